This is an optimization exercise on Yosys and OpenROAD, whose aim is a short achievable clock period and few clock cycles per item, not a production implementation.
In this exercise RTL edits were held to simulation tests only and were not proved equivalent to the original.
Order is by start time. A run may have started before the one above it ended, and the first run may already hold edits.
Not every run is shown, and edits may drop behaviour that the tests do not exercise.
No activity file was given, so power comes from the tool's default toggle rates.

==> config.mk <==
export PLATFORM = sky130hd
export DESIGN_NAME = cpu_pipe
export DESIGN_NICKNAME = cpu_pipe
export VERILOG_FILES = /design/flow/design.v
export SDC_FILE = /design/flow/constraint.sdc
export NUM_CORES = 4
export LEC_CHECK = 0
export ABC_CLOCK_PERIOD_IN_PS = 2400
export CAP_MARGIN = 20
export CORE_MARGIN = 2
export CORE_UTILIZATION = 28
export SETUP_SLACK_MARGIN = 3.6
export SLEW_MARGIN = 20
==> constraint.sdc <==
create_clock -name core_clock -period 6.0 [get_ports {clk}]
set_input_delay 1.2000 -clock core_clock [delete_from_list [all_inputs] [get_ports {clk}]]
set_output_delay 1.2000 -clock core_clock [all_outputs]
set_load 0.01 [all_outputs]
==> design.v <==
package rv32i_pkg;
    localparam int xlen = 32;
endpackage
`timescale 1ns/1ps
module cpu_pipe (
    input  logic        clk,
    input  logic        rst,
    input  logic        fetch_valid,
    input  logic [31:0] fetch_pc,
    input  logic [31:0] fetch_instr,
    output logic        fetch_stall,
    output logic        retire_valid,
    output logic [31:0] retire_pc,
    output logic [4:0]  retire_rd,
    output logic        retire_reg_we,
    output logic [31:0] retire_value
);
    logic rst_q;
    always_ff @(posedge clk) rst_q <= rst;
    logic stall_q;
    assign fetch_stall = stall_q;
    logic        f_valid;
    logic [31:0] f_pc;
    logic [31:0] f_instr;
    logic [31:1] f_oh1;      
    logic [31:1] f_oh2;      
    always_ff @(posedge clk) begin
        if (!stall_q) begin
            f_pc    <= fetch_pc;
            f_instr <= fetch_instr;
            for (int i = 1; i < 32; i++) begin
                f_oh1[i] <= (fetch_instr[19:15] == 5'(i));
                f_oh2[i] <= (fetch_instr[24:20] == 5'(i));
            end
        end
        if (rst) f_valid <= 1'b0;
        else if (!stall_q) f_valid <= fetch_valid;
    end
    logic [31:0] rf [1:31];
    logic        q_valid;
    logic        q_wr;       
    logic [4:0]  q_rd;
    logic        q_we;
    logic [31:0] q_pc;
    logic [31:0] q_val;
    always_ff @(posedge clk) begin
        for (int i = 1; i < 32; i++) begin
            if (rst_q) rf[i] <= '0;
            else if (q_wr && q_rd == 5'(i)) rf[i] <= q_val;
        end
    end
    logic [31:0] r_rf1, r_rf2;
    always_comb begin
        r_rf1 = '0;
        r_rf2 = '0;
        for (int i = 1; i < 32; i++) begin
            r_rf1 = r_rf1 | ({32{f_oh1[i]}} & rf[i]);
            r_rf2 = r_rf2 | ({32{f_oh2[i]}} & rf[i]);
        end
    end
    logic        g_valid;
    logic [31:0] g_pc;
    logic [31:0] g_instr;
    logic [31:0] g_rf1;
    logic [31:0] g_rf2;
    always_ff @(posedge clk) begin
        if (!stall_q) begin
            g_pc    <= f_pc;
            g_instr <= f_instr;
            g_rf1   <= r_rf1;
            g_rf2   <= r_rf2;
        end
        if (rst) g_valid <= 1'b0;
        else if (!stall_q) g_valid <= f_valid;
    end
    logic [6:0] d_opc;
    logic [2:0] d_f3;
    logic [6:0] d_f7;
    logic [4:0] d_rs1;
    logic [4:0] d_rs2;
    logic [4:0] d_rdf;
    logic d_isr, d_add, d_sub, d_xor, d_or, d_and, d_addi, d_lw, d_sw, d_we;
    logic [31:0] d_imm;
    logic d_go;
    assign d_opc = g_instr[6:0];
    assign d_f3  = g_instr[14:12];
    assign d_f7  = g_instr[31:25];
    assign d_rs1 = g_instr[19:15];
    assign d_rs2 = g_instr[24:20];
    assign d_rdf = g_instr[11:7];
    assign d_isr  = (d_opc == 7'b0110011);
    assign d_add  = d_isr && (d_f7 == 7'b0000000) && (d_f3 == 3'b000);
    assign d_sub  = d_isr && (d_f7 == 7'b0100000) && (d_f3 == 3'b000);
    assign d_xor  = d_isr && (d_f7 == 7'b0000000) && (d_f3 == 3'b100);
    assign d_or   = d_isr && (d_f7 == 7'b0000000) && (d_f3 == 3'b110);
    assign d_and  = d_isr && (d_f7 == 7'b0000000) && (d_f3 == 3'b111);
    assign d_addi = (d_opc == 7'b0010011) && (d_f3 == 3'b000);
    assign d_lw   = (d_opc == 7'b0000011) && (d_f3 == 3'b010);
    assign d_sw   = (d_opc == 7'b0100011) && (d_f3 == 3'b010);
    assign d_we   = d_add | d_sub | d_xor | d_or | d_and | d_addi | d_lw;
    assign d_imm  = d_sw ? {{20{g_instr[31]}}, g_instr[31:25], g_instr[11:7]}
                         : {{20{g_instr[31]}}, g_instr[31:20]};
    assign d_go = g_valid & ~stall_q & ~rst;
    logic [6:0] f_opc;
    logic r_rs1_use;
    logic r_rs2_use;
    assign f_opc     = f_instr[6:0];
    assign r_rs1_use = (f_opc == 7'b0110011) || (f_opc == 7'b0010011) ||
                       (f_opc == 7'b0000011) || (f_opc == 7'b0100011);
    assign r_rs2_use = (f_opc == 7'b0110011);
    always_ff @(posedge clk) begin
        stall_q <= ~rst & ~stall_q & f_valid & g_valid & d_lw & (d_rdf != 5'd0) &
                   ((r_rs1_use && f_instr[19:15] == d_rdf) ||
                    (r_rs2_use && f_instr[24:20] == d_rdf));
    end
    logic        p_valid;
    logic        p_wr;
    logic        p_lw;
    logic        p_sw;
    logic        p_fq;       
    logic [4:0]  p_rd;
    logic        p_we;
    logic [31:0] p_pc;
    logic [31:0] p_val;
    logic [63:0] p_oh;       
    logic [31:0] rdata;
    logic        w_wr;
    logic [4:0]  w_rd;
    logic [31:0] w_val;
    logic        w2_wr;
    logic [4:0]  w2_rd;
    logic [31:0] w2_val;
    logic [31:0] d_rv1, d_rv2;
    always_comb begin
        d_rv1 = g_rf1;
        d_rv2 = g_rf2;
        if (w2_wr && w2_rd == d_rs1) d_rv1 = w2_val;
        if (w2_wr && w2_rd == d_rs2) d_rv2 = w2_val;
        if (w_wr && w_rd == d_rs1) d_rv1 = w_val;
        if (w_wr && w_rd == d_rs2) d_rv2 = w_val;
        if (q_wr && q_rd == d_rs1) d_rv1 = q_val;
        if (q_wr && q_rd == d_rs2) d_rv2 = q_val;
        if (p_wr && p_rd == d_rs1) d_rv1 = p_lw ? rdata : p_val;
        if (p_wr && p_rd == d_rs2) d_rv2 = p_lw ? rdata : p_val;
    end
    logic        x_valid;
    logic        x_wr;       
    logic        x_lw;
    logic        x_sw;
    logic [4:0]  x_rd;       
    logic        x_we;       
    logic [31:0] x_pc;
    logic [31:0] x_a;        
    logic [31:0] x_b;        
    logic [31:0] x_st;       
    logic [7:0]  x_imm;      
    logic        x_fa;       
    logic        x_fbp;      
    logic        x_fbn;      
    logic        x_nfb;      
    logic        x_fs;       
    logic        x_fsl;      
    logic        x_sub;
    logic        s_sum, s_and, s_or, s_xor, s_st;
    logic d_fb;
    assign d_fb = x_wr && !x_lw && (x_rd == d_rs2) && d_isr;
    always_ff @(posedge clk) begin
        x_valid <= d_go;
        x_wr    <= d_go & d_we & (d_rdf != 5'd0);
        x_lw    <= d_go & d_lw;
        x_sw    <= d_go & d_sw;
        x_rd    <= d_we ? d_rdf : 5'd0;
        x_we    <= d_we;
        x_pc    <= g_pc;
        x_a     <= d_rv1;
        x_b     <= d_isr ? (d_sub ? ~d_rv2 : d_rv2) : d_imm;
        x_st    <= d_rv2;
        x_imm   <= d_imm[7:0];
        x_fa    <= x_wr && !x_lw && (x_rd == d_rs1);
        x_fbp   <= d_fb && !d_sub;
        x_fbn   <= d_fb && d_sub;
        x_nfb   <= !d_fb;
        x_fs    <= x_wr && !x_lw && (x_rd == d_rs2);
        x_fsl   <= x_wr && x_lw && (x_rd == d_rs2) && d_sw;
        x_sub   <= d_sub;
        s_sum   <= d_add | d_sub | d_addi;
        s_and   <= d_and;
        s_or    <= d_or;
        s_xor   <= d_xor;
        s_st    <= d_sw;
    end
    logic [31:0] a;
    logic [31:0] b;
    logic [31:0] st;
    logic [31:0] sum;
    logic [7:0]  addr8;
    logic [31:0] res;
    assign a   = x_fa ? p_val : x_a;
    assign b   = ({32{x_fbp}} & p_val) | ({32{x_fbn}} & ~p_val) | ({32{x_nfb}} & x_b);
    assign st  = x_fs ? p_val : x_st;
    logic [32:0] sum33;
    assign sum33 = {a, 1'b1} + {b, x_sub};
    assign sum   = sum33[32:1];
    assign addr8 = a[7:0] + x_imm;
    assign res = ({32{s_sum}} & sum) |
                 ({32{s_and}} & (a & b)) |
                 ({32{s_or}}  & (a | b)) |
                 ({32{s_xor}} & (a ^ b)) |
                 ({32{s_st}}  & st);
    always_ff @(posedge clk) begin
        p_valid <= x_valid & ~rst;
        p_wr    <= x_wr & ~rst;
        p_lw    <= x_lw & ~rst;
        p_sw    <= x_sw & ~rst;
        p_fq    <= x_fsl;
        p_rd    <= x_rd;
        p_we    <= x_we;
        p_pc    <= x_pc;
        p_val   <= res;
        for (int k = 0; k < 64; k++) p_oh[k] <= (addr8[7:2] == 6'(k));
    end
    logic [31:0] mem [64];
    logic [31:0] stv;
    assign stv = p_fq ? q_val : p_val;
    always_comb begin
        rdata = '0;
        for (int k = 0; k < 64; k++) rdata = rdata | ({32{p_oh[k]}} & mem[k]);
    end
    always_ff @(posedge clk) begin
        for (int k = 0; k < 64; k++) begin
            if (rst_q) mem[k] <= '0;
            else if (p_sw && p_oh[k]) mem[k] <= stv;
        end
    end
    always_ff @(posedge clk) begin
        q_valid <= p_valid & ~rst;
        q_wr    <= p_wr & ~rst;
        q_rd    <= p_rd;
        q_we    <= p_we;
        q_pc    <= p_pc;
        q_val   <= p_lw ? rdata : stv;
        w_wr    <= q_wr & ~rst;
        w_rd    <= q_rd;
        w_val   <= q_val;
        w2_wr   <= w_wr & ~rst;
        w2_rd   <= w_rd;
        w2_val  <= w_val;
    end
    assign retire_valid  = q_valid;
    assign retire_pc     = q_pc;
    assign retire_rd     = q_rd;
    assign retire_reg_we = q_we;
    assign retire_value  = q_val;
endmodule
==> run.sh <==
#!/bin/bash
# synth_recipe.tcl (not shown) runs the flow's synth.tcl, then flattens the netlist and writes it again
# the make line also repeats each setting of config.mk as NAME=value (left out here)
make -C /OpenROAD-flow-scripts/flow DESIGN_CONFIG=/design/flow/config.mk WORK_HOME=/design/flow/orfs CLKGATE_MAP_FILE= SYNTH_SCRIPT=/design/flow/synth_recipe.tcl finish
==> results.txt, run 1 <==
- Status: finished clean
- CP Capture Type: register
- Clock sink total: 3743
- Clk pwr share: 0.483
- Mapped Avg Cell Area: 8.88 um2
- DRC viols: 0
- WP data arrival: 4090 ps
- Setup_tns: 0 ps
- Relative slew slack: 0.0940
- Worst Max-Slew Pin Slew: 1360 ps
- Power per cell area: 273 nW/um2
- Routed length per instance: 36.4 um
- Pwr Total: 51500 uW
- Post-synth net total: 17100
- Critical path, cell by cell: buf_12, mux2i_4, inv_2, ha_4, nand3_2, o211ai_4, a41oi_4, a211oi_4, nor3_4, or4_4, a211oi_2, nand3b_1
- Initial antenna violation count: 111
- Min cycle time layout: 3120 ps
- Area growth syn-to-layout: 25.6%
- Crit Path Class: register to register
- Share of post-route cells with drive strength above 1: 0.176
- R2R depth: 12
- Final Skew: 102 ps
- Switching power: 12100 uW
- Clock buffer depth: 4
- CTS tree: built
- Max FO, Critical Path: 6
- Worst vdd ir: 0.253 mV
- Largest net degree at the start of global routing: 222
- Cts bufs inserted: 376
- Detail Route Antenna Nets: 0
- Final Cycle Share: 0.519
- Row count: 269
- Post-detail-place hpwl: 427000 um
- Vias/cell: 6.55
- Final Util: 0.352
- Logic pwr share: 0.026
- Cell variety after synth: 73
- GRT Total Usage: 0.301
- Port buffer count: 138
- CTS Root Cell: clkbuf_16
- Final Max Tran Viols: 0
- Crit path buffers/inverters: 2
- Reg2Reg Launch Point: x_fa
- Top Ports: 139
- Max Cap Violations: 0
- Die ar.: 543000 um2
- RR Endpoint: p_val[30]
- Switching share of power: 0.234
- Post-synthesis async set-or-reset flop share: 0
- Die span in y: 737 um
- Via count: 160000
- Clock transition at path regs: 70 ps
- RePlAce Congestion: 0.930
- HP Class: register to register
- Slowest stage delay, CP: 460 ps
- Seq/Total Area, Yosys: 0.515
- Iter 0 DRT Violations: 35100
- CTS HTree Levels: 5
- Post-synthesis register bit count: 3743
- CP top delay family: compound AO/OA/AOI/OAI gates
- Setup violators final: 0
- Reg power frac: 0.490
- Drt pass-1 iters: 12
- Internal: 39400 uW
- Pleak: 0.0605 uW
- R2r setup slk: 2880 ps
- Crit path launch: x_fa
- Synth Flop Type: dfxtp_1
- Mapped cell area: 150000 um2
- Final Hold Vio Count: 0
- Yosys warning count: 3
- Global-route wire length before repair: 1160000 um
- Die W: 737 um
- Core Region: 536000 um2
- Post-Syn Instances: 16900
- Post-synth EDFFs: 254
- Initial Util: 0.280
- Gr ovfl total: 0
- Worst path slowest cell: dfxtp_4
- Startpoint Class: register
- Setup crit end: p_val[30]
- DRT Wirelength: 893000 um
- Clk latency of the worst-skew pair: 1100 ps
- Number of cells on the critical path: 12
- Fmax: 0.321 GHz
- Hold-fix buffers, CTS: 0
- Vias in the first global route: 138000
- Final #Nets: 17000
- RSZ-0062 raised after global routing: yes
- Filler Cells Inserted: 53500
- Req. time, crit path: 6970 ps
## layout by cell type, fill, tap and decap left out, drive strengths merged, types with 98 or more instances in the layout
| cell type | n |
|---|---|
| diode | 122 |
| or4 | 100 |
| a221oi | 402 |
| nand4 | 199 |
| edfxtp | 254 |
| a211oi | 2150 |
| and2 | 133 |
| a22o | 353 |
| clkbuf | 552 |
| buf | 1267 |
| clkinv | 98 |
| dfxtp | 3489 |
| a21oi | 1125 |
| inv | 108 |
| mux2i | 143 |
| nand3 | 312 |
| a22oi | 1120 |
| nand2 | 2227 |
| nor2 | 2272 |
## cell families (layout without fill, tap and decap cells)
group | Yosys count | after routing | synth area share
AND/OR/NAND/NOR | 5415 | 5485 | 0.148
buffers and inverters | 1957 | 2154 | 0.0499
flip-flops | 3743 | 3743 | 0.515
other | 0 | 122 | 0
AO/OA/AOI/OAI | 5478 | 5479 | 0.263
XOR/XNOR | 84 | 85 | 0.00494
multiplexers | 176 | 177 | 0.0121
adder cells (fa/ha/maj) | 71 | 71 | 0.00596
## repair_timing
| item | 4_1_cts | 5_1_grt |
|---|---|---|
| gates cloned | 79 | 44 |
| setup endpoints to repair | 3198 | 2012 |
| setup buffers | 524 | 230 |
| resized for setup | 1711 | 454 |
| pin swaps | 260 | 217 |
## registers in the layout (all words and copies together) (netlist names), 8 cells and up
signal / cells
f_instr: 32
f_oh1: 31
f_oh2: 31
f_pc: 32
g_instr: 32
g_pc: 32
g_rf1: 32
g_rf2: 32
mem: 2048
p_oh: 64
p_pc: 32
p_val: 32
q_pc: 32
q_val: 32
rf: 992
w2_val: 32
w_val: 32
x_a: 32
x_b: 32
x_imm: 8
x_pc: 32
x_st: 32
## how the worst min path moves through the flow
| stage | depth (start not counted) | slack [ps] | from | end |
|---|---|---|---|---|
| 3_3_place_gp | 0 | 310 | p_pc[26] | q_pc[26] |
| 3_5_place_dp | 0 | 310 | p_pc[22] | q_pc[22] |
| 6_report | 0 | 310 | x_pc[29] | p_pc[29] |
| 4_1_cts | 0 | 290 | x_pc[29] | p_pc[29] |
| 2_1_floorplan | 0 | 310 | x_fsl | p_fq |
| 5_1_grt | 0 | 320 | x_pc[29] | p_pc[29] |
## layer usage
metal | global-route usage | share of wire | wire length [um]
met1 | 0.345 | 0.33 | 292000
met3 | 0.166 | 0.18 | 163000
met4 | 0.253 | 0.12 | 104000
met2 | 0.401 | 0.37 | 331000
met5 | 0.0218 | 0.0033 | 2980
## synthesized netlist by cell type (7+ instances only)
cell type | n | area share
nand2b_1 | 20 | 0.00083
o2111ai_1 | 7 | 0.00041
a21oi_1 | 1121 | 0.037
buf_2 | 61 | 0.0020
a22oi_1 | 1120 | 0.056
nor2b_1 | 49 | 0.0020
buf_6 | 9 | 0.00067
a21o_1 | 10 | 0.00050
xnor2_1 | 38 | 0.0022
or4_1 | 99 | 0.0049
o31ai_1 | 8 | 0.00040
nor4_1 | 25 | 0.0010
buf_1 | 366 | 0.0091
o22ai_1 | 13 | 0.00054
nand3_1 | 311 | 0.010
a222oi_1 | 96 | 0.0064
o211ai_1 | 7 | 0.00035
nor2_1 | 2272 | 0.057
mux2i_1 | 140 | 0.0093
nor3_1 | 84 | 0.0028
a221o_1 | 33 | 0.0022
clkbuf_1 | 1424 | 0.036
o31a_1 | 11 | 0.00064
o21ai_0 | 59 | 0.0020
mux2_2 | 33 | 0.0025
nand3b_1 | 7 | 0.00035
ha_1 | 70 | 0.0058
or3_1 | 7 | 0.00029
xor2_1 | 45 | 0.0026
edfxtp_1 | 254 | 0.051
nand4_1 | 199 | 0.0083
dfxtp_1 | 3489 | 0.46
and2_1 | 71 | 0.0030
a211oi_1 | 2149 | 0.11
a221oi_1 | 399 | 0.023
inv_1 | 92 | 0.0023
nand2_1 | 2226 | 0.056
o21a_1 | 11 | 0.00055
a311oi_1 | 22 | 0.0013
a22o_1 | 353 | 0.021
and3_1 | 31 | 0.0013
o21bai_1 | 29 | 0.0014
## final cells by class
| cell class | instances | area, um2 | share of cell area |
|---|---|---|---|
| Antenna cell | 122 | 305 | 0.00162 |
| Clock buffer | 538 | 10900 | 0.0580 |
| Clock inverter | 153 | 1670 | 0.00886 |
| Inverter | 93 | 355 | 0.00188 |
| Multi-Input combinational cell | 11300 | 71700 | 0.380 |
| Sequential cell | 3743 | 77900 | 0.413 |
| Tap cell | 7181 | 8980 | 0.0476 |
| Timing Repair Buffer | 1369 | 16800 | 0.0891 |
| Timing Repair inverter | 1 | 5.00 | 0.0000265 |
## power by group through the flow
stage / logic (uW) / clock network (uW) / registers [uW]
final: 1360 / 24900 / 25300
after global routing: 1320 / 25600 / 25200
after CTS: 1180 / 24600 / 25300
after detailed placement: 967 / 0 / 25900
after global placement: 970 / 0 / 25900
after floorplan: 545 / 0 / 25800
## per-stage QoR
stage | worst slack, ps | cell area, um2 | hold WS (ps) | std cells
final | 2880 | 189000 | 306 | 24500
after global routing | 2850 | 188000 | 323 | 24400
after CTS | 2960 | 184000 | 289 | 24100
after detailed placement | 2030 | 159000 | 312 | 22800
after global placement | 1760 | 159000 | 310 | 22800
after floorplan | 1440 | 151000 | 310 | 16900
Testbench counts, summed over its fixed seeds: cycles 16,575, instructions 16,000.
==> run 2: changes to the inputs <==
--- a/design.v
+++ b/design.v
@@ -122,6 +122,7 @@
     logic        p_we;
     logic [31:0] p_pc;
     logic [31:0] p_val;
+    logic [31:0] p_alu;      
     logic [63:0] p_oh;       
     logic [31:0] rdata;
     logic        w_wr;
@@ -155,6 +156,7 @@
     logic [31:0] x_st;       
     logic [7:0]  x_imm;      
     logic        x_fa;       
+    logic        x_fam;      
     logic        x_fbp;      
     logic        x_fbn;      
     logic        x_nfb;      
@@ -176,7 +178,8 @@
         x_b     <= d_isr ? (d_sub ? ~d_rv2 : d_rv2) : d_imm;
         x_st    <= d_rv2;
         x_imm   <= d_imm[7:0];
-        x_fa    <= x_wr && !x_lw && (x_rd == d_rs1);
+        x_fa    <= x_wr && !x_lw && (x_rd == d_rs1) && !(d_lw || d_sw);
+        x_fam   <= x_wr && !x_lw && (x_rd == d_rs1) && (d_lw || d_sw);
         x_fbp   <= d_fb && !d_sub;
         x_fbn   <= d_fb && d_sub;
         x_nfb   <= !d_fb;
@@ -193,20 +196,38 @@
     logic [31:0] b;
     logic [31:0] st;
     logic [31:0] sum;
-    logic [7:0]  addr8;
+    logic [7:0]  base8;
     logic [31:0] res;
-    assign a   = x_fa ? p_val : x_a;
-    assign b   = ({32{x_fbp}} & p_val) | ({32{x_fbn}} & ~p_val) | ({32{x_nfb}} & x_b);
+    assign a   = x_fa ? p_alu : x_a;
+    assign b   = ({32{x_fbp}} & p_alu) | ({32{x_fbn}} & ~p_alu) | ({32{x_nfb}} & x_b);
     assign st  = x_fs ? p_val : x_st;
     logic [32:0] sum33;
     assign sum33 = {a, 1'b1} + {b, x_sub};
     assign sum   = sum33[32:1];
-    assign addr8 = a[7:0] + x_imm;
-    assign res = ({32{s_sum}} & sum) |
-                 ({32{s_and}} & (a & b)) |
-                 ({32{s_or}}  & (a | b)) |
-                 ({32{s_xor}} & (a ^ b)) |
-                 ({32{s_st}}  & st);
+    assign base8 = x_fam ? p_val[7:0] : x_a[7:0];
+    logic [31:0] res_alu;
+    assign res_alu = ({32{s_sum}} & sum) |
+                     ({32{s_and}} & (a & b)) |
+                     ({32{s_or}}  & (a | b)) |
+                     ({32{s_xor}} & (a ^ b));
+    assign res = res_alu | ({32{s_st}} & st);
+    logic [7:0] sp;      
+    logic [7:0] sg;      
+    logic       c2;      
+    logic [63:0] hit;
+    assign sp = base8 ^ x_imm;
+    assign sg = base8 & x_imm;
+    assign c2 = sg[1] | (sp[1] & sg[0]);
+    always_comb begin
+        for (int k = 0; k < 64; k++) begin
+            logic [7:2] r;       
+            logic ok;
+            for (int j = 2; j < 8; j++) r[j] = sp[j] ^ k[j-2];
+            ok = (r[2] == c2);
+            for (int j = 2; j < 7; j++) ok = ok & (r[j+1] == (sg[j] | (sp[j] & r[j])));
+            hit[k] = ok;
+        end
+    end
     always_ff @(posedge clk) begin
         p_valid <= x_valid & ~rst;
         p_wr    <= x_wr & ~rst;
@@ -217,7 +238,8 @@
         p_we    <= x_we;
         p_pc    <= x_pc;
         p_val   <= res;
-        for (int k = 0; k < 64; k++) p_oh[k] <= (addr8[7:2] == 6'(k));
+        p_alu   <= res_alu;
+        p_oh    <= hit;
     end
     logic [31:0] mem [64];
     logic [31:0] stv;
--- a/config.mk
+++ b/config.mk
@@ -6,8 +6,8 @@
 export NUM_CORES = 4
 export LEC_CHECK = 0
 export ABC_CLOCK_PERIOD_IN_PS = 2400
-export CAP_MARGIN = 20
+export CAP_MARGIN = 40
 export CORE_MARGIN = 2
 export CORE_UTILIZATION = 28
 export SETUP_SLACK_MARGIN = 3.6
-export SLEW_MARGIN = 20
+export SLEW_MARGIN = 65
==> results.txt, run 2 <==
- Slowest stage delay, CP: 400 ps
- Mapped cell area: 152000 um2
- Iter 0 DRT Violations: 31200
- Met2 Usage GRT: 0.400
- Cts bufs inserted: 382
- Port buffer count: 138
- Seq/Total Area, Yosys: 0.516
- Area of the multi-input gates: 71400 um2
- Pwr Total: 52500 uW
- Row count: 270
- Switching share of power: 0.231
- Detail Route Antenna Nets: 0
- Final Util: 0.360
- Die W: 740 um
- Largest registers: mem x2048, rf x992, p_oh x64
- Fmax: 0.315 GHz
- Post-synthesis async set-or-reset flop share: 0
- Most flop-heavy register: mem
- Clock sink total: 3776
- Req. time, crit path: 6890 ps
- R2r setup slk: 2820 ps
- Final Skew: 88.2 ps
- CTS tree: built
- Filler Cells Inserted: 53400
- Yosys warning count: 3
- Cells after DPL: 23200
- Clock buffer depth: 4
- Vias/cell: 6.30
- Reg2Reg Launch Point: x_fbn
- M1 GR Usage: 0.334
- Most common cell in the netlist: dfxtp_1
- Clock transition at path regs: 60 ps
- RePlAce Congestion: 0.943
- GRT Total Usage: 0.287
- Post-synth net total: 17100
- Final Max Tran Viols: 0
- Setup crit end: p_val[28]
- Startpoint Class: register
- Max FO, Critical Path: 9
- CTS HTree Levels: 5
- Top Ports: 139
- Min cycle time layout: 3180 ps
- Cell variety after synth: 77
- Commonest cells after routing, fill and taps aside: 3376 x dfxtp_1, 2280 x nor2_1, 2178 x a211oi_1
- Reg power frac: 0.485
- Hold-fix buffers, CTS: 0
- Final Cycle Share: 0.530
- Critical path, cell by cell: buf_12, nor2b_1, a221o_1, ha_4, and4_4, and3_4, and3_4, a311o_1, nor2_4, o31a_1, o21ai_1, a31o_2, a21o_1
- Routed length per instance: 34.1 um
- Area contributors post-synth: dfxtp_1 47%, a211oi_1 11%, a22oi_1 5.9%
- Setup_tns: 0 ps
- Status: finished clean
- Vias in the first global route: 139000
- HP Class: register to register
- Finished Layout Cells: 24600
- Initial Util: 0.281
- Core Region: 540000 um2
- Worst Max-Slew Pin Slew: 730 ps
- Most frequent CP cell: and3_4
- Power per cell area: 270 nW/um2
- Mapped Avg Cell Area: 8.92 um2
- CP Capture Type: register
- Crit path launch: x_fbn
- RSZ-0062 raised after global routing: yes
- Clk pwr share: 0.485
- Most common cell after layout, fill and taps aside: dfxtp_1
- Routing usage on met3: 0.123
- Max Cap Violations: 0
- Largest net degree at the start of global routing: 104
- Clk latency of the worst-skew pair: 1060 ps
- Register area: 78600 um2
- WP data arrival: 4070 ps
- Pleak: 0.0634 uW
- Post-synthesis register bit count: 3776
- R2R depth: 13
- Most frequent cells after synthesis: 3522 x dfxtp_1, 2322 x nor2_1, 2203 x a211oi_1
- DRC viols: 0
- Max reg flops: 2048
- Crit Path Class: register to register
- Final #Nets: 17200
- Drt pass-1 iters: 17
- Worst path slowest cell: dfxtp_4
- Logic pwr share: 0.029
- Die ar.: 547000 um2
- Relative slew slack: 0.514
- Area growth syn-to-layout: 28.1%
- Initial antenna violation count: 54
- Via count: 155000
- Post-Syn Instances: 17000
- Gr ovfl total: 0
- Switching power: 12100 uW
- DRT Wirelength: 840000 um
- Final Hold Vio Count: 0
- Setup violators final: 0
- CTS Root Cell: clkbuf_16
- Global-route wire length before repair: 1130000 um
- Post-detail-place hpwl: 496000 um
- Post-synth EDFFs: 254
- RR Endpoint: p_val[28]
- Synth Flop Type: dfxtp_1
- Synth top area share: 0.465
- Worst vdd ir: 0.274 mV
- Share of post-route cells with drive strength above 1: 0.181
- Internal: 40400 uW
- Top cell type by total area after synthesis: dfxtp_1
- Grt peak-use layer: met2
- Die span in y: 740 um
-- run 2: changes by cell type after synthesis, moves of 33 or more --
cell / before / now
nand2_1: 2226 / 2164
a211oi_1: 2149 / 2203
a22oi_1: 1120 / 1194
a21o_1: 10 / 52
nor2_1: 2272 / 2322
a221oi_1: 399 / 324
a22o_1: 353 / 316
clkbuf_1: 1424 / 1485
buf_1: 366 / 272
dfxtp_1: 3489 / 3522
-- run 2: routing by layer --
| metal | share of wire | vias to the layer above |
|---|---|---|
| met1 | 0.33 | 72800 |
| met5 | 0.0011 | - |
| met4 | 0.12 | 46 |
| met2 | 0.39 | 15100 |
| li1 | - | 62100 |
| met3 | 0.16 | 5349 |
-- run 2: stage by stage --
step | hold WS, ps | worst slack, ps | cell area (um2)
2_1_floorplan | 310 | 1440 | 152000
3_3_place_gp | 310 | 2060 | 160000
3_5_place_dp | 312 | 2420 | 168000
4_1_cts | 322 | 2910 | 190000
5_1_grt | 324 | 2750 | 194000
6_report | 325 | 2820 | 194000
-- run 2: power groups by stage --
stage               combinational [uW]  clock (uW)  sequential, uW
detailed placement                1160           0           26100
finish                            1550       25500           25500
floorplan                          577           0           26000
global placement                  1030           0           26100
CTS                               1370       25300           25500
global route                      1520       26300           25500
-- run 2: final cells by class --
cell class,instances,area share
clock buffer,558,0.0576
multi-input combinational,11300,0.368
tap,7208,0.0465
clock inverter,148,0.00958
sequential,3776,0.405
inverter,95,0.00188
timing repair buffer,1553,0.111
antenna,49,0.000632
-- run 2: cell families after synthesis --
kind of cell | after synthesis | share of synthesized area
compound gates | 5519 | 0.264
mux | 175 | 0.0120
xor+xnor | 96 | 0.00555
buf+inv | 1952 | 0.0496
flops | 3776 | 0.516
fa+ha+maj | 76 | 0.00633
simple gates | 5383 | 0.147
-- run 2: critical path, delay by kind of cell, from the launching register on --
kind,cells,cell delay (ps)
adders and majority gates,1,260
and+or+nand+nor,5,810
buffers and inverters,1,160
DFF,1,400
AOI/OAI and AO/OA,6,1430
-- run 2: worst min-delay path by stage --
| stage | start | endpoint | slack (ps) | cells after the start |
|---|---|---|---|---|
| after floorplan | x_fsl | p_fq | 310 | 0 |
| after global placement | x_pc[28] | p_pc[28] | 310 | 0 |
| after detailed placement | x_pc[12] | p_pc[12] | 310 | 0 |
| after CTS | p_pc[5] | q_pc[5] | 320 | 0 |
| after global routing | p_pc[5] | q_pc[5] | 320 | 0 |
| final | p_pc[12] | q_pc[12] | 320 | 0 |
-- run 2: timing repair --
action / CTS / global route
resized for setup: 1244 / 380
cloned: 28 / 17
setup buffers: 442 / 156
pin swaps: 265 / 166
endpoints found under the setup margin: 1102 / 949
Testbench counts for the RTL of run 2, summed over its fixed seeds: cycles 16,575, instructions 16,000.
==> run 3: changes to the inputs <==
--- a/design.v
+++ b/design.v
@@ -18,7 +18,8 @@
     logic rst_q;
     always_ff @(posedge clk) rst_q <= rst;
     logic stall_q;
-    assign fetch_stall = stall_q;
+    logic stall_o;       
+    assign fetch_stall = stall_o;
     logic        f_valid;
     logic [31:0] f_pc;
     logic [31:0] f_instr;
@@ -82,6 +83,7 @@
     logic d_isr, d_add, d_sub, d_xor, d_or, d_and, d_addi, d_lw, d_sw, d_we;
     logic [31:0] d_imm;
     logic d_go;
+    logic d_late;    
     assign d_opc = g_instr[6:0];
     assign d_f3  = g_instr[14:12];
     assign d_f7  = g_instr[31:25];
@@ -108,10 +110,13 @@
     assign r_rs1_use = (f_opc == 7'b0110011) || (f_opc == 7'b0010011) ||
                        (f_opc == 7'b0000011) || (f_opc == 7'b0100011);
     assign r_rs2_use = (f_opc == 7'b0110011);
+    logic stall_n;
+    assign stall_n = f_valid & g_valid & d_lw & d_late & (d_rdf != 5'd0) &
+                     ((r_rs1_use && f_instr[19:15] == d_rdf) ||
+                      (r_rs2_use && f_instr[24:20] == d_rdf));
     always_ff @(posedge clk) begin
-        stall_q <= ~rst & ~stall_q & f_valid & g_valid & d_lw & (d_rdf != 5'd0) &
-                   ((r_rs1_use && f_instr[19:15] == d_rdf) ||
-                    (r_rs2_use && f_instr[24:20] == d_rdf));
+        stall_q <= ~rst & ~stall_q & stall_n;
+        stall_o <= ~(rst | stall_q | ~stall_n);
     end
     logic        p_valid;
     logic        p_wr;
@@ -125,72 +130,126 @@
     logic [31:0] p_alu;      
     logic [63:0] p_oh;       
     logic [31:0] rdata;
+    logic [31:0] mem [64];
+    logic [31:0] stv;
     logic        w_wr;
     logic [4:0]  w_rd;
     logic [31:0] w_val;
     logic        w2_wr;
     logic [4:0]  w2_rd;
     logic [31:0] w2_val;
+    logic b1_rf, b1_w2, b1_w, b1_q, b1_pv, b1_pl;
+    logic b2_rf, b2_w2, b2_w, b2_q, b2_pv, b2_pl;
     logic [31:0] d_rv1, d_rv2;
+    assign d_rv1 = ({32{b1_rf}} & g_rf1) | ({32{b1_w2}} & w2_val) | ({32{b1_w}} & w_val) |
+                   ({32{b1_q}} & q_val) | ({32{b1_pv}} & p_val) | ({32{b1_pl}} & rdata);
+    assign d_rv2 = ({32{b2_rf}} & g_rf2) | ({32{b2_w2}} & w2_val) | ({32{b2_w}} & w_val) |
+                   ({32{b2_q}} & q_val) | ({32{b2_pv}} & p_val) | ({32{b2_pl}} & rdata);
+    logic [7:0] d_b8;
+    assign d_b8 = ({8{b1_rf}} & g_rf1[7:0]) | ({8{b1_w2}} & w2_val[7:0]) |
+                  ({8{b1_w}} & w_val[7:0]) | ({8{b1_q}} & q_val[7:0]) |
+                  ({8{b1_pv}} & p_val[7:0]);
+    logic [7:0]  dsp;
+    logic [7:0]  dsg;
+    logic        dc2;
+    logic [63:0] d_hit;
+    assign dsp = d_b8 ^ d_imm[7:0];
+    assign dsg = d_b8 & d_imm[7:0];
+    assign dc2 = dsg[1] | (dsp[1] & dsg[0]);
     always_comb begin
-        d_rv1 = g_rf1;
-        d_rv2 = g_rf2;
-        if (w2_wr && w2_rd == d_rs1) d_rv1 = w2_val;
-        if (w2_wr && w2_rd == d_rs2) d_rv2 = w2_val;
-        if (w_wr && w_rd == d_rs1) d_rv1 = w_val;
-        if (w_wr && w_rd == d_rs2) d_rv2 = w_val;
-        if (q_wr && q_rd == d_rs1) d_rv1 = q_val;
-        if (q_wr && q_rd == d_rs2) d_rv2 = q_val;
-        if (p_wr && p_rd == d_rs1) d_rv1 = p_lw ? rdata : p_val;
-        if (p_wr && p_rd == d_rs2) d_rv2 = p_lw ? rdata : p_val;
+        for (int k = 0; k < 64; k++) begin
+            logic [7:2] r;
+            logic ok;
+            for (int j = 2; j < 8; j++) r[j] = dsp[j] ^ k[j-2];
+            ok = (r[2] == dc2);
+            for (int j = 2; j < 7; j++) ok = ok & (r[j+1] == (dsg[j] | (dsp[j] & r[j])));
+            d_hit[k] = ok;
+        end
     end
     logic        x_valid;
     logic        x_wr;       
-    logic        x_lw;
+    logic        x_lw;       
     logic        x_sw;
+    logic [63:0] x_oh;       
     logic [4:0]  x_rd;       
     logic        x_we;       
     logic [31:0] x_pc;
     logic [31:0] x_a;        
+    logic [31:0] x_an;       
     logic [31:0] x_b;        
     logic [31:0] x_st;       
     logic [7:0]  x_imm;      
     logic        x_fa;       
     logic        x_fam;      
-    logic        x_fbp;      
-    logic        x_fbn;      
-    logic        x_nfb;      
+    logic        x_fb;       
+    logic        k00, k10, k01p, k01n, k11;    
     logic        x_fs;       
     logic        x_fsl;      
     logic        x_sub;
-    logic        s_sum, s_and, s_or, s_xor, s_st;
-    logic d_fb;
-    assign d_fb = x_wr && !x_lw && (x_rd == d_rs2) && d_isr;
+    logic        s_and, s_or, s_xor, s_st, s_eld;
+    logic d_fa, d_fb, d_sum;
+    assign d_fa  = x_wr && !x_lw && (x_rd == d_rs1);
+    assign d_fb  = x_wr && !x_lw && (x_rd == d_rs2) && d_isr;
+    assign d_sum = d_add | d_sub | d_addi;
+    assign d_late = (x_wr && (x_rd == d_rs1)) || b1_pl;
+    logic [4:0] n_rs1;
+    logic [4:0] n_rs2;
+    logic n1_p, n1_q, n1_w, n1_w2;
+    logic n2_p, n2_q, n2_w, n2_w2;
+    assign n_rs1 = stall_q ? d_rs1 : f_instr[19:15];
+    assign n_rs2 = stall_q ? d_rs2 : f_instr[24:20];
+    assign n1_p  = x_wr && (x_rd == n_rs1);
+    assign n1_q  = p_wr && (p_rd == n_rs1);
+    assign n1_w  = q_wr && (q_rd == n_rs1);
+    assign n1_w2 = w_wr && (w_rd == n_rs1);
+    assign n2_p  = x_wr && (x_rd == n_rs2);
+    assign n2_q  = p_wr && (p_rd == n_rs2);
+    assign n2_w  = q_wr && (q_rd == n_rs2);
+    assign n2_w2 = w_wr && (w_rd == n_rs2);
+    always_ff @(posedge clk) begin
+        b1_pl <= ~rst & n1_p & x_lw;
+        b1_pv <= ~rst & n1_p & ~x_lw;
+        b1_q  <= ~rst & ~n1_p & n1_q;
+        b1_w  <= ~rst & ~n1_p & ~n1_q & n1_w;
+        b1_w2 <= ~rst & ~n1_p & ~n1_q & ~n1_w & n1_w2;
+        b1_rf <= rst | (~n1_p & ~n1_q & ~n1_w & ~n1_w2);
+        b2_pl <= ~rst & n2_p & x_lw;
+        b2_pv <= ~rst & n2_p & ~x_lw;
+        b2_q  <= ~rst & ~n2_p & n2_q;
+        b2_w  <= ~rst & ~n2_p & ~n2_q & n2_w;
+        b2_w2 <= ~rst & ~n2_p & ~n2_q & ~n2_w & n2_w2;
+        b2_rf <= rst | (~n2_p & ~n2_q & ~n2_w & ~n2_w2);
+    end
     always_ff @(posedge clk) begin
         x_valid <= d_go;
         x_wr    <= d_go & d_we & (d_rdf != 5'd0);
-        x_lw    <= d_go & d_lw;
+        x_lw    <= d_go & d_lw & d_late;
+        x_oh    <= d_hit;
         x_sw    <= d_go & d_sw;
         x_rd    <= d_we ? d_rdf : 5'd0;
         x_we    <= d_we;
         x_pc    <= g_pc;
         x_a     <= d_rv1;
         x_b     <= d_isr ? (d_sub ? ~d_rv2 : d_rv2) : d_imm;
+        x_an    <= d_sub ? ~d_rv1 : d_rv1;
         x_st    <= d_rv2;
         x_imm   <= d_imm[7:0];
-        x_fa    <= x_wr && !x_lw && (x_rd == d_rs1) && !(d_lw || d_sw);
+        x_fa    <= d_fa && !(d_add || d_sub || d_addi || d_lw || d_sw);
         x_fam   <= x_wr && !x_lw && (x_rd == d_rs1) && (d_lw || d_sw);
-        x_fbp   <= d_fb && !d_sub;
-        x_fbn   <= d_fb && d_sub;
-        x_nfb   <= !d_fb;
+        x_fb    <= d_fb && !(d_add || d_sub);
+        k00     <= d_sum && !d_fa && !d_fb;
+        k10     <= d_sum &&  d_fa && !d_fb;
+        k01p    <= d_sum && !d_fa &&  d_fb && !d_sub;
+        k01n    <= d_sum && !d_fa &&  d_fb &&  d_sub;
+        k11     <= d_sum &&  d_fa &&  d_fb && !d_sub;    
         x_fs    <= x_wr && !x_lw && (x_rd == d_rs2);
         x_fsl   <= x_wr && x_lw && (x_rd == d_rs2) && d_sw;
         x_sub   <= d_sub;
-        s_sum   <= d_add | d_sub | d_addi;
         s_and   <= d_and;
         s_or    <= d_or;
         s_xor   <= d_xor;
         s_st    <= d_sw;
+        s_eld   <= d_lw & !d_late;
     end
     logic [31:0] a;
     logic [31:0] b;
@@ -199,14 +258,35 @@
     logic [7:0]  base8;
     logic [31:0] res;
     assign a   = x_fa ? p_alu : x_a;
-    assign b   = ({32{x_fbp}} & p_alu) | ({32{x_fbn}} & ~p_alu) | ({32{x_nfb}} & x_b);
+    assign b   = x_fb ? p_alu : x_b;
     assign st  = x_fs ? p_val : x_st;
-    logic [32:0] sum33;
-    assign sum33 = {a, 1'b1} + {b, x_sub};
-    assign sum   = sum33[32:1];
+    logic [32:0] sum00;
+    logic [32:0] sum10;
+    logic [31:0] sum01;
+    assign sum00 = {x_a, 1'b1} + {x_b, x_sub};
+    assign sum10 = {p_alu, 1'b1} + {x_b, x_sub};
+    assign sum01 = x_an + p_alu;
+    assign sum   = ({32{k00}}  & sum00[32:1]) |
+                   ({32{k10}}  & sum10[32:1]) |
+                   ({32{k01p}} & sum01) |
+                   ({32{k01n}} & ~sum01) |
+                   ({32{k11}}  & {p_alu[30:0], 1'b0});
     assign base8 = x_fam ? p_val[7:0] : x_a[7:0];
+    logic [31:0] eld_mem;
+    logic        eld_st;
+    logic [31:0] eld;
+    always_comb begin
+        eld_mem = '0;
+        eld_st  = 1'b0;
+        for (int k = 0; k < 64; k++) begin
+            eld_mem = eld_mem | ({32{x_oh[k]}} & mem[k]);
+            eld_st  = eld_st | (x_oh[k] & p_oh[k]);
+        end
+    end
+    assign eld = (p_sw && eld_st) ? stv : eld_mem;
     logic [31:0] res_alu;
-    assign res_alu = ({32{s_sum}} & sum) |
+    assign res_alu = sum |
+                     ({32{s_eld}} & eld) |
                      ({32{s_and}} & (a & b)) |
                      ({32{s_or}}  & (a | b)) |
                      ({32{s_xor}} & (a ^ b));
@@ -241,8 +321,6 @@
         p_alu   <= res_alu;
         p_oh    <= hit;
     end
-    logic [31:0] mem [64];
-    logic [31:0] stv;
     assign stv = p_fq ? q_val : p_val;
     always_comb begin
         rdata = '0;
@@ -268,9 +346,15 @@
         w2_rd   <= w_rd;
         w2_val  <= w_val;
     end
+    logic [4:0]  o_rd;
+    logic [31:0] o_val;
+    always_ff @(posedge clk) begin
+        o_rd  <= p_valid ? p_rd : 5'd0;
+        o_val <= p_valid ? (p_lw ? rdata : stv) : 32'd0;
+    end
     assign retire_valid  = q_valid;
     assign retire_pc     = q_pc;
-    assign retire_rd     = q_rd;
+    assign retire_rd     = o_rd;
     assign retire_reg_we = q_we;
-    assign retire_value  = q_val;
+    assign retire_value  = o_val;
 endmodule
--- a/config.mk
+++ b/config.mk
@@ -7,6 +7,8 @@
 export LEC_CHECK = 0
 export ABC_CLOCK_PERIOD_IN_PS = 2400
 export CAP_MARGIN = 40
+export CELL_PAD_IN_SITES_DETAIL_PLACEMENT = 1
+export CELL_PAD_IN_SITES_GLOBAL_PLACEMENT = 2
 export CORE_MARGIN = 2
 export CORE_UTILIZATION = 28
 export SETUP_SLACK_MARGIN = 3.6
==> results.txt, run 3 <==
- Final Hold Vio Count: 0
- Clk latency of the worst-skew pair: 1190 ps
- Max FO, Critical Path: 18
- Initial antenna violation count: 143
- GRT Total Usage: 0.434
- Mapped Avg Cell Area: 8.82 um2
- Top cell type by total area after synthesis: dfxtp_1
- Area contributors post-synth: dfxtp_1 43%, a211oi_1 9.0%, a221oi_1 6.0%
- Seq/Total Area, Yosys: 0.472
- Fmax: 0.268 GHz
- Worst Max-Slew Pin Slew: 642 ps
- Vias/cell: 6.91
- Iter 0 DRT Violations: 32200
- Vias in the first global route: 181000
- Switching share of power: 0.252
- Crit path buffers/inverters: 3
- Largest registers: mem x2048, rf x992
- Global-route wire length before repair: 1810000 um
- Post-synthesis register bit count: 3918
- Logic pwr share: 0.040
- Register area: 81700 um2
- Cell variety after synth: 85
- Critical path, cell by cell: buf_12, buf_8, a22o_1, a221oi_1, nand4_1, buf_4, nor4_4, a21oi_2, a2111oi_4, nand3_1
- Switching power: 14700 uW
- Status: finished clean
- Post-synth net total: 19700
- Setup violators final: 0
- Crit Path Class: register to register
- Cts bufs inserted: 460
- Req. time, crit path: 6960 ps
- Drt pass-1 iters: 11
- RSZ-0062 raised after global routing: yes
- Post-detail-place hpwl: 934000 um
- Via count: 198000
- Top Ports: 139
- Most common cell in the netlist: dfxtp_1
- Clock sink total: 3918
- HP Class: register to register
- Post-DP Area: 195000 um2
- Share of post-route cells with drive strength above 1: 0.211
- Die ar.: 619000 um2
- Die W: 787 um
- Hold-fix buffers, CTS: 0
- Synth Flop Type: dfxtp_1
- Final Max Tran Viols: 0
- Die span in y: 787 um
- Core Region: 610000 um2
- Post-synthesis async set-or-reset flop share: 0
- Detail Route Antenna Nets: 0
- Power per cell area: 255 nW/um2
- Startpoint Class: register
- Most flop-heavy register: mem
- Yosys warning count: 3
- Max reg flops: 2048
- Row count: 287
- Clk pwr share: 0.507
- Min cycle time layout: 3730 ps
- Gr ovfl total: 0
- Largest net degree at the start of global routing: 100
- Most frequent cells after synthesis: 3664 x dfxtp_1, 2396 x nor2_1, 2352 x nand2_1
- Filler Cells Inserted: 67500
- Reg power frac: 0.453
- CTS HTree Levels: 5
- Clock transition at path regs: 60 ps
- WP data arrival: 4690 ps
- Synth top area share: 0.428
- Post-Syn Instances: 19400
- Max Cap Violations: 0
- CTS tree: built
- RePlAce Congestion: 1.04
- Post-synth EDFFs: 254
- Worst path slowest cell: dfxtp_4
- Pleak: 0.0782 uW
- Clock buffer depth: 4
- Mapped cell area: 171000 um2
- Area growth syn-to-layout: 33.6%
- Design Area, Final: 229000 um2
- CP Capture Type: register
- Internal: 43700 uW
- Worst vdd ir: 0.281 mV
- Relative slew slack: 0.572
- Initial Util: 0.281
- CTS Root Cell: clkbuf_16
- DRC viols: 0
- Slowest stage delay, CP: 460 ps
- Port buffer count: 138
- Most common cell after layout, fill and taps aside: dfxtp_1
- Final #Nets: 20200
- Routed length per instance: 49.3 um
- Final Skew: 110 ps
- CP top delay family: compound AO/OA/AOI/OAI gates
- Setup_tns: 0 ps
- Final Cycle Share: 0.621
- Commonest cells after routing, fill and taps aside: 3414 x dfxtp_1, 2257 x nor2_1, 2207 x nand2_1
- DRT Wirelength: 1410000 um
- Area of the multi-input gates: 89900 um2
[run 3: cell count changes after synthesis, moves of 89 or more]
cell	before	now
a22oi_1	1194	784
a211oi_1	2203	2066
a221oi_1	324	1165
nand2_1	2164	2352
clkbuf_1	1485	1671
dfxtp_1	3522	3664
ha_1	75	179
buf_1	272	445
a22o_1	316	1144
o21ai_0	30	119
nand4_1	197	349
[run 3: per-stage QoR]
stage	setup WS (ps)	util	cells	hold slack (ps)	power, uW
2_1_floorplan	1170	-	19400	310	27700
3_3_place_gp	1600	0.299	26200	310	28700
3_5_place_dp	2080	0.319	26700	313	28800
4_1_cts	2580	0.365	28100	321	58300
5_1_grt	2520	0.375	28400	330	59500
6_report	2270	0.375	28600	319	58400
[run 3: layout make-up]
type,count,area share
antenna,194,0.00212
clock buffer,654,0.0580
clock inverter,188,0.00907
inverter,144,0.00241
multi-input combinational,13200,0.393
sequential,3918,0.357
tap,8092,0.0442
timing repair buffer,2167,0.135
[run 3: path summary, 6_finish.rpt]
| check | startpoint | endpoint | slack (ps) | cells after the start |
|---|---|---|---|---|
| worst min-delay path | x_pc[26] | p_pc[26] | 320 | 0 |
| worst max register to register | x_oh[21] | p_val[19] | 2270 | 10 |
| worst min register to register | x_pc[26] | p_pc[26] | 320 | 0 |
| worst max-delay path | x_oh[21] | p_val[19] | 2270 | 10 |
[run 3: worst reg2reg max path, cell delays in order (launching register included)]
cell       delay (ps)
dfxtp_4           460
buf_12            240
buf_8             230
a22o_1            410
a221oi_1          460
nand4_1           380
buf_4             310
nor4_4            430
a21oi_2           140
a2111oi_4         350
nand3_1           120
[run 3: cell families (layout without fill, tap and decap cells)]
family / after synthesis / count (layout) / share of synthesized area
AO/OA/AOI/OAI: 6761 / 6761 / 0.297
AND/OR/NAND/NOR: 5874 / 5877 / 0.144
flip-flops: 3918 / 3918 / 0.472
buffers and inverters: 2280 / 3153 / 0.0502
XOR/XNOR: 214 / 214 / 0.0109
multiplexers: 205 / 205 / 0.0124
adder cells (fa/ha/maj): 182 / 182 / 0.0134
other: 0 / 194 / 0
[run 3: routing by layer]
layer,global-route usage,vias up,part of all wire
met5,0.00753,-,0.00054
met4,0.364,62,0.11
met3,0.187,7173,0.13
met2,0.625,17800,0.41
met1,0.495,98400,0.36
li1,-,74200,-
[run 3: power groups by stage]
stage          clock, uW  sequential (uW)  combinational (uW)
6_report           29600            26500                2310
3_5_place_dp           0            27100                1740
2_1_floorplan          0            27000                 710
3_3_place_gp           0            27200                1450
4_1_cts            29800            26500                2030
5_1_grt            30700            26500                2240
[run 3: what timing repair did]
action,4_1_cts,5_1_grt
setup endpoints to repair,1592,1048
setup buffers,533,213
resized for setup,1849,525
pin swaps,364,265
cloned,30,18
Testbench counts for the RTL of run 3, summed over its fixed seeds: cycles 16,085, instructions 16,000.
==> run 4: changes to the inputs <==
--- a/design.v
+++ b/design.v
@@ -64,10 +64,14 @@
     logic [31:0] g_instr;
     logic [31:0] g_rf1;
     logic [31:0] g_rf2;
+    logic [31:0] g_imm;      
     always_ff @(posedge clk) begin
         if (!stall_q) begin
             g_pc    <= f_pc;
             g_instr <= f_instr;
+            g_imm   <= (f_instr[6:0] == 7'b0100011) ?
+                       {{20{f_instr[31]}}, f_instr[31:25], f_instr[11:7]} :
+                       {{20{f_instr[31]}}, f_instr[31:20]};
             g_rf1   <= r_rf1;
             g_rf2   <= r_rf2;
         end
@@ -100,8 +104,7 @@
     assign d_lw   = (d_opc == 7'b0000011) && (d_f3 == 3'b010);
     assign d_sw   = (d_opc == 7'b0100011) && (d_f3 == 3'b010);
     assign d_we   = d_add | d_sub | d_xor | d_or | d_and | d_addi | d_lw;
-    assign d_imm  = d_sw ? {{20{g_instr[31]}}, g_instr[31:25], g_instr[11:7]}
-                         : {{20{g_instr[31]}}, g_instr[31:20]};
+    assign d_imm  = g_imm;
     assign d_go = g_valid & ~stall_q & ~rst;
     logic [6:0] f_opc;
     logic r_rs1_use;
@@ -109,7 +112,7 @@
     assign f_opc     = f_instr[6:0];
     assign r_rs1_use = (f_opc == 7'b0110011) || (f_opc == 7'b0010011) ||
                        (f_opc == 7'b0000011) || (f_opc == 7'b0100011);
-    assign r_rs2_use = (f_opc == 7'b0110011);
+    assign r_rs2_use = (f_opc == 7'b0110011) || (f_opc == 7'b0100011);
     logic stall_n;
     assign stall_n = f_valid & g_valid & d_lw & d_late & (d_rdf != 5'd0) &
                      ((r_rs1_use && f_instr[19:15] == d_rdf) ||
@@ -122,7 +125,6 @@
     logic        p_wr;
     logic        p_lw;
     logic        p_sw;
-    logic        p_fq;       
     logic [4:0]  p_rd;
     logic        p_we;
     logic [31:0] p_pc;
@@ -131,7 +133,6 @@
     logic [63:0] p_oh;       
     logic [31:0] rdata;
     logic [31:0] mem [64];
-    logic [31:0] stv;
     logic        w_wr;
     logic [4:0]  w_rd;
     logic [31:0] w_val;
@@ -184,7 +185,6 @@
     logic        x_fb;       
     logic        k00, k10, k01p, k01n, k11;    
     logic        x_fs;       
-    logic        x_fsl;      
     logic        x_sub;
     logic        s_and, s_or, s_xor, s_st, s_eld;
     logic d_fa, d_fb, d_sum;
@@ -243,7 +243,6 @@
         k01n    <= d_sum && !d_fa &&  d_fb &&  d_sub;
         k11     <= d_sum &&  d_fa &&  d_fb && !d_sub;    
         x_fs    <= x_wr && !x_lw && (x_rd == d_rs2);
-        x_fsl   <= x_wr && x_lw && (x_rd == d_rs2) && d_sw;
         x_sub   <= d_sub;
         s_and   <= d_and;
         s_or    <= d_or;
@@ -272,18 +271,11 @@
                    ({32{k01n}} & ~sum01) |
                    ({32{k11}}  & {p_alu[30:0], 1'b0});
     assign base8 = x_fam ? p_val[7:0] : x_a[7:0];
-    logic [31:0] eld_mem;
-    logic        eld_st;
     logic [31:0] eld;
     always_comb begin
-        eld_mem = '0;
-        eld_st  = 1'b0;
-        for (int k = 0; k < 64; k++) begin
-            eld_mem = eld_mem | ({32{x_oh[k]}} & mem[k]);
-            eld_st  = eld_st | (x_oh[k] & p_oh[k]);
-        end
+        eld = '0;
+        for (int k = 0; k < 64; k++) eld = eld | ({32{x_oh[k]}} & mem[k]);
     end
-    assign eld = (p_sw && eld_st) ? stv : eld_mem;
     logic [31:0] res_alu;
     assign res_alu = sum |
                      ({32{s_eld}} & eld) |
@@ -313,7 +305,6 @@
         p_wr    <= x_wr & ~rst;
         p_lw    <= x_lw & ~rst;
         p_sw    <= x_sw & ~rst;
-        p_fq    <= x_fsl;
         p_rd    <= x_rd;
         p_we    <= x_we;
         p_pc    <= x_pc;
@@ -321,7 +312,6 @@
         p_alu   <= res_alu;
         p_oh    <= hit;
     end
-    assign stv = p_fq ? q_val : p_val;
     always_comb begin
         rdata = '0;
         for (int k = 0; k < 64; k++) rdata = rdata | ({32{p_oh[k]}} & mem[k]);
@@ -329,7 +319,7 @@
     always_ff @(posedge clk) begin
         for (int k = 0; k < 64; k++) begin
             if (rst_q) mem[k] <= '0;
-            else if (p_sw && p_oh[k]) mem[k] <= stv;
+            else if (x_sw && hit[k]) mem[k] <= st;
         end
     end
     always_ff @(posedge clk) begin
@@ -338,7 +328,7 @@
         q_rd    <= p_rd;
         q_we    <= p_we;
         q_pc    <= p_pc;
-        q_val   <= p_lw ? rdata : stv;
+        q_val   <= p_lw ? rdata : p_val;
         w_wr    <= q_wr & ~rst;
         w_rd    <= q_rd;
         w_val   <= q_val;
@@ -350,7 +340,7 @@
     logic [31:0] o_val;
     always_ff @(posedge clk) begin
         o_rd  <= p_valid ? p_rd : 5'd0;
-        o_val <= p_valid ? (p_lw ? rdata : stv) : 32'd0;
+        o_val <= p_valid ? (p_lw ? rdata : p_val) : 32'd0;
     end
     assign retire_valid  = q_valid;
     assign retire_pc     = q_pc;
--- a/config.mk
+++ b/config.mk
@@ -10,6 +10,6 @@
 export CELL_PAD_IN_SITES_DETAIL_PLACEMENT = 1
 export CELL_PAD_IN_SITES_GLOBAL_PLACEMENT = 2
 export CORE_MARGIN = 2
-export CORE_UTILIZATION = 28
+export CORE_UTILIZATION = 35
 export SETUP_SLACK_MARGIN = 3.6
 export SLEW_MARGIN = 65
==> results.txt, run 4 <==
- Status: aborted with a tool error
- Halt Stage: 5_1_grt
- Error: [ERROR GRT-0116] Global routing finished with congestion. Check the congestion regions in the DRC Viewer.
- Clock buffer depth: 4
- Synth Flop Type: dfxtp_1
- Synth top area share: 0.428
- Post-DP Area: 194000 um2
- CTS HTree Levels: 5
- Vias in the first global route: 229000
- Clock sink total: 3920
- Cell variety after synth: 84
- Hold-fix buffers, CTS: 0
- Adder-Cell Fraction of Synth Area: 0.0134
- Yosys warning count: 3
- Compound-gate portion of the synthesized area: 0.290
- Post-synth net total: 19600
- Cts bufs inserted: 450
- Cells after DPL: 25300
- Post-detail-place hpwl: 926000 um
- Global-route wire length before repair: 2520000 um
- RePlAce Congestion: 1.02
- Largest net degree at the start of global routing: 85
- Mux contribution to synthesized area: 0.00926
- Port buffer count: 138
- Seq/Total Area, Yosys: 0.473
- Post-Syn Instances: 19400
- Most common cell in the netlist: dfxtp_1
- XOR/XNOR Fraction of Synth Area: 0.0125
- Top cell type by total area after synthesis: dfxtp_1
- Gr ovfl total: 581
- Die span in y: 704 um
- Most frequent cells after synthesis: 3661 x dfxtp_1, 2366 x nor2_1, 2348 x nand2_1
- Mapped Avg Cell Area: 8.85 um2
- CTS Root Cell: clkbuf_16
- Post-synthesis async set-or-reset flop share: 0
- Die W: 704 um
- Area contributors post-synth: dfxtp_1 43%, a211oi_1 9.0%, a22oi_1 7.6%
- Top Ports: 139
- Post-synth EDFFs: 259
- Post-synthesis register bit count: 3920
- Largest family of logic cells by synthesized area: compound AO/OA/AOI/OAI gates
- GRT Total Usage: 0.755
- Post-synthesis simple-gate area fraction: 0.151
- Initial Util: 0.352
- Row count: 256
- Mapped cell area: 171000 um2
[run 4: how the worst max path moves through the flow]
stage	start	to	cells after the start
after global placement	x_oh[40]	p_val[22]	10
after detailed placement	p_oh[44]	x_b[29]	12
after CTS	x_oh[21]	p_val[10]	13
after floorplan	stall_q	f_instr[0]	3
[run 4: power by group through the flow]
stage	registers, uW	logic [uW]	clock network, uW
after CTS	26500	2250	29600
after global placement	27200	1440	0
after floorplan	27000	698	0
after detailed placement	27100	1760	0
[run 4: cell families after synthesis]
logic type | Yosys count
compound gates | 6726
xor+xnor | 238
fa+ha+maj | 182
buf+inv | 2117
flops | 3920
mux | 154
simple gates | 6013
[run 4: per-layer routing]
metal	track usage	overflow
met4	0.737	229
met2	0.888	317
met1	0.770	12
met5	0.437	3
met3	0.611	20
[run 4: stage by stage]
stage / util / setup WS (ps)
floorplan: - / 1110
global placement: 0.372 / 1480
detailed placement: 0.398 / 2050
CTS: 0.544 / 2530
[run 4: repair_timing]
| item | 4_1_cts |
|---|---|
| setup buffers | 1560 |
| setup endpoints to repair | 2949 |
| pin swaps | 2307 |
| gates resized for setup | 6984 |
| gates cloned | 400 |
Testbench counts for the RTL of run 4, summed over its fixed seeds: cycles 16,097, instructions 16,000.
==> run 5: changes to the inputs <==
--- a/design.v
+++ b/design.v
@@ -87,7 +87,6 @@
     logic d_isr, d_add, d_sub, d_xor, d_or, d_and, d_addi, d_lw, d_sw, d_we;
     logic [31:0] d_imm;
     logic d_go;
-    logic d_late;    
     assign d_opc = g_instr[6:0];
     assign d_f3  = g_instr[14:12];
     assign d_f7  = g_instr[31:25];
@@ -112,9 +111,9 @@
     assign f_opc     = f_instr[6:0];
     assign r_rs1_use = (f_opc == 7'b0110011) || (f_opc == 7'b0010011) ||
                        (f_opc == 7'b0000011) || (f_opc == 7'b0100011);
-    assign r_rs2_use = (f_opc == 7'b0110011) || (f_opc == 7'b0100011);
+    assign r_rs2_use = (f_opc == 7'b0110011);
     logic stall_n;
-    assign stall_n = f_valid & g_valid & d_lw & d_late & (d_rdf != 5'd0) &
+    assign stall_n = f_valid & g_valid & d_lw & (d_rdf != 5'd0) &
                      ((r_rs1_use && f_instr[19:15] == d_rdf) ||
                       (r_rs2_use && f_instr[24:20] == d_rdf));
     always_ff @(posedge clk) begin
@@ -125,6 +124,7 @@
     logic        p_wr;
     logic        p_lw;
     logic        p_sw;
+    logic        p_fq;       
     logic [4:0]  p_rd;
     logic        p_we;
     logic [31:0] p_pc;
@@ -133,6 +133,7 @@
     logic [63:0] p_oh;       
     logic [31:0] rdata;
     logic [31:0] mem [64];
+    logic [31:0] stv;
     logic        w_wr;
     logic [4:0]  w_rd;
     logic [31:0] w_val;
@@ -146,32 +147,10 @@
                    ({32{b1_q}} & q_val) | ({32{b1_pv}} & p_val) | ({32{b1_pl}} & rdata);
     assign d_rv2 = ({32{b2_rf}} & g_rf2) | ({32{b2_w2}} & w2_val) | ({32{b2_w}} & w_val) |
                    ({32{b2_q}} & q_val) | ({32{b2_pv}} & p_val) | ({32{b2_pl}} & rdata);
-    logic [7:0] d_b8;
-    assign d_b8 = ({8{b1_rf}} & g_rf1[7:0]) | ({8{b1_w2}} & w2_val[7:0]) |
-                  ({8{b1_w}} & w_val[7:0]) | ({8{b1_q}} & q_val[7:0]) |
-                  ({8{b1_pv}} & p_val[7:0]);
-    logic [7:0]  dsp;
-    logic [7:0]  dsg;
-    logic        dc2;
-    logic [63:0] d_hit;
-    assign dsp = d_b8 ^ d_imm[7:0];
-    assign dsg = d_b8 & d_imm[7:0];
-    assign dc2 = dsg[1] | (dsp[1] & dsg[0]);
-    always_comb begin
-        for (int k = 0; k < 64; k++) begin
-            logic [7:2] r;
-            logic ok;
-            for (int j = 2; j < 8; j++) r[j] = dsp[j] ^ k[j-2];
-            ok = (r[2] == dc2);
-            for (int j = 2; j < 7; j++) ok = ok & (r[j+1] == (dsg[j] | (dsp[j] & r[j])));
-            d_hit[k] = ok;
-        end
-    end
     logic        x_valid;
     logic        x_wr;       
-    logic        x_lw;       
+    logic        x_lw;
     logic        x_sw;
-    logic [63:0] x_oh;       
     logic [4:0]  x_rd;       
     logic        x_we;       
     logic [31:0] x_pc;
@@ -185,13 +164,13 @@
     logic        x_fb;       
     logic        k00, k10, k01p, k01n, k11;    
     logic        x_fs;       
+    logic        x_fsl;      
     logic        x_sub;
-    logic        s_and, s_or, s_xor, s_st, s_eld;
+    logic        s_and, s_or, s_xor, s_st;
     logic d_fa, d_fb, d_sum;
     assign d_fa  = x_wr && !x_lw && (x_rd == d_rs1);
     assign d_fb  = x_wr && !x_lw && (x_rd == d_rs2) && d_isr;
     assign d_sum = d_add | d_sub | d_addi;
-    assign d_late = (x_wr && (x_rd == d_rs1)) || b1_pl;
     logic [4:0] n_rs1;
     logic [4:0] n_rs2;
     logic n1_p, n1_q, n1_w, n1_w2;
@@ -223,8 +202,7 @@
     always_ff @(posedge clk) begin
         x_valid <= d_go;
         x_wr    <= d_go & d_we & (d_rdf != 5'd0);
-        x_lw    <= d_go & d_lw & d_late;
-        x_oh    <= d_hit;
+        x_lw    <= d_go & d_lw;
         x_sw    <= d_go & d_sw;
         x_rd    <= d_we ? d_rdf : 5'd0;
         x_we    <= d_we;
@@ -243,12 +221,12 @@
         k01n    <= d_sum && !d_fa &&  d_fb &&  d_sub;
         k11     <= d_sum &&  d_fa &&  d_fb && !d_sub;    
         x_fs    <= x_wr && !x_lw && (x_rd == d_rs2);
+        x_fsl   <= x_wr && x_lw && (x_rd == d_rs2) && d_sw;
         x_sub   <= d_sub;
         s_and   <= d_and;
         s_or    <= d_or;
         s_xor   <= d_xor;
         s_st    <= d_sw;
-        s_eld   <= d_lw & !d_late;
     end
     logic [31:0] a;
     logic [31:0] b;
@@ -271,14 +249,8 @@
                    ({32{k01n}} & ~sum01) |
                    ({32{k11}}  & {p_alu[30:0], 1'b0});
     assign base8 = x_fam ? p_val[7:0] : x_a[7:0];
-    logic [31:0] eld;
-    always_comb begin
-        eld = '0;
-        for (int k = 0; k < 64; k++) eld = eld | ({32{x_oh[k]}} & mem[k]);
-    end
     logic [31:0] res_alu;
     assign res_alu = sum |
-                     ({32{s_eld}} & eld) |
                      ({32{s_and}} & (a & b)) |
                      ({32{s_or}}  & (a | b)) |
                      ({32{s_xor}} & (a ^ b));
@@ -305,6 +277,7 @@
         p_wr    <= x_wr & ~rst;
         p_lw    <= x_lw & ~rst;
         p_sw    <= x_sw & ~rst;
+        p_fq    <= x_fsl;
         p_rd    <= x_rd;
         p_we    <= x_we;
         p_pc    <= x_pc;
@@ -312,6 +285,7 @@
         p_alu   <= res_alu;
         p_oh    <= hit;
     end
+    assign stv = p_fq ? q_val : p_val;
     always_comb begin
         rdata = '0;
         for (int k = 0; k < 64; k++) rdata = rdata | ({32{p_oh[k]}} & mem[k]);
@@ -319,7 +293,7 @@
     always_ff @(posedge clk) begin
         for (int k = 0; k < 64; k++) begin
             if (rst_q) mem[k] <= '0;
-            else if (x_sw && hit[k]) mem[k] <= st;
+            else if (p_sw && p_oh[k]) mem[k] <= stv;
         end
     end
     always_ff @(posedge clk) begin
@@ -328,7 +302,7 @@
         q_rd    <= p_rd;
         q_we    <= p_we;
         q_pc    <= p_pc;
-        q_val   <= p_lw ? rdata : p_val;
+        q_val   <= p_lw ? rdata : stv;
         w_wr    <= q_wr & ~rst;
         w_rd    <= q_rd;
         w_val   <= q_val;
@@ -340,7 +314,7 @@
     logic [31:0] o_val;
     always_ff @(posedge clk) begin
         o_rd  <= p_valid ? p_rd : 5'd0;
-        o_val <= p_valid ? (p_lw ? rdata : p_val) : 32'd0;
+        o_val <= p_valid ? (p_lw ? rdata : stv) : 32'd0;
     end
     assign retire_valid  = q_valid;
     assign retire_pc     = q_pc;
==> results.txt, run 5 <==
- Post-synth EDFFs: 259
- Routed length per instance: 43.4 um
- R2r setup slk: 2820 ps
- Clk latency of the worst-skew pair: 1050 ps
- Hold-fix buffers, CTS: 0
- Crit path buffers/inverters: 1
- Most common cell in the netlist: dfxtp_1
- Post-synthesis async set-or-reset flop share: 0
- Post-detail-place hpwl: 673000 um
- Detail Route Antenna Nets: 0
- Final #Nets: 18200
- Cts bufs inserted: 446
- Pleak: 0.0722 uW
- Max FO, Critical Path: 2
- RePlAce Congestion: 0.935
- Post-synth net total: 17800
- Number of cells on the critical path: 12
- Final Skew: 83.1 ps
- Cells after DPL: 22700
- HP Class: register to register
- Setup_tns: 0 ps
- Most frequent CP cell: mux2i_1
- Status: finished clean
- Slowest stage delay, CP: 360 ps
- Worst path slowest cell: dfxtp_4
- Area growth syn-to-layout: 32.7%
- Max reg flops: 2048
- Initial Util: 0.351
- Mapped cell area: 157000 um2
- Relative slew slack: 0.537
- Final Hold Vio Count: 0
- Area contributors post-synth: dfxtp_1 46%, a211oi_1 9.8%, nor2_1 5.5%
- Final Cycle Share: 0.530
- Commonest cells after routing, fill and taps aside: 3397 x dfxtp_1, 2219 x nor2_1, 2139 x nand2_1
- Largest registers: mem x2048, rf x992, p_oh x64
- CTS tree: built
- Reg2Reg Launch Point: p_alu[0]
- Worst Max-Slew Pin Slew: 695 ps
- Clock transition at path regs: 60 ps
- Most flop-heavy register: mem
- CTS HTree Levels: 5
- CTS Root Cell: clkbuf_16
- Vias/cell: 6.73
- Synth Flop Type: dfxtp_1
- Fmax: 0.315 GHz
- Top cell type by total area after synthesis: dfxtp_1
- Clock sink total: 3858
- Seq/Total Area, Yosys: 0.507
- Post-Syn Instances: 17500
- Cell variety after synth: 85
- Global-route wire length before repair: 1380000 um
- Min cycle time layout: 3180 ps
- Most frequent cells after synthesis: 3599 x dfxtp_1, 2293 x nor2_1, 2252 x nand2_1
- Max Cap Violations: 0
- Synth top area share: 0.458
- Filler Cells Inserted: 48500
- Mapped Avg Cell Area: 8.97 um2
- Share of post-route cells with drive strength above 1: 0.207
- CP top delay family: compound AO/OA/AOI/OAI gates
- Startpoint Class: register
- Crit Path Class: register to register
- Via count: 164000
- Most common cell after layout, fill and taps aside: dfxtp_1
- Gr ovfl total: 0
- Crit path launch: p_alu[0]
- Core Region: 448000 um2
- Final Max Tran Viols: 0
- Power per cell area: 274 nW/um2
- Top Ports: 139
- Yosys warning count: 3
- Die span in y: 674 um
- DRC viols: 0
- Req. time, crit path: 6840 ps
- CP Capture Type: register
- WP data arrival: 4020 ps
- Setup crit end: p_val[30]
- Vias in the first global route: 155000
- DRT Wirelength: 1060000 um
- Critical path, cell by cell: ha_4, fa_2, a21oi_2, o211ai_1, buf_4, a21boi_4, a21oi_4, o31ai_4, mux2i_1, xnor2_1, mux2i_1, nand3_1
- RSZ-0062 raised after global routing: yes
- Post-synthesis register bit count: 3858
- R2R depth: 12
- Setup violators final: 0
- Initial antenna violation count: 102
- Drt pass-1 iters: 10
- Die ar.: 455000 um2
- Clock buffer depth: 4
- Worst vdd ir: 0.298 mV
- WHS: 305 ps
- Finished Layout Cells: 24400
- Die W: 674 um
- Iter 0 DRT Violations: 25200
- Row count: 246
- GRT Total Usage: 0.439
- Pre-CTS setup slack: 2240 ps
- Port buffer count: 138
- RR Endpoint: p_val[30]
- Final worst slack: 2820 ps
- Largest net degree at the start of global routing: 109
-- run 5: report_power, final --
part           switching (uW)  internal, uW
Combinational            1490           612
Clock                   12100         16900
Sequential                147         26000
-- run 5: worst min path at each step --
stage                     cells after the start      from       end  slack [ps]
after floorplan                               0     x_fsl      p_fq         310
after global placement                        0  x_pc[15]  p_pc[15]         310
after detailed placement                      0  x_pc[17]  p_pc[17]         310
after CTS                                     0  g_pc[10]  x_pc[10]         300
after global routing                          0  g_pc[28]  x_pc[28]         300
final                                         0  g_pc[10]  x_pc[10]         300
-- run 5: area by class of cell --
| cell class | count | area [um2] | share of cell area |
|---|---|---|---|
| sequential | 3858 | 80400 | 0.385 |
| multi-input combinational | 11700 | 77200 | 0.370 |
| timing repair buffer | 1852 | 27700 | 0.133 |
| clock buffer | 677 | 13400 | 0.0641 |
| tap | 5952 | 7450 | 0.0357 |
| clock inverter | 160 | 1990 | 0.00955 |
| inverter | 103 | 399 | 0.00191 |
| antenna | 83 | 208 | 0.000995 |
-- run 5: metal layers --
layer  global-route usage  wire [um]
met1                0.584     426000
met2                0.620     423000
met3                0.144     134000
met4                0.253      74200
met5              0.00531        732
-- run 5: logic make-up after synthesis --
group,Yosys count,synth area share
compound gates,5658,0.264
simple gates,5467,0.144
flops,3858,0.507
buf+inv,1993,0.0477
xor+xnor,219,0.0122
mux,178,0.0117
fa+ha+maj,171,0.0137
-- run 5: timing repair --
action | CTS | global route
resized for setup | 1723 | 544
setup buffers | 390 | 258
pin swaps | 342 | 324
endpoints found under the hold margin | 0 | 0
cloned | 28 | 26
endpoints found under the setup margin | 1774 | 886
-- run 5: metrics by stage --
step | power [uW] | cell area, um2 | util
2_1_floorplan | 27400 | 158000 | -
3_3_place_gp | 28200 | 164000 | 0.367
3_5_place_dp | 28400 | 176000 | 0.394
4_1_cts | 57200 | 203000 | 0.452
5_1_grt | 58400 | 209000 | 0.465
6_report | 57300 | 209000 | 0.466
Testbench counts for the RTL of run 5, summed over its fixed seeds: cycles 16,575, instructions 16,000.
==> run 6: changes to the inputs <==
--- a/config.mk
+++ b/config.mk
@@ -10,6 +10,6 @@
 export CELL_PAD_IN_SITES_DETAIL_PLACEMENT = 1
 export CELL_PAD_IN_SITES_GLOBAL_PLACEMENT = 2
 export CORE_MARGIN = 2
-export CORE_UTILIZATION = 35
+export CORE_UTILIZATION = 40
 export SETUP_SLACK_MARGIN = 3.6
 export SLEW_MARGIN = 65
==> results.txt, run 6 <==
- Status: finished clean
- Worst path slowest cell: dfxtp_4
- Relative slew slack: 0.550
- Top Ports: 139
- Reg power frac: 0.464
- Most common cell after layout, fill and taps aside: dfxtp_1
- Clk latency of the worst-skew pair: 1070 ps
- Vias in the first global route: 160000
- Via count: 169000
- Global-route wire length before repair: 1380000 um
- Internal: 42600 uW
- Routed length per instance: 44.6 um
- Row count: 230
- Logic pwr share: 0.038
- Most flop-heavy register: mem
- RR Endpoint: p_val[30]
- Most common cell in the netlist: dfxtp_1
- Critical path, cell by cell: buf_12, ha_4, a211oi_2, o21a_2, a21oi_2, o211ai_1, buf_4, buf_4, a21oi_1, and3b_2, xnor2_1, a2111oi_4, nand3_1
- CP Capture Type: register
- Crit Path Class: register to register
- Switching share of power: 0.242
- DRT Wirelength: 1050000 um
- Setup_tns: 0 ps
- Drt pass-1 iters: 10
- Final #Nets: 18100
- Gr ovfl total: 0
- Post-synth EDFFs: 259
- Clock sink total: 3858
- Most frequent CP cell: buf_4
- DRC viols: 0
- Clock buffer depth: 4
- Crit path launch: p_alu[0]
- Post-synthesis async set-or-reset flop share: 0
- Top cell type by total area after synthesis: dfxtp_1
- Mapped cell area: 157000 um2
- Commonest cells after routing, fill and taps aside: 3403 x dfxtp_1, 2225 x nor2_1, 2147 x nand2_1
- Largest registers: mem x2048, rf x992, p_oh x64
- Setup violators final: 0
- Post-detail-place hpwl: 645000 um
- Die ar.: 398000 um2
- Synth Flop Type: dfxtp_1
- Cell variety after synth: 85
- Synth top area share: 0.458
- R2r setup slk: 2890 ps
- HP Class: register to register
- Filler Cells Inserted: 42000
- Worst vdd ir: 0.311 mV
- Detail Route Antenna Nets: 0
- Most frequent cells after synthesis: 3599 x dfxtp_1, 2293 x nor2_1, 2252 x nand2_1
- Vias/cell: 7.17
- Post-DP Area: 173000 um2
- Min cycle time layout: 3110 ps
- Max Cap Violations: 0
- Area contributors post-synth: dfxtp_1 46%, a211oi_1 9.8%, nor2_1 5.5%
- Yosys warning count: 3
- CTS Root Cell: clkbuf_16
- Post-synthesis register bit count: 3858
- Final Hold Vio Count: 0
- Clock transition at path regs: 60 ps
- Initial antenna violation count: 81
- Power per cell area: 273 nW/um2
- Clk pwr share: 0.497
- Reg2Reg Launch Point: p_alu[0]
- Final Skew: 45.1 ps
- Post-synth net total: 17800
- Worst Max-Slew Pin Slew: 675 ps
- Post-Syn Instances: 17500
- Core Region: 392000 um2
- Slowest stage delay, CP: 370 ps
- Largest net degree at the start of global routing: 102
- Final Max Tran Viols: 0
- Area growth syn-to-layout: 30.9%
- Cts bufs inserted: 429
- CTS HTree Levels: 5
- Iter 0 DRT Violations: 26600
- Port buffer count: 138
- GRT Total Usage: 0.497
- Max reg flops: 2048
- Pleak: 0.0713 uW
- Switching power: 13600 uW
- RSZ-0062 raised after global routing: yes
- RePlAce Congestion: 0.984
- Design Area, Final: 206000 um2
- Max FO, Critical Path: 4
- CTS tree: built
- WP data arrival: 4010 ps
- Initial Util: 0.401
- Hold-fix buffers, CTS: 0
- R2R depth: 13
- Area of the multi-input gates: 77800 um2
- Setup crit end: p_val[30]
- Mapped Avg Cell Area: 8.97 um2
- Seq/Total Area, Yosys: 0.507
- Die W: 631 um
- Share of post-route cells with drive strength above 1: 0.209
- Final Cycle Share: 0.518
- Fmax: 0.321 GHz
- Startpoint Class: register
- Register area: 80400 um2
- Die span in y: 631 um
- Req. time, crit path: 6900 ps
[run 6: layer usage]
metal / vias to the layer above / global-route usage / part of all wire
met5: - / 0.00568 / 0.00054
met4: 48 / 0.411 / 0.10
met3: 4933 / 0.173 / 0.13
met2: 14200 / 0.702 / 0.40
met1: 84400 / 0.606 / 0.36
li1: 65100 / - / -
[run 6: kinds of logic (layout without fill, tap and decap cells)]
logic type	Yosys count	after routing	share of synthesized area
AND/OR/NAND/NOR	5467	5469	0.144
other	0	61	0
flip-flops	3858	3858	0.507
multiplexers	178	178	0.0117
AO/OA/AOI/OAI	5658	5658	0.264
XOR/XNOR	219	219	0.0122
adder cells (fa/ha/maj)	171	171	0.0137
buffers and inverters	1993	2705	0.0477
[run 6: power by group through the flow]
stage,combinational [uW],clock (uW),sequential (uW)
2_1_floorplan,765,0,26600
4_1_cts,1920,27800,26100
3_5_place_dp,1630,0,26700
3_3_place_gp,1360,0,26800
5_1_grt,2120,28900,26100
6_report,2150,27900,26100
[run 6: metrics by stage]
step | util | setup slack, ps | std cells | total power, uW | hold slack (ps)
5_1_grt | 0.525 | 2860 | 23500 | 57100 | 331
2_1_floorplan | - | 1090 | 17500 | 27400 | 310
4_1_cts | 0.512 | 3040 | 23200 | 55800 | 327
3_3_place_gp | 0.416 | 2090 | 21500 | 28100 | 309
6_report | 0.526 | 2890 | 23500 | 56200 | 326
3_5_place_dp | 0.442 | 2310 | 21900 | 28300 | 313
[run 6: critical path: cells and delay by family, from the launching register on]
kind	cells	cell delay, ps
flip-flops	1	370
adder cells (fa/ha/maj)	1	240
buffers and inverters	3	490
AND/OR/NAND/NOR	2	440
XOR/XNOR	1	120
AO/OA/AOI/OAI	6	1310
[run 6: worst min path at each step]
stage               startpoint       end  slack (ps)  cells past startpoint
CTS                       x_we      p_we         330                      0
global placement      x_pc[18]  p_pc[18]         310                      0
floorplan                x_fsl      p_fq         310                      0
global route          p_pc[30]  q_pc[30]         330                      0
finish                p_pc[14]  q_pc[14]         330                      0
detailed placement    x_pc[14]  p_pc[14]         310                      0
[run 6: layout make-up]
| cell class | count | area share |
|---|---|---|
| clock buffer | 629 | 0.0613 |
| clock inverter | 170 | 0.00933 |
| sequential | 3858 | 0.390 |
| tap | 5220 | 0.0317 |
| inverter | 103 | 0.00194 |
| multi-input combinational | 11700 | 0.378 |
| timing repair buffer | 1803 | 0.127 |
| antenna | 61 | 0.000741 |
[run 6: what timing repair did]
action / in CTS / in global routing
cloned: 43 / 21
setup endpoints to repair: 1825 / 750
pin swaps: 455 / 355
setup buffers: 486 / 200
gates resized for setup: 1907 / 454
==> run 7: changes to the inputs <==
--- a/design.v
+++ b/design.v
@@ -105,52 +105,60 @@
     assign d_we   = d_add | d_sub | d_xor | d_or | d_and | d_addi | d_lw;
     assign d_imm  = g_imm;
     assign d_go = g_valid & ~stall_q & ~rst;
-    logic [6:0] f_opc;
-    logic r_rs1_use;
-    logic r_rs2_use;
-    assign f_opc     = f_instr[6:0];
-    assign r_rs1_use = (f_opc == 7'b0110011) || (f_opc == 7'b0010011) ||
-                       (f_opc == 7'b0000011) || (f_opc == 7'b0100011);
-    assign r_rs2_use = (f_opc == 7'b0110011);
     logic stall_n;
-    assign stall_n = f_valid & g_valid & d_lw & (d_rdf != 5'd0) &
-                     ((r_rs1_use && f_instr[19:15] == d_rdf) ||
-                      (r_rs2_use && f_instr[24:20] == d_rdf));
+    assign stall_n = f_valid & g_valid & d_we & (d_rdf != 5'd0) &
+                     (f_instr[6:0] == 7'b0000011) && (f_instr[19:15] == d_rdf);
     always_ff @(posedge clk) begin
         stall_q <= ~rst & ~stall_q & stall_n;
         stall_o <= ~(rst | stall_q | ~stall_n);
     end
     logic        p_valid;
     logic        p_wr;
-    logic        p_lw;
     logic        p_sw;
-    logic        p_fq;       
     logic [4:0]  p_rd;
     logic        p_we;
     logic [31:0] p_pc;
     logic [31:0] p_val;
     logic [31:0] p_alu;      
-    logic [63:0] p_oh;       
-    logic [31:0] rdata;
     logic [31:0] mem [64];
-    logic [31:0] stv;
     logic        w_wr;
     logic [4:0]  w_rd;
     logic [31:0] w_val;
     logic        w2_wr;
     logic [4:0]  w2_rd;
     logic [31:0] w2_val;
-    logic b1_rf, b1_w2, b1_w, b1_q, b1_pv, b1_pl;
-    logic b2_rf, b2_w2, b2_w, b2_q, b2_pv, b2_pl;
+    logic b1_rf, b1_w2, b1_w, b1_q, b1_pv;
+    logic b2_rf, b2_w2, b2_w, b2_q, b2_pv;
     logic [31:0] d_rv1, d_rv2;
     assign d_rv1 = ({32{b1_rf}} & g_rf1) | ({32{b1_w2}} & w2_val) | ({32{b1_w}} & w_val) |
-                   ({32{b1_q}} & q_val) | ({32{b1_pv}} & p_val) | ({32{b1_pl}} & rdata);
+                   ({32{b1_q}} & q_val) | ({32{b1_pv}} & p_val);
     assign d_rv2 = ({32{b2_rf}} & g_rf2) | ({32{b2_w2}} & w2_val) | ({32{b2_w}} & w_val) |
-                   ({32{b2_q}} & q_val) | ({32{b2_pv}} & p_val) | ({32{b2_pl}} & rdata);
+                   ({32{b2_q}} & q_val) | ({32{b2_pv}} & p_val);
+    logic [7:0] d_b8;
+    assign d_b8 = ({8{b1_rf}} & g_rf1[7:0]) | ({8{b1_w2}} & w2_val[7:0]) |
+                  ({8{b1_w}} & w_val[7:0]) | ({8{b1_q}} & q_val[7:0]) |
+                  ({8{b1_pv}} & p_val[7:0]);
+    logic [7:0]  dsp;
+    logic [7:0]  dsg;
+    logic        dc2;
+    logic [63:0] d_hit;
+    assign dsp = d_b8 ^ d_imm[7:0];
+    assign dsg = d_b8 & d_imm[7:0];
+    assign dc2 = dsg[1] | (dsp[1] & dsg[0]);
+    always_comb begin
+        for (int k = 0; k < 64; k++) begin
+            logic [7:2] r;
+            logic ok;
+            for (int j = 2; j < 8; j++) r[j] = dsp[j] ^ k[j-2];
+            ok = (r[2] == dc2);
+            for (int j = 2; j < 7; j++) ok = ok & (r[j+1] == (dsg[j] | (dsp[j] & r[j])));
+            d_hit[k] = ok;
+        end
+    end
     logic        x_valid;
     logic        x_wr;       
-    logic        x_lw;
     logic        x_sw;
+    logic [63:0] x_oh;       
     logic [4:0]  x_rd;       
     logic        x_we;       
     logic [31:0] x_pc;
@@ -164,12 +172,11 @@
     logic        x_fb;       
     logic        k00, k10, k01p, k01n, k11;    
     logic        x_fs;       
-    logic        x_fsl;      
     logic        x_sub;
-    logic        s_and, s_or, s_xor, s_st;
+    logic        s_and, s_or, s_xor, s_st, s_ld;
     logic d_fa, d_fb, d_sum;
-    assign d_fa  = x_wr && !x_lw && (x_rd == d_rs1);
-    assign d_fb  = x_wr && !x_lw && (x_rd == d_rs2) && d_isr;
+    assign d_fa  = x_wr && (x_rd == d_rs1);
+    assign d_fb  = x_wr && (x_rd == d_rs2) && d_isr;
     assign d_sum = d_add | d_sub | d_addi;
     logic [4:0] n_rs1;
     logic [4:0] n_rs2;
@@ -186,14 +193,12 @@
     assign n2_w  = q_wr && (q_rd == n_rs2);
     assign n2_w2 = w_wr && (w_rd == n_rs2);
     always_ff @(posedge clk) begin
-        b1_pl <= ~rst & n1_p & x_lw;
-        b1_pv <= ~rst & n1_p & ~x_lw;
+        b1_pv <= ~rst & n1_p;
         b1_q  <= ~rst & ~n1_p & n1_q;
         b1_w  <= ~rst & ~n1_p & ~n1_q & n1_w;
         b1_w2 <= ~rst & ~n1_p & ~n1_q & ~n1_w & n1_w2;
         b1_rf <= rst | (~n1_p & ~n1_q & ~n1_w & ~n1_w2);
-        b2_pl <= ~rst & n2_p & x_lw;
-        b2_pv <= ~rst & n2_p & ~x_lw;
+        b2_pv <= ~rst & n2_p;
         b2_q  <= ~rst & ~n2_p & n2_q;
         b2_w  <= ~rst & ~n2_p & ~n2_q & n2_w;
         b2_w2 <= ~rst & ~n2_p & ~n2_q & ~n2_w & n2_w2;
@@ -202,7 +207,7 @@
     always_ff @(posedge clk) begin
         x_valid <= d_go;
         x_wr    <= d_go & d_we & (d_rdf != 5'd0);
-        x_lw    <= d_go & d_lw;
+        x_oh    <= d_hit;
         x_sw    <= d_go & d_sw;
         x_rd    <= d_we ? d_rdf : 5'd0;
         x_we    <= d_we;
@@ -213,20 +218,20 @@
         x_st    <= d_rv2;
         x_imm   <= d_imm[7:0];
         x_fa    <= d_fa && !(d_add || d_sub || d_addi || d_lw || d_sw);
-        x_fam   <= x_wr && !x_lw && (x_rd == d_rs1) && (d_lw || d_sw);
+        x_fam   <= x_wr && (x_rd == d_rs1) && d_sw;
         x_fb    <= d_fb && !(d_add || d_sub);
         k00     <= d_sum && !d_fa && !d_fb;
         k10     <= d_sum &&  d_fa && !d_fb;
         k01p    <= d_sum && !d_fa &&  d_fb && !d_sub;
         k01n    <= d_sum && !d_fa &&  d_fb &&  d_sub;
         k11     <= d_sum &&  d_fa &&  d_fb && !d_sub;    
-        x_fs    <= x_wr && !x_lw && (x_rd == d_rs2);
-        x_fsl   <= x_wr && x_lw && (x_rd == d_rs2) && d_sw;
+        x_fs    <= x_wr && (x_rd == d_rs2);
         x_sub   <= d_sub;
         s_and   <= d_and;
         s_or    <= d_or;
         s_xor   <= d_xor;
         s_st    <= d_sw;
+        s_ld    <= d_lw;
     end
     logic [31:0] a;
     logic [31:0] b;
@@ -249,8 +254,14 @@
                    ({32{k01n}} & ~sum01) |
                    ({32{k11}}  & {p_alu[30:0], 1'b0});
     assign base8 = x_fam ? p_val[7:0] : x_a[7:0];
+    logic [31:0] ld;
+    always_comb begin
+        ld = '0;
+        for (int k = 0; k < 64; k++) ld = ld | ({32{x_oh[k]}} & mem[k]);
+    end
     logic [31:0] res_alu;
     assign res_alu = sum |
+                     ({32{s_ld}}  & ld) |
                      ({32{s_and}} & (a & b)) |
                      ({32{s_or}}  & (a | b)) |
                      ({32{s_xor}} & (a ^ b));
@@ -275,25 +286,17 @@
     always_ff @(posedge clk) begin
         p_valid <= x_valid & ~rst;
         p_wr    <= x_wr & ~rst;
-        p_lw    <= x_lw & ~rst;
         p_sw    <= x_sw & ~rst;
-        p_fq    <= x_fsl;
         p_rd    <= x_rd;
         p_we    <= x_we;
         p_pc    <= x_pc;
         p_val   <= res;
         p_alu   <= res_alu;
-        p_oh    <= hit;
-    end
-    assign stv = p_fq ? q_val : p_val;
-    always_comb begin
-        rdata = '0;
-        for (int k = 0; k < 64; k++) rdata = rdata | ({32{p_oh[k]}} & mem[k]);
     end
     always_ff @(posedge clk) begin
         for (int k = 0; k < 64; k++) begin
             if (rst_q) mem[k] <= '0;
-            else if (p_sw && p_oh[k]) mem[k] <= stv;
+            else if (x_sw && hit[k]) mem[k] <= st;
         end
     end
     always_ff @(posedge clk) begin
@@ -302,7 +305,7 @@
         q_rd    <= p_rd;
         q_we    <= p_we;
         q_pc    <= p_pc;
-        q_val   <= p_lw ? rdata : stv;
+        q_val   <= p_val;
         w_wr    <= q_wr & ~rst;
         w_rd    <= q_rd;
         w_val   <= q_val;
@@ -314,7 +317,7 @@
     logic [31:0] o_val;
     always_ff @(posedge clk) begin
         o_rd  <= p_valid ? p_rd : 5'd0;
-        o_val <= p_valid ? (p_lw ? rdata : stv) : 32'd0;
+        o_val <= p_valid ? p_val : 32'd0;
     end
     assign retire_valid  = q_valid;
     assign retire_pc     = q_pc;
--- a/config.mk
+++ b/config.mk
@@ -10,6 +10,6 @@
 export CELL_PAD_IN_SITES_DETAIL_PLACEMENT = 1
 export CELL_PAD_IN_SITES_GLOBAL_PLACEMENT = 2
 export CORE_MARGIN = 2
-export CORE_UTILIZATION = 40
+export CORE_UTILIZATION = 35
 export SETUP_SLACK_MARGIN = 3.6
 export SLEW_MARGIN = 65
==> results.txt, run 7 <==
- Status: aborted with a tool error
- Halt Stage: 5_1_grt
- Error: [ERROR GRT-0232] Routing congestion too high. Check the congestion heatmap in the GUI.
- Yosys warning count: 3
- Top Ports: 139
- Seq/Total Area, Yosys: 0.506
- Cells after DPL: 22600
- Cts bufs inserted: 445
- Top cell type by total area after synthesis: dfxtp_1
- Synth top area share: 0.457
- Mapped cell area: 157000 um2
- Gr ovfl total: 5
- Post-Syn Instances: 17400
- Area contributors post-synth: dfxtp_1 46%, a211oi_1 9.8%, nor2_1 5.4%
- Die span in y: 675 um
- Cell variety after synth: 90
- Post-synth net total: 17700
- Clock buffer depth: 4
- GRT Total Usage: 0.709
- Post-synthesis register bit count: 3852
- Port buffer count: 138
- Largest net degree at the start of global routing: 93
- Post-synthesis async set-or-reset flop share: 0
- RePlAce Congestion: 0.936
- Post-detail-place hpwl: 641000 um
- Row count: 246
- Synth Flop Type: dfxtp_1
- CTS HTree Levels: 5
- Die W: 675 um
- Clock sink total: 3852
- Hold-fix buffers, CTS: 0
- Pre-CTS setup slack: 1770 ps
- Most frequent cells after synthesis: 3593 x dfxtp_1, 2262 x nor2_1, 2237 x nand2_1
- Most common cell in the netlist: dfxtp_1
- Initial Util: 0.351
- Mapped Avg Cell Area: 9.04 um2
- Post-synth EDFFs: 259
- CTS Root Cell: clkbuf_16
## run 7: changes by cell type after synthesis, sizes merged, moves of 30 or more
| cell | previous run | this run |
|---|---|---|
| mux2 | 43 | 12 |
| xor2 | 94 | 124 |
| a21oi | 1122 | 1092 |
| and2 | 111 | 47 |
| nand3 | 304 | 336 |
| clkbuf | 1618 | 1467 |
| buf | 272 | 307 |
| a22oi | 722 | 1081 |
| a22o | 645 | 466 |
| a221oi | 664 | 487 |
| nor4 | 16 | 49 |
## run 7: logic make-up after synthesis
group,Yosys count,synth area share
AO/OA/AOI/OAI,5660,0.262
XOR/XNOR,229,0.0133
adder cells (fa/ha/maj),182,0.0146
buffers and inverters,1893,0.0474
flip-flops,3852,0.506
multiplexers,153,0.0100
AND/OR/NAND/NOR,5439,0.146
## run 7: timing repair
item                       in CTS
setup endpoints to repair    2889
gates resized for setup      5814
gates cloned                  460
setup buffers                1148
pin swaps                    1946
## run 7: routing by layer
layer  GRT overflow  track usage
met1              0        0.702
met5              0        0.438
met4              5        0.692
met3              0        0.585
met2              0        0.845
## run 7: worst max path at each step
stage                        to  startpoint  cells past startpoint
floorplan            f_instr[0]     stall_q                      3
global placement    mem[44][15]       x_fam                      8
detailed placement    p_val[19]    x_oh[35]                     12
CTS                   p_val[30]    p_alu[0]                     11
## run 7: per-stage QoR
| stage | hold WS [ps] | instance area [um2] |
|---|---|---|
| CTS | 320 | 237000 |
| detailed placement | 313 | 174000 |
| floorplan | 310 | 158000 |
| global placement | 310 | 166000 |
## run 7: power groups by stage
stage | Combinational (uW) | Sequential [uW] | Clock [uW]
after floorplan | 686 | 26600 | 0
after CTS | 1890 | 26000 | 29000
after global placement | 1280 | 26700 | 0
after detailed placement | 1500 | 26600 | 0
Testbench counts for the RTL of run 7, summed over its fixed seeds: cycles 16,212, instructions 16,000.
==> run 8: changes to the inputs <==
==> design.v: back to that of run 1 <==
--- a/config.mk
+++ b/config.mk
@@ -10,6 +10,6 @@
 export CELL_PAD_IN_SITES_DETAIL_PLACEMENT = 1
 export CELL_PAD_IN_SITES_GLOBAL_PLACEMENT = 2
 export CORE_MARGIN = 2
-export CORE_UTILIZATION = 35
+export CORE_UTILIZATION = 40
 export SETUP_SLACK_MARGIN = 3.6
 export SLEW_MARGIN = 65
==> results.txt, run 8 <==
- Status: finished clean
- Most frequent CP cell: buf_6
- GRT Total Usage: 0.520
- Clock buffer depth: 4
- Final Cycle Share: 0.535
- Vias/cell: 7.23
- Final Max Tran Viols: 0
- Setup_tns: 0 ps
- CTS Root Cell: clkbuf_16
- Startpoint Class: register
- Most common cell in the netlist: dfxtp_1
- Initial antenna violation count: 122
- Area growth syn-to-layout: 33.6%
- Clk latency of the worst-skew pair: 1120 ps
- Relative slew slack: 0.481
- CTS tree: built
- Reg2Reg Launch Point: x_fa
- CTS HTree Levels: 5
- Die W: 617 um
- Register area: 77900 um2
- Commonest cells after routing, fill and taps aside: 3331 x dfxtp_1, 2201 x nor2_1, 2169 x nand2_1
- Pleak: 0.0674 uW
- Die span in y: 617 um
- CP Capture Type: register
- Post-synthesis async set-or-reset flop share: 0
- Initial Util: 0.401
- Most frequent cells after synthesis: 3489 x dfxtp_1, 2272 x nor2_1, 2226 x nand2_1
- Post-synthesis simple-gate area fraction: 0.148
- Area contributors post-synth: dfxtp_1 46%, a211oi_1 11%, nor2_1 5.7%
- Most common cell after layout, fill and taps aside: dfxtp_1
- Post-synthesis register bit count: 3743
- Routed length per instance: 46.3 um
- Synth Flop Type: dfxtp_1
- Yosys warning count: 3
- Min cycle time layout: 3210 ps
- Worst vdd ir: 0.260 mV
- Largest family of logic cells by synthesized area: compound AO/OA/AOI/OAI gates
- Largest registers: mem x2048, rf x992, p_oh x64
- Port buffer count: 138
- RSZ-0062 raised after global routing: yes
- Post-synth net total: 17100
- Final Skew: 61.6 ps
- Clock transition at path regs: 80 ps
- Row count: 225
- Worst path slowest cell: dfxtp_4
- Worst Max-Slew Pin Slew: 778 ps
- Area of the multi-input gates: 72200 um2
- Seq/Total Area, Yosys: 0.515
- WP data arrival: 4190 ps
- Clock sink total: 3743
- Post-Syn Instances: 16900
- Top Ports: 139
- DRC viols: 0
- Filler Cells Inserted: 40100
- Max FO, Critical Path: 7
- Post-synth EDFFs: 254
- Synth top area share: 0.465
- Most flop-heavy register: mem
- HP Class: register to register
- Fmax: 0.311 GHz
- Post-detail-place hpwl: 620000 um
- Hold Path Cell Cnt: 0
- Mapped cell area: 150000 um2
- Number of cells on the critical path: 17
- Crit path launch: x_fa
- DRT Wirelength: 1070000 um
- Hold_sp: p_pc[21]
- Core Region: 375000 um2
- XOR/XNOR Fraction of Synth Area: 0.00494
- Detail Route Antenna Nets: 0
- Critical path, cell by cell: buf_12, buf_16, mux2i_4, inv_2, ha_4, a31oi_4, o21bai_4, a21oi_4, buf_6, buf_6, buf_6, buf_8, xnor2_4, nor2_4, buf_12, nand2_4, nor3_1
- Slowest stage delay, CP: 390 ps
- Adder-Cell Fraction of Synth Area: 0.00596
- Mapped Avg Cell Area: 8.88 um2
- Mux contribution to synthesized area: 0.0121
- CP top delay family: buffers and inverters
- Largest net degree at the start of global routing: 100
- Compound-gate portion of the synthesized area: 0.263
- Setup violators final: 0
- Die ar.: 381000 um2
- Final Hold Vio Count: 0
- Pwr Total: 54300 uW
- Cts bufs inserted: 420
- Gr ovfl total: 0
- Via count: 166000
- Final #Nets: 17700
- Iter 0 DRT Violations: 26800
- Max Cap Violations: 0
- Power per cell area: 270 nW/um2
- Cell variety after synth: 73
- Drt pass-1 iters: 12
- Share of post-route cells with drive strength above 1: 0.215
- Global-route wire length before repair: 1360000 um
- Crit path buffers/inverters: 8
- Max reg flops: 2048
- R2R depth: 17
- Vias in the first global route: 155000
- Req. time, crit path: 6980 ps
- RePlAce Congestion: 0.950
- Crit Path Class: register to register
- Top cell type by total area after synthesis: dfxtp_1
## run 8: changes by cell type after synthesis, moves of 98 or more
cell      change
ha_1        -109
buf_1       +266
buf_2       -121
dfxtp_1     -104
a22o_1      -113
a211oi_1     +98
## run 8: cells by family (layout without fill, tap and decap cells)
kind of cell               count (synthesis)  in the layout
buffers and inverters                   1957           2918
muxes                                    176            176
DFF                                     3743           3743
and+or+nand+nor                         5415           5430
xor gates and xnor gates                  84             84
AOI/OAI and AO/OA                       5478           5478
adders and majority gates                 71             71
other                                      0            111
## run 8: final cells by class
class,count,area share
diodes,111,0.00138
clock buffers,617,0.0616
clock inverters,146,0.00890
inverters,93,0.00178
multi-input cells,11200,0.360
flip-flops and latches,3743,0.388
well taps,4994,0.0311
repair buffers,2062,0.147
## run 8: timing repair
action	CTS	global route
setup buffers	509	357
pin swaps	311	322
setup endpoints to repair	1532	925
gates cloned	75	53
resized for setup	1755	549
hold buffers	0	0
## run 8: worst reg2reg max path: cells and delay by family (launching register included)
family	cells	cell delay, ps
AOI/OAI and AO/OA	3	580
xor gates and xnor gates	1	100
adders and majority gates	1	230
buffers and inverters	8	940
DFF	1	390
muxes	1	260
and+or+nand+nor	3	610
## run 8: metal layers
metal / track usage / routed length [um] / vias up
met5: 0.00404 / 777 / -
met3: 0.183 / 140000 / 6032
met2: 0.749 / 431000 / 15000
met1: 0.586 / 356000 / 82000
li1: - / - / 63200
met4: 0.524 / 138000 / 47
## run 8: stage by stage
| stage | cell area, um2 | instances | hold WS [ps] | setup WS [ps] | util |
|---|---|---|---|---|---|
| after floorplan | 151000 | 16900 | 310 | 1440 | - |
| after global placement | 156000 | 20700 | 310 | 1630 | 0.418 |
| after detailed placement | 166000 | 21100 | 313 | 2090 | 0.443 |
| after CTS | 193000 | 22500 | 324 | 2890 | 0.515 |
| after global routing | 201000 | 22900 | 320 | 2740 | 0.535 |
| final | 201000 | 23000 | 319 | 2790 | 0.536 |
## run 8: power by group
group / total (uW) / switching, uW / internal (uW)
Combinational: 1750 / 1210 / 538
Clock: 27300 / 11700 / 15600
Sequential: 25300 / 91.7 / 25200
Total: 54300 / 13000 / 41300
## run 8: worst paths after layout
kind              slack [ps]       end
setup / recovery        2790  p_oh[63]
hold reg to reg          320  q_pc[21]
hold / removal           320  q_pc[21]
setup reg to reg        2790  p_oh[63]
Testbench counts for the RTL of run 8, summed over its fixed seeds: cycles 16,575, instructions 16,000.
==> run 9: changes to the inputs <==
==> design.v: back to that of run 5 <==
--- a/config.mk
+++ b/config.mk
@@ -11,5 +11,5 @@
 export CELL_PAD_IN_SITES_GLOBAL_PLACEMENT = 2
 export CORE_MARGIN = 2
 export CORE_UTILIZATION = 40
-export SETUP_SLACK_MARGIN = 3.6
+export SETUP_SLACK_MARGIN = 4.2
 export SLEW_MARGIN = 65
==> results.txt, run 9 <==
- Status: aborted with a tool error
- Halt Stage: 5_1_grt
- Error: [ERROR GRT-0116] Global routing finished with congestion. Check the congestion regions in the DRC Viewer.
- Pre-CTS setup slack: 2220 ps
- Port buffer count: 138
- Area contributors post-synth: dfxtp_1 46%, a211oi_1 9.8%, nor2_1 5.5%
- CTS Root Cell: clkbuf_16
- Die W: 631 um
- Top Ports: 139
- Post-synth EDFFs: 259
- Mapped Avg Cell Area: 8.97 um2
- Most common cell in the netlist: dfxtp_1
- Post-detail-place hpwl: 632000 um
- Post-synth net total: 17800
- Row count: 230
- Initial Util: 0.401
- Vias in the first global route: 211000
- Clock buffer depth: 4
- Clock sink total: 3858
- CTS HTree Levels: 5
- RePlAce Congestion: 0.946
- Post-synthesis register bit count: 3858
- Top cell type by total area after synthesis: dfxtp_1
- Cells after DPL: 21900
- Post-synthesis async set-or-reset flop share: 0
- Global-route wire length before repair: 2060000 um
- Cell variety after synth: 85
- Mapped cell area: 157000 um2
- Synth top area share: 0.458
- Seq/Total Area, Yosys: 0.507
- Cts bufs inserted: 423
- Post-Syn Instances: 17500
- Most frequent cells after synthesis: 3599 x dfxtp_1, 2293 x nor2_1, 2252 x nand2_1
- Yosys warning count: 3
- Gr ovfl total: 51
- GRT Total Usage: 0.765
- Largest net degree at the start of global routing: 96
- Synth Flop Type: dfxtp_1
- Die span in y: 631 um
[run 9: cell types whose count changed after synthesis, moves of 98 or more]
cell	change
a221oi_1	+264
ha_1	+98
dfxtp_1	+110
buf_1	-107
a22o_1	+292
a22oi_1	-398
clkbuf_1	+194
[run 9: kinds of logic after synthesis]
group | share of synthesized area
AND/OR/NAND/NOR | 0.144
AO/OA/AOI/OAI | 0.264
XOR/XNOR | 0.0122
flip-flops | 0.507
buffers and inverters | 0.0477
adder cells (fa/ha/maj) | 0.0137
multiplexers | 0.0117
[run 9: worst max path at each step]
stage	to	slack (ps)	depth (start not counted)
2_1_floorplan	f_instr[0]	1090	3
3_3_place_gp	x_an[30]	2090	9
3_5_place_dp	x_an[30]	2220	10
4_1_cts	x_b[25]	2930	11
[run 9: through the flow]
| step | area [um2] | utilization |
|---|---|---|
| after global placement | 164000 | 0.418 |
| after CTS | 253000 | 0.647 |
| after detailed placement | 175000 | 0.446 |
| after floorplan | 159000 | - |
[run 9: repair_timing]
action                                  in CTS
gates cloned                               714
endpoints found under the setup margin    3707
pin swaps                                 1822
resized for setup                         7283
hold buffers                                 0
setup buffers                             1518
[run 9: power by group through the flow]
| stage | logic, uW | clock network, uW | registers (uW) |
|---|---|---|---|
| 3_5_place_dp | 1660 | 0 | 26700 |
| 4_1_cts | 2830 | 27400 | 26100 |
| 3_3_place_gp | 1380 | 0 | 26800 |
| 2_1_floorplan | 792 | 0 | 26600 |
[run 9: routing by layer]
metal,overflow,GRT usage
met2,19,0.866
met1,2,0.797
met3,4,0.668
met5,2,0.533
met4,24,0.674
Testbench counts for the RTL of run 9, summed over its fixed seeds: cycles 16,575, instructions 16,000.
==> run 10: changes to the inputs <==
--- a/config.mk
+++ b/config.mk
@@ -10,6 +10,6 @@
 export CELL_PAD_IN_SITES_DETAIL_PLACEMENT = 1
 export CELL_PAD_IN_SITES_GLOBAL_PLACEMENT = 2
 export CORE_MARGIN = 2
-export CORE_UTILIZATION = 40
-export SETUP_SLACK_MARGIN = 4.2
+export CORE_UTILIZATION = 37
+export SETUP_SLACK_MARGIN = 3.9
 export SLEW_MARGIN = 65
==> results.txt, run 10 <==
- Commonest cells after routing, fill and taps aside: 3403 x dfxtp_1, 2200 x nor2_1, 2095 x nand2_1
- Hold_sp: x_pc[27]
- Relative slew slack: 0.522
- Most frequent CP cell: buf_16
- Die W: 656 um
- HP Class: register to register
- Area contributors post-synth: dfxtp_1 46%, a211oi_1 9.8%, nor2_1 5.5%
- Synth top area share: 0.458
- Worst path slowest cell: or4_4
- Reg2Reg Launch Point: p_oh[6]
- DRT Wirelength: 1130000 um
- Gr ovfl total: 0
- R2r setup slk: 2890 ps
- Design Area, Final: 220000 um2
- Setup_tns: 0 ps
- Routed length per instance: 45.9 um
- Post-synth EDFFs: 259
- Mapped cell area: 157000 um2
- Fmax: 0.321 GHz
- GRT Total Usage: 0.486
- Max Cap Violations: 0
- Largest net degree at the start of global routing: 80
- Cts bufs inserted: 439
- Post-detail-place hpwl: 636000 um
- Vias/cell: 7.12
- Setup crit end: x_b[11]
- Largest registers: mem x2048, rf x992, p_oh x64
- Startpoint Class: register
- Final Cycle Share: 0.519
- Die ar.: 430000 um2
- Vias in the first global route: 161000
- Die span in y: 656 um
- Max reg flops: 2048
- Clock transition at path regs: 60 ps
- Clock sink total: 3858
- Via count: 175000
- Cell variety after synth: 85
- Final Util: 0.519
- CTS tree: built
- Crit Path Class: register to register
- Most common cell in the netlist: dfxtp_1
- Post-DP Area: 175000 um2
- Min cycle time layout: 3110 ps
- Drt pass-1 iters: 22
- Port buffer count: 138
- Global-route wire length before repair: 1440000 um
- Row count: 239
- Top Ports: 139
- Post-Syn Instances: 17500
- Initial antenna violation count: 156
- Final Skew: 81.8 ps
- Status: finished clean
- Worst vdd ir: 0.262 mV
- CTS HTree Levels: 5
- Post-synthesis async set-or-reset flop share: 0
- Most frequent cells after synthesis: 3599 x dfxtp_1, 2293 x nor2_1, 2252 x nand2_1
- Pre-CTS setup slack: 2500 ps
- Most common cell after layout, fill and taps aside: dfxtp_1
- Core Region: 423000 um2
- Final Max Tran Viols: 0
- Post-synth net total: 17800
- R2R depth: 10
- CP Capture Type: register
- Number of cells on the critical path: 10
- RR Endpoint: x_b[11]
- Max FO, Critical Path: 6
- CP top delay family: simple AND/OR/NAND/NOR gates
- RSZ-0062 raised after global routing: yes
- Most flop-heavy register: mem
- Seq/Total Area, Yosys: 0.507
- Top cell type by total area after synthesis: dfxtp_1
- Yosys warning count: 3
- Post-synthesis register bit count: 3858
- Pleak: 0.0774 uW
- Crit path buffers/inverters: 2
- Iter 0 DRT Violations: 30600
- Initial Util: 0.372
- Critical path, cell by cell: buf_16, buf_16, a22o_1, a221oi_2, nand4_1, or4_4, nand2_2, nand3_2, xnor2_1, o21ai_1
- Pwr Total: 57400 uW
- Power per cell area: 261 nW/um2
- Share of post-route cells with drive strength above 1: 0.251
- CTS Root Cell: clkbuf_16
- Final #Nets: 18700
- Area growth syn-to-layout: 39.6%
- Worst Max-Slew Pin Slew: 717 ps
- RePlAce Congestion: 0.943
- Clk latency of the worst-skew pair: 1060 ps
- Req. time, crit path: 6890 ps
- Final Hold Vio Count: 0
- Mapped Avg Cell Area: 8.97 um2
- Setup violators final: 0
- Final worst slack: 2890 ps
- WP data arrival: 4000 ps
- DRC viols: 0
- Clock buffer depth: 4
- Synth Flop Type: dfxtp_1
- Crit path launch: p_oh[6]
- Detail Route Antenna Nets: 0
- Slowest stage delay, CP: 650 ps
-- run 10: cell counts after synthesis --
No cell type changed its count.
-- run 10: where the power goes --
group,leakage (uW),total [uW],switching (uW),internal (uW)
clock network,0.00742,28800,12200,16600
logic,0.0379,2440,1660,785
registers,0.0321,26100,155,26000
total,0.0774,57400,14000,43300
-- run 10: logic make-up after synthesis --
logic type | count (synthesis) | share of synthesized area
AO/OA/AOI/OAI | 5658 | 0.264
XOR/XNOR | 219 | 0.0122
adder cells (fa/ha/maj) | 171 | 0.0137
buffers and inverters | 1993 | 0.0477
flip-flops | 3858 | 0.507
multiplexers | 178 | 0.0117
AND/OR/NAND/NOR | 5467 | 0.144
-- run 10: layout make-up --
type	count	area, um2
Timing Repair Buffer	2361	36100
Fill cell	44900	204000
Inverter	103	390
Tap cell	5663	7090
Multi-Input combinational cell	11700	80300
Clock buffer	635	12900
Sequential cell	3858	80400
Antenna cell	160	400
Clock inverter	170	2110
-- run 10: layer usage --
| metal | wire length [um] | global-route usage | part of all wire |
|---|---|---|---|
| met1 | 426000 | 0.625 | 0.38 |
| met2 | 430000 | 0.651 | 0.38 |
| met3 | 172000 | 0.196 | 0.15 |
| met4 | 103000 | 0.345 | 0.091 |
| met5 | 1570 | 0.0192 | 0.0014 |
-- run 10: worst min path at each step --
stage | depth (start not counted) | endpoint
6_report | 0 | p_pc[27]
2_1_floorplan | 0 | p_fq
4_1_cts | 0 | p_pc[27]
5_1_grt | 0 | q_pc[0]
3_3_place_gp | 0 | p_pc[24]
3_5_place_dp | 0 | p_pc[19]
-- run 10: timing repair --
action | 4_1_cts | 5_1_grt
hold buffers | 0 | 0
cloned | 125 | 52
pin swaps | 595 | 457
endpoints found under the setup margin | 3226 | 1979
gates resized for setup | 2261 | 848
setup buffers | 844 | 296
-- run 10: through the flow --
step                hold slack (ps)  instances
finish                          312      24700
global route                    319      24500
CTS                             288      24100
detailed placement              313      22300
global placement                310      21900
floorplan                       310      17500

## re-timing with driven ports
In the flow no input, the clock included, has a driving cell. The finished layouts below were timed again as built, in two steps. Step 1: set_driving_cell puts a clkbuf_16 on clk and a buf_2 on each other input, an assumption about the parent block. Step 2 moves the port delays by t, midway between the first and last clock arrival at a register: inputs arrive t later, outputs are due t later. That takes back most of the time a late clock gives input paths. Three values: no drivers, after step 1, after step 2; two values: the first two.
| run | t (ns) | setup WS [ns] | latest minus earliest clock arrival (ns) | worst data-port slew with drivers (ns) | pins driven straight from the clock port |
|---|---|---|---|---|---|
| run 1 | 1.160 | 2.884 / 2.884 / 2.884 | 0.118 / 0.118 | 0.11 | 1 |
| run 2 | 1.139 | 2.821 / 2.821 / 2.821 | 0.093 / 0.093 | 0.16 | 1 |
| run 3 | 1.268 | 2.271 / 2.271 / 2.271 | 0.114 / 0.115 | 0.25 | 1 |
| run 5 | 1.119 | 2.821 / 2.821 / 2.821 | 0.083 / 0.083 | 0.07 | 1 |
| run 6 | 1.155 | 2.889 / 2.889 / 2.889 | 0.055 / 0.054 | 0.08 | 1 |
| run 8 | 1.224 | 2.788 / 2.788 / 2.788 | 0.069 / 0.069 | 0.14 | 1 |
| run 10 | 1.125 | 2.887 / 2.887 / 2.887 | 0.084 / 0.084 | 0.08 | 1 |
After both steps every run listed still meets setup and hold.
